Context: an optimization exercise on an open-source flow, tuned for small area. The choices shown serve that exercise and are no tape-out recipe. In this exercise RTL edits were held to simulation tests only and were not proved equivalent to the original. Runs are listed by start time; runs that overlapped did not see each other's results, and the first one shown may already differ from the original design. The series may have gaps, and a smaller design here may also do less where the tests do not look.

## design/flow/design.v

```verilog
package motor_pkg;
	typedef struct packed {
		logic               write;
		logic [15-1:0] addr;
		logic [32-1:0] wdata;
	} reg_req_t;
	typedef struct packed {
		logic a;
		logic b;
	} enc_in_t;
	typedef struct packed {
		logic pwm;
		logic brake;
		logic droff;     
	} motor_out_t;
	typedef enum logic [8-1:0] {
		OFS_INC_CNT     = 8'd0,
		OFS_INC_ERR     = 8'd1,
		OFS_PWM_CYCLE   = 8'd2,
		OFS_MOTION_CTRL = 8'd3
	} reg_ofs_e;
	typedef struct packed {
		logic brake;     
		logic enable;    
	} motion_ctrl_t;
endpackage
`timescale 1ns/1ps
module reset_gen (
	input  logic clk_100m,
	input  logic rst_n,
	input  logic fpga_rstn,
	output logic core_rst_n
);
	localparam int CNT_W = $clog2(8 + 1);
	logic [CNT_W-1:0] stretch_cnt;
	always_ff @(posedge clk_100m)
	begin
		if (!rst_n || !fpga_rstn)
		begin
			stretch_cnt <= CNT_W'(8);    
			core_rst_n  <= 1'b0;
		end
		else
		begin
			if (stretch_cnt != '0)
				stretch_cnt <= stretch_cnt - 1'b1;
			core_rst_n <= (stretch_cnt <= CNT_W'(1));    
		end
	end
endmodule
`timescale 1ns/1ps
module spi_slave (
	input  logic                clk_100m,
	input  logic                core_rst_n,
	input  logic                sclk,
	input  logic                mosi,
	input  logic                cs_n,
	output logic                miso,
	output motor_pkg::reg_req_t req,
	output logic                req_valid,
	input  logic [32-1:0]  rdata
);
	localparam int HDR_W   = 1 + 15;         
	localparam int FRAME_W = HDR_W + 32;
	localparam int CNT_W   = $clog2(FRAME_W + 1);
	localparam logic [CNT_W-1:0] HDR_LAST   = CNT_W'(HDR_W - 1);
	localparam logic [CNT_W-1:0] HDR_DONE   = CNT_W'(HDR_W);
	localparam logic [CNT_W-1:0] FRAME_LAST = CNT_W'(FRAME_W - 1);
	localparam logic [CNT_W-1:0] FRAME_END  = CNT_W'(FRAME_W);
	logic [2-1:0] sclk_sync, mosi_sync, cs_sync;
	logic                 sclk_s, mosi_s, cs_s, sclk_d;
	logic                 sclk_rise, sclk_fall;
	logic [CNT_W-1:0]     bit_cnt;
	logic [FRAME_W-2:0]   shift_in;               
	logic [32-1:0]   shift_out;
	assign sclk_s    = sclk_sync[2-1];
	assign mosi_s    = mosi_sync[2-1];
	assign cs_s      = cs_sync[2-1];
	assign sclk_rise = sclk_s & ~sclk_d;
	assign sclk_fall = ~sclk_s & sclk_d;
	assign miso      = shift_out[32-1];
	always_ff @(posedge clk_100m)
	begin
		if (!core_rst_n)
		begin
			sclk_sync <= '0;
			mosi_sync <= '0;
			cs_sync   <= '1;
			sclk_d    <= 1'b0;
			bit_cnt   <= '0;
			req_valid <= 1'b0;
			shift_out <= '0;
		end
		else
		begin
			sclk_sync <= {sclk_sync[2-2:0], sclk};
			mosi_sync <= {mosi_sync[2-2:0], mosi};
			cs_sync   <= {cs_sync[2-2:0], cs_n};
			sclk_d    <= sclk_s;
			req_valid <= 1'b0;
			if (cs_s)
				bit_cnt <= '0;                        
			else if (sclk_rise && bit_cnt != FRAME_END)
			begin
				bit_cnt <= bit_cnt + 1'b1;
				if (bit_cnt == HDR_LAST)
					req_valid <= 1'b1;                
				if (bit_cnt == FRAME_LAST)
					req_valid <= shift_in[FRAME_W-2];  
			end
			if (cs_s)
				shift_out <= '0;
			else if (req_valid && !req.write)
				shift_out <= rdata;                   
			else if (sclk_fall && bit_cnt > HDR_DONE)
				shift_out <= {shift_out[32-2:0], 1'b0};
		end
	end
	always_ff @(posedge clk_100m)
	begin
		if (sclk_rise && !cs_s)
		begin
			shift_in <= {shift_in[FRAME_W-3:0], mosi_s};
			if (bit_cnt == HDR_LAST)
			begin
				req.write <= 1'b0;
				req.addr  <= {shift_in[HDR_W-3:0], mosi_s};
			end
			if (bit_cnt == FRAME_LAST)
			begin
				req.write <= shift_in[FRAME_W-2];
				req.wdata <= {shift_in[32-2:0], mosi_s};
			end
		end
	end
endmodule
`timescale 1ns/1ps
module quad_decoder (
	input  logic               clk_100m,
	input  logic               core_rst_n,
	input  motor_pkg::enc_in_t enc,
	input  logic               preset_valid,
	input  logic [32-1:0] preset_val,
	output logic [32-1:0] count,
	output logic [32-1:0] err_count
);
	logic [2-1:0] a_sync, b_sync;
	logic [1:0]           prev, curr;    
	logic                 step_up, step_dn, illegal;
	assign curr    = {a_sync[2-1], b_sync[2-1]};
	assign illegal = &(prev ^ curr);     
	always_comb
	begin
		step_up = 1'b0;
		step_dn = 1'b0;
		case ({prev, curr})
			4'b0001, 4'b0111, 4'b1110, 4'b1000: step_up = 1'b1;
			4'b0010, 4'b1011, 4'b1101, 4'b0100: step_dn = 1'b1;
			default: ;
		endcase
	end
	always_ff @(posedge clk_100m)
	begin
		if (!core_rst_n)
		begin
			a_sync    <= '0;
			b_sync    <= '0;
			prev      <= 2'b00;
			count     <= '0;
			err_count <= '0;
		end
		else
		begin
			a_sync <= {a_sync[2-2:0], enc.a};
			b_sync <= {b_sync[2-2:0], enc.b};
			prev   <= curr;
			if (preset_valid)
				count <= preset_val;         
			else if (step_up)
				count <= count + 1'b1;
			else if (step_dn)
				count <= count - 1'b1;
			if (illegal)
				err_count <= err_count + 1'b1;
		end
	end
endmodule
`timescale 1ns/1ps
module pwm_gen (
	input  logic             clk_100m,
	input  logic             core_rst_n,
	input  logic             enable,
	input  logic [16-1:0] duty,
	output logic             pwm
);
	localparam int CNT_W  = $clog2(100);
	localparam int DUTY_W = $clog2(100 + 1);
	logic [CNT_W-1:0]  period_cnt;
	logic [DUTY_W-1:0] duty_clamp, duty_q, duty_now;
	logic              period_start;
	assign period_start = (period_cnt == '0);
	assign duty_clamp   = (duty >= 16'(100)) ? DUTY_W'(100)
	                                                      : duty[DUTY_W-1:0];
	assign duty_now     = period_start ? duty_clamp : duty_q;    
	always_ff @(posedge clk_100m)
	begin
		if (!core_rst_n)
		begin
			period_cnt <= '0;
			duty_q     <= '0;
			pwm        <= 1'b0;
		end
		else
		begin
			period_cnt <= (period_cnt == CNT_W'(100 - 1)) ? '0 : period_cnt + 1'b1;
			if (period_start)
				duty_q <= duty_clamp;
			pwm <= enable && (DUTY_W'(period_cnt) < duty_now);
		end
	end
endmodule
`timescale 1ns/1ps
module motor_channel #(
	parameter int MOTOR_IDX = 0
) (
	input  logic                  clk_100m,
	input  logic                  core_rst_n,
	input  motor_pkg::reg_req_t   req,
	input  logic                  req_valid,
	input  motor_pkg::enc_in_t    enc,
	output motor_pkg::motor_out_t pins,
	output logic [32-1:0]    motor_rdata,
	output logic                  hit
);
	localparam logic [15-1:0] BASE = 15'((15'h0100 * ((MOTOR_IDX) + 1)));
	logic               in_block, wr_en, preset_valid, pwm_out;
	logic [8-1:0]  ofs;
	logic [16-1:0]  pwm_cycle;
	motor_pkg::motion_ctrl_t       motion;
	logic [32-1:0] inc_cnt, inc_err;
	assign in_block     = (req.addr[15-1:8] == BASE[15-1:8]);
	assign ofs          = req.addr[8-1:0];
	assign wr_en        = req_valid && req.write && in_block;
	assign preset_valid = wr_en && (ofs == motor_pkg::OFS_INC_CNT);
	always_comb
	begin
		hit         = in_block;
		motor_rdata = 32'hFFFF_FFFF;
		case (ofs)
			motor_pkg::OFS_INC_CNT:     motor_rdata = inc_cnt;
			motor_pkg::OFS_INC_ERR:     motor_rdata = inc_err;
			motor_pkg::OFS_PWM_CYCLE:   motor_rdata = 32'(pwm_cycle);
			motor_pkg::OFS_MOTION_CTRL: motor_rdata = 32'(motion);
			default:         hit = 1'b0;
		endcase
	end
	always_ff @(posedge clk_100m)
	begin
		if (!core_rst_n)
		begin
			pwm_cycle <= '0;
			motion    <= '0;
		end
		else if (wr_en)
			case (ofs)
				motor_pkg::OFS_PWM_CYCLE:   pwm_cycle <= req.wdata[16-1:0];
				motor_pkg::OFS_MOTION_CTRL: motion <= req.wdata[1:0];                   
				default: ;                            
			endcase
	end
	quad_decoder u_quad (.clk_100m(clk_100m), .core_rst_n(core_rst_n), .enc(enc),
		.preset_valid(preset_valid), .preset_val(req.wdata), .count(inc_cnt),
		.err_count(inc_err));
	pwm_gen u_pwm (.clk_100m(clk_100m), .core_rst_n(core_rst_n), .enable(motion.enable),
		.duty(pwm_cycle), .pwm(pwm_out));
	assign pins = {pwm_out, motion.brake, ~motion.enable};    
endmodule
`timescale 1ns/1ps
module reg_map (
	input  logic                clk_100m,
	input  logic                core_rst_n,
	input  motor_pkg::reg_req_t req,
	input  logic [3:0]          dip,
	input  logic [4-1:0][32-1:0] motor_rdata,
	input  logic [4-1:0] motor_hit,
	output logic [32-1:0]  rdata
);
	logic [2-1:0][3:0] dip_sync;
	always_ff @(posedge clk_100m)
	begin
		if (!core_rst_n)
			dip_sync <= '0;
		else
			dip_sync <= {dip_sync[2-2:0], dip};
	end
	always_comb
	begin
		rdata = 32'hFFFF_FFFF;
		if (req.addr == 15'h0000)
			rdata = 32'h0004_0100;
		else if (req.addr == 15'h0001)
			rdata = 32'(dip_sync[2-1]);    
		else
		begin
			for (int m = 0; m < 4; m++)
			begin
				if (motor_hit[m])
					rdata = motor_rdata[m];
			end
		end
	end
endmodule
`timescale 1ns/1ps
module board_top (
	input  logic                  clk_100m,
	input  logic                  rst_n,
	input  logic                  fpga_rstn,
	input  logic                  sclk,
	input  logic                  mosi,
	input  logic                  cs_n,
	output logic                  miso,
	input  logic [3:0]            dip,
	input  logic [4-1:0] enc_a,           
	input  logic [4-1:0] enc_b,           
	output logic [4-1:0] motor_pwm,       
	output logic [4-1:0] motor_brake,
	output logic [4-1:0] motor_droff
);
	logic                   core_rst_n;
	motor_pkg::reg_req_t               req;
	logic                   req_valid;
	logic [32-1:0]     rdata;
	logic [4-1:0][32-1:0] motor_rdata;
	logic [4-1:0] motor_hit;
	reset_gen u_reset (.clk_100m(clk_100m), .rst_n(rst_n), .fpga_rstn(fpga_rstn),
		.core_rst_n(core_rst_n));
	spi_slave u_spi (.clk_100m(clk_100m), .core_rst_n(core_rst_n), .sclk(sclk),
		.mosi(mosi), .cs_n(cs_n), .miso(miso), .req(req), .req_valid(req_valid),
		.rdata(rdata));
	reg_map u_regs (.clk_100m(clk_100m), .core_rst_n(core_rst_n), .req(req), .dip(dip),
		.motor_rdata(motor_rdata), .motor_hit(motor_hit), .rdata(rdata));
	for (genvar m = 0; m < 4; m++)
	begin : g_motor
		motor_pkg::enc_in_t    enc_m;
		motor_pkg::motor_out_t pins_m;
		assign enc_m          = {enc_a[m], enc_b[m]};    
		assign motor_pwm[m]   = pins_m.pwm;
		assign motor_brake[m] = pins_m.brake;
		assign motor_droff[m] = pins_m.droff;
		motor_channel #(.MOTOR_IDX(m)) u_motor (.clk_100m(clk_100m),
			.core_rst_n(core_rst_n), .req(req), .req_valid(req_valid), .enc(enc_m),
			.pins(pins_m), .motor_rdata(motor_rdata[m]), .hit(motor_hit[m]));
	end
endmodule
```

## design/flow/run.sh

```bash
#!/bin/bash
# synth_recipe.tcl (not shown) runs the flow's synth.tcl, then flattens the netlist and writes it again
# the make line also repeats each setting of config.mk as NAME=value (left out here)
make -C /OpenROAD-flow-scripts/flow DESIGN_CONFIG=/design/flow/config.mk WORK_HOME=/design/flow/orfs CLKGATE_MAP_FILE= SYNTH_SCRIPT=/design/flow/synth_recipe.tcl finish
```

## design/flow/config.mk

```make
export PLATFORM = sky130hd
export DESIGN_NAME = board_top
export DESIGN_NICKNAME = board_top
export VERILOG_FILES = /design/flow/design.v
export SDC_FILE = /design/flow/constraint.sdc
export NUM_CORES = 4
export LEC_CHECK = 0
export CAP_MARGIN = 20
export CORE_MARGIN = 2
export CORE_UTILIZATION = 40
export SLEW_MARGIN = 20
```

## design/flow/constraint.sdc

```tcl
create_clock -name core_clock -period 10.0 [get_ports {clk_100m}]
set_input_delay 2.0000 -clock core_clock [delete_from_list [all_inputs] [get_ports {clk_100m}]]
set_output_delay 2.0000 -clock core_clock [all_outputs]
set_load 0.01 [all_outputs]
```

==> results of run 1 <==
## cell families after synthesis
family	Yosys count	share of synthesized area [%]
AND/OR/NAND/NOR	1314	19.5
AO/OA/AOI/OAI	1092	22.1
flip-flops	574	39.9
buffers and inverters	279	3.50
XOR/XNOR	231	6.49
adder cells (fa/ha/maj)	165	6.72
multiplexers	50	1.77
## path summary, 6_finish.rpt
kind | to | cells after the start
setup reg to reg | g_motor[2].u_motor.u_quad.count[19] | 12
setup / recovery | motor_droff[2] | 2
hold / removal | u_regs.dip_sync[7] | 1
hold reg to reg | u_regs.dip_sync[7] | 1
## Yosys cell counts (22+ instances only)
cell | count | area, um^2
ha_1 | 161 | 2010
a31oi_1 | 36 | 225
o211ai_1 | 22 | 165
nor4_1 | 34 | 213
dfxtp_1 | 479 | 9590
edfxtp_1 | 95 | 2850
or3_1 | 46 | 288
and2_1 | 63 | 394
nand2_1 | 469 | 1760
a22oi_1 | 39 | 293
a221oi_1 | 69 | 604
nand4_1 | 44 | 275
xnor2_1 | 114 | 998
a311oi_1 | 45 | 394
and3_1 | 59 | 369
nor2_1 | 350 | 1310
o21ai_0 | 234 | 1170
inv_1 | 64 | 240
nor3_1 | 53 | 265
a21o_1 | 72 | 541
mux2i_1 | 44 | 440
nand3_1 | 112 | 561
clkbuf_1 | 183 | 687
a21oi_1 | 374 | 1870
xor2_1 | 117 | 1020
o21a_1 | 25 | 188
a211oi_1 | 43 | 323
## sequential cells by signal (all words and copies together) (netlist names), 28 cells and up
name and flops:
g_motor.u_motor.pwm_cycle 64, g_motor.u_motor.u_pwm.period_cnt 28, u_spi.req 48, u_spi.shift_in 47, g_motor.u_motor.u_quad.count 128, g_motor.u_motor.u_quad.err_count 128, g_motor.u_motor.u_pwm.duty_q 28, u_spi.shift_out 32
## placed cells by master, fill, tap and decap left out, types with 71 or more instances in the layout
| master | netlist | routed |
|---|---|---|
| edfxtp_1 | 95 | 95 |
| nor2_1 | 350 | 344 |
| o21ai_0 | 234 | 234 |
| dfxtp_1 | 479 | 478 |
| xnor2_1 | 114 | 114 |
| xor2_1 | 117 | 117 |
| ha_1 | 161 | 161 |
| clkbuf_16 | 0 | 71 |
| a21oi_1 | 374 | 374 |
| a21o_1 | 72 | 72 |
| nand2_1 | 469 | 468 |
| nand3_1 | 112 | 112 |
## metal layers
metal / wire length (um) / vias to the layer above
met5: 0 / -
met4: 2990 / 0
met3: 7420 / 149
met2: 42000 / 894
met1: 44500 / 13200
li1: - / 13300
## area by class of cell
class | instances | area [um^2]
repair buffers | 73 | 636
fillers | 7610 | 42600
inverters | 65 | 251
flip-flops and latches | 574 | 12400
clock buffers | 87 | 1900
well taps | 1040 | 1300
multi-input cells | 2852 | 17700
clock inverters | 35 | 531
## worst max-delay path, stage by stage, from the launching register on
cell             delay [ps]
dfxtp_1                 560
inv_1                    80
clkdlybuf4s50_1         480
## per-stage QoR
step,util (%),worst slack (ps),instances,hold slack (ps)
6_report,44.9,6250,4726,418
5_1_grt,44.9,5920,4726,428
4_1_cts,44.9,6200,4726,421
3_5_place_dp,41.8,6380,4604,406
3_3_place_gp,41.8,6450,4603,402
2_1_floorplan,-,6610,3705,386
==> reports/qor.txt, run 1 <==
Status: complete, no violations
Area growth, synth to finish: 11.4%
Inserted Clock Buffers: 68
Design area: 34,700 um^2
First-pass iteration count of the detailed router: 10
Antenna viol nets, final: 0
Initial antenna violation count: 1
ANT cells: 0
Root buf cell: clkbuf_16
Number of I/O pins: 31
Top FF cell, synth: dfxtp_1
Setup CP Type: flip-flop to primary output
# hold bufs at CTS: 0
Quantity of I/O buffers inserted on ports: 30
Vias: 27.5k
Via density: 5.82
R2R Setup Slk: 6320 ps
Synth warnings: 9
Routing usage on met2: 35.6%
Hold WC Path Type: flip-flop to flip-flop
Core area: 77,300 um^2
Synth Instances: 3,705
Routability cong.: 0.915
Iteration-0 DRC Markers: 2,844
Share of cells above drive strength 1: 5.51%
Worst skew pair latency: 630 ps
Detailed-route DRC error count: 0
Met3 Use GR: 4.61%
# Post-CTS Setup Buffers: 0
Worst r2r src: g_motor[2].u_motor.u_quad.step_up
Die Area: 80,200 um^2
H-Tree Depth: 3
Wirelength per Cell: 20.5 um
Max_cap viols: 0
CP startpoint: g_motor[2].u_motor.motion[0]
Met1 usage: 33.1%
Syn Std Cell Area: 31,200 um^2
Syn Nets: 3,888
Least-Margin Pin Slew: 1150 ps
Avg Synthesized Cell Area: 8.42 um^2
Die H: 283 um
Pin count of the biggest net entering global routing: 183
Hold path start: u_regs.dip_sync[3]
# clock sinks: 574
CP startpoint kind: flip-flop
Clock-pin slew on the worst setup and hold paths: 60 ps
Slew headroom: 23.3%
Yosys cell types: 91
Post-synthesis register bit count: 574
Register area share after synthesis: 39.9%
Clock buffer depth: 3
RSZ-0062 raised after global routing: no
Final Cycle Share: 37.5%
CP Data Arrival Time: 1750 ps
Maximum fanout along the worst path: 4
Max Slew Vio Count: 0
Global-route wire length before repair: 150,000 um
DP Wirelength: 69,200 um
All-Layer GR Usage: 23.5%
F_max: 267 MHz
Rows: 102
Setup TNS: 0 ps
Critical path capture point type: primary output
Async S/R FF share, synth: 0%
Gr busiest metal: met2
Die Width: 283 um
Grt total ovfl: 0
WP data required: 8000 ps
Area after DPL: 32,300 um^2
CTS tree: built
Vias in the first global route: 25.2k
Number of flops mapped to enable cells by yosys: 95
Post-CTS sizing: 0
Routed wire length: 97,000 um
Initial core utilization: 40.3%
Fin crit period: 3750 ps
Final setup fails: 0
Skew final: 39.8 ps
Fin nets: 3,817
Hold Violations, Final: 0
Power of run 1 is not shown: the default activity estimate is doubtful for this run.
==> run 2, diff against run 1 <==
==> design/flow/design.v (replaced) <==
package motor_pkg;
	typedef struct packed {
		logic               write;
		logic [15-1:0] addr;
		logic [32-1:0] wdata;
	} reg_req_t;
	typedef struct packed {
		logic a;
		logic b;
	} enc_in_t;
	typedef struct packed {
		logic pwm;
		logic brake;
		logic droff;     
	} motor_out_t;
	typedef enum logic [8-1:0] {
		OFS_INC_CNT     = 8'd0,
		OFS_INC_ERR     = 8'd1,
		OFS_PWM_CYCLE   = 8'd2,
		OFS_MOTION_CTRL = 8'd3
	} reg_ofs_e;
	typedef struct packed {
		logic brake;     
		logic enable;    
	} motion_ctrl_t;
endpackage
`timescale 1ns/1ps
module board_top (
	input  logic                  clk_100m,
	input  logic                  rst_n,
	input  logic                  fpga_rstn,
	input  logic                  sclk,
	input  logic                  mosi,
	input  logic                  cs_n,
	output logic                  miso,
	input  logic [3:0]            dip,
	input  logic [4-1:0] enc_a,           
	input  logic [4-1:0] enc_b,           
	output logic [4-1:0] motor_pwm,       
	output logic [4-1:0] motor_brake,
	output logic [4-1:0] motor_droff
);
	logic [3:0] rst_cnt;
	logic       core_rst_n;
	assign core_rst_n = rst_cnt[3];
	always_ff @(posedge clk_100m)
	begin
		if (!rst_n || !fpga_rstn)
			rst_cnt <= '0;
		else if (!rst_cnt[3])
			rst_cnt <= rst_cnt + 1'b1;
	end
	logic [1:0]  sclk_sync, mosi_sync, cs_sync;
	logic        sclk_s, mosi_s, cs_s, sclk_d, sclk_rise, sclk_fall;
	logic [5:0]  bit_cnt;
	logic        req_valid, out_en;
	logic [32:0] shreg;
	logic [1:0]  wr_mot, wr_ofs;         
	logic        rd_req, wr_req;
	logic [31:0] rdata, wdata;
	logic [14:0] addr;
	assign sclk_s    = sclk_sync[1];
	assign mosi_s    = mosi_sync[1];
	assign cs_s      = cs_sync[1];
	assign sclk_rise = sclk_s & ~sclk_d;
	assign sclk_fall = ~sclk_s & sclk_d;
	assign rd_req    = req_valid & ~bit_cnt[5];    
	assign wr_req    = req_valid & bit_cnt[5];     
	assign addr      = shreg[14:0];
	assign wdata     = shreg[31:0];
	assign miso      = out_en & (sclk_d ? shreg[32] : shreg[31]);
	always_ff @(posedge clk_100m)
	begin
		if (!core_rst_n)
		begin
			sclk_sync <= '0;
			sclk_d    <= 1'b0;
			bit_cnt   <= '0;
			req_valid <= 1'b0;
			out_en    <= 1'b0;
		end
		else
		begin
			sclk_sync <= {sclk_sync[0], sclk};
			sclk_d    <= sclk_s;
			req_valid <= 1'b0;
			if (cs_s)
				bit_cnt <= '0;
			else if (sclk_rise && bit_cnt != 6'd48)
			begin
				bit_cnt <= bit_cnt + 1'b1;
				if (bit_cnt == 6'd15 || bit_cnt == 6'd47)
					req_valid <= 1'b1;
			end
			if (cs_s)
				out_en <= 1'b0;
			else if (rd_req)
				out_en <= 1'b1;
			else if (sclk_fall && bit_cnt == 6'd48)
				out_en <= 1'b0;
		end
	end
	always_ff @(posedge clk_100m)
	begin
		mosi_sync <= {mosi_sync[0], mosi};
		cs_sync   <= {cs_sync[0], cs_n};
		if (rd_req)
			shreg <= {rdata[31], rdata};
		else if (sclk_rise)
			shreg <= {shreg[31:0], mosi_s};
	end
	logic       mot_blk, mot_hit;
	logic [1:0] mot_idx;
	assign mot_blk = (addr[14:11] == 4'd0) && (addr[10:8] != 3'd0) && (addr[10:8] <= 3'd4);
	assign mot_idx = 2'(addr[10:8] - 3'd1);
	assign mot_hit = mot_blk && (addr[7:2] == 6'd0);
	always_ff @(posedge clk_100m)
	begin
		if (req_valid)
		begin
			wr_mot <= mot_idx;
			wr_ofs <= (shreg[15] && mot_hit) ? addr[1:0] : 2'd1;
		end
	end
	logic [3:0] dip_s0, dip_s1;
	always_ff @(posedge clk_100m)
	begin
		dip_s0 <= dip;
		dip_s1 <= dip_s0;
	end
	logic [6:0] period_cnt;
	logic       period_start;
	assign period_start = (period_cnt == 7'd0);
	always_ff @(posedge clk_100m)
	begin
		if (!core_rst_n || period_cnt == 7'd99)
			period_cnt <= '0;
		else
			period_cnt <= period_cnt + 1'b1;
	end
	logic [3:0][31:0] cnt, err;
	logic [3:0][15:0] duty;
	logic [3:0][1:0]  motion;     
	logic [31:0] wdata_g;
	assign wdata_g = wdata & {32{core_rst_n}};
	for (genvar m = 0; m < 4; m++)
	begin : g_motor
		logic [1:0]  a_sync, b_sync, prev, curr;
		logic        step, step_dn, illegal, sel, ld_cnt, ld_duty, ld_motion;
		logic [6:0]  duty_q, duty_sat;
		logic [32:0] c_cnt, c_err;
		assign sel       = wr_req && (wr_mot == 2'(m));
		assign ld_cnt    = !core_rst_n || (sel && wr_ofs == 2'd0);
		assign ld_duty   = !core_rst_n || (sel && wr_ofs == 2'd2);
		assign ld_motion = !core_rst_n || (sel && wr_ofs == 2'd3);
		assign curr      = {a_sync[1], b_sync[1]};
		assign illegal   = &(prev ^ curr);
		assign step      = ^(prev ^ curr);
		assign step_dn   = !(prev[1] ^ curr[0]);
		assign c_cnt[0] = step;
		assign c_err[0] = illegal;
		for (genvar i = 0; i < 32; i++)
		begin : g_bit
			assign c_cnt[i+1] = c_cnt[i] & (cnt[m][i] ^ step_dn);
			assign c_err[i+1] = c_err[i] & err[m][i];
		end
		always_ff @(posedge clk_100m)
		begin
			if (!core_rst_n)
			begin
				a_sync <= '0;
				b_sync <= '0;
				prev   <= '0;
			end
			else
			begin
				a_sync <= {a_sync[0], enc_a[m]};
				b_sync <= {b_sync[0], enc_b[m]};
				prev   <= curr;
			end
			cnt[m] <= ld_cnt ? wdata_g : (cnt[m] ^ c_cnt[31:0]);
			err[m] <= (err[m] ^ c_err[31:0]) & {32{core_rst_n}};
			if (ld_duty)
				duty[m] <= wdata_g[15:0];
			if (ld_motion)
				motion[m] <= wdata_g[1:0];
		end
		assign duty_sat = (|duty[m][15:7]) ? 7'h7F : duty[m][6:0];
		always_ff @(posedge clk_100m)
		begin
			if (period_start)
				duty_q <= duty_sat;
			motor_pwm[m] <= core_rst_n && motion[m][0] &&
				(period_start ? (duty[m] != 16'd0) : (period_cnt < duty_q));
		end
		assign motor_brake[m] = motion[m][1];
		assign motor_droff[m] = ~motion[m][0];
	end
	logic       is_ver, is_dip, unmapped;
	logic [3:0] sel_m;
	assign is_ver   = (addr == 15'h0000);
	assign is_dip   = (addr == 15'h0001);
	assign sel_m    = mot_hit ? (4'd1 << mot_idx) : 4'd0;
	assign unmapped = !is_ver && !is_dip && !mot_hit;
	always_comb
	begin
		rdata = {32{unmapped}} | ({32{is_ver}} & 32'h0004_0100) | {28'd0, {4{is_dip}} & dip_s1};
		for (int m = 0; m < 4; m++)
			rdata = rdata
				| ({32{sel_m[m] && addr[1:0] == 2'd0}} & cnt[m])
				| ({32{sel_m[m] && addr[1:0] == 2'd1}} & err[m])
				| ({32{sel_m[m] && addr[1:0] == 2'd2}} & {16'd0, duty[m]})
				| ({32{sel_m[m] && addr[1:0] == 2'd3}} & {30'd0, motion[m]});
	end
endmodule
==> run 2 against run 1 <==
Synthesized area decreased by 27%. Die area decreased by 27%. Maximum frequency shrank 48%. Clock skew increased by 5.6 ps. Highest routed layer unchanged. Non-clock buffer count fell by 9. Hold slack lost 110 ps.
==> reports/qor.txt, run 2 <==
WP data required: 10,450 ps
Number of I/O pins: 31
Syn Nets: 2,455
DP Wirelength: 44,600 um
Final core utilization: 44.8%
Quantity of I/O buffers inserted on ports: 30
Grt total ovfl: 0
Setup ws final: 2860 ps
Final Cycle Share: 71.4%
Die Area: 58,700 um^2
RSZ-0062 raised after global routing: no
Wirelength per Cell: 22.0 um
Final setup fails: 0
# hold bufs at CTS: 0
All-Layer GR Usage: 22.4%
Global-route wire length before repair: 103,000 um
Most frequent CP cell: ha_1
Status: complete, no violations
Area growth, synth to finish: 10.9%
Max_cap viols: 0
Share of cells above drive strength 1: 8.10%
Avg Synthesized Cell Area: 9.98 um^2
Post-synthesis compound-gate area fraction: 14.1%
Setup TNS: 0 ps
Synth Instances: 2,275
Crit-path max cell delay: 490 ps
Routed wire length: 66,700 um
Async S/R FF share, synth: 0%
Register area share after synthesis: 46.2%
Fin nets: 2,412
Synth area leaders: dfxtp_1 (28%), edfxtp_1 (18%), ha_1 (8.9%), xnor2_1 (5.1%), and2_1 (4.9%)
Initial core utilization: 40.3%
First-pass iteration count of the detailed router: 6
CP startpoint kind: flip-flop
Mux cell area share after synthesis: 1.73%
WHS: 312 ps
Syn Std Cell Area: 22,700 um^2
# Post-CTS Setup Buffers: 0
Post-synth top cells: dfxtp_1 (318), nor2_1 (214), and2_1 (178), ha_1 (162), clkbuf_1 (140)
Routability cong.: 0.835
Hold WC Path Type: flip-flop to flip-flop
Die H: 242 um
Clock buffer depth: 3
Top FF cell, synth: dfxtp_1
Initial antenna violation count: 2
Number of flops mapped to enable cells by yosys: 137
Critical path capture point type: flip-flop
Pin count of the biggest net entering global routing: 103
R2R Setup Slk: 2860 ps
Pre-CTS setup slack: 2960 ps
Skew final: 45.4 ps
Root buf cell: clkbuf_16
Worst skew pair latency: 640 ps
WHS Path Cells: 0
Iteration-0 DRC Markers: 1,570
Clock-pin slew on the worst setup and hold paths: 60 ps
Least-Margin Pin Slew: 1100 ps
Largest family of logic cells by synthesized area: simple AND/OR/NAND/NOR gates
Worst r2r src: g_motor[0].b_sync[1]
Setup CP Type: flip-flop to flip-flop
Vias in the first global route: 17.3k
Via density: 5.79
Slowest-stage cell, CP: dfxtp_1
# clock sinks: 455
Yosys top cell area share: 28.0%
CTS tree: built
Post-CTS sizing: 0
Antenna viol nets, final: 0
Detailed-route DRC error count: 0
Post-synthesis register bit count: 455
Post-synthesis adder-cell area fraction: 8.93%
Slew headroom: 26.0%
Worst Reg-to-Reg Cells: 35
Inserted Clock Buffers: 50
CP Data Arrival Time: 7590 ps
Most common cell after layout, fill and taps aside: dfxtp_1
WHS Endpoint: dip_s1[3]
Most frequent cell after synthesis: dfxtp_1
Synth warnings: 1
Xor and xnor fraction of the mapped netlist area: 7.04%
Maximum fanout along the worst path: 4
Simple-gate share of the synthesized area: 18.5%
Commonest non-fill, non-tap cells in the layout: dfxtp_1 (317), nor2_1 (214), and2_1 (178)
R2r endpoint: err[31]
F_max: 140 MHz
Hold path start: dip_s0[3]
Yosys cell types: 63
Synth area leader: dfxtp_1
Vias: 17.5k
Top flop regs: cnt (128), err (128), duty (64)
Max Slew Vio Count: 0
H-Tree Depth: 2
Die Width: 242 um
Hold Violations, Final: 0
Rows: 87
Core area: 56,300 um^2
Fin crit period: 7140 ps
ANT cells: 0
==> run 2: worst max-delay path: cells and delay by family (launching register included) <==
kind                     cells  cell delay, ps
adder cells (fa/ha/maj)     32            6120
flip-flops                   1             490
XOR/XNOR                     2             260
AND/OR/NAND/NOR              1              50
==> run 2: final cells by class <==
type | instances | area (um^2)
fillers | 5266 | 31100
repair buffers | 64 | 556
clock inverters | 23 | 155
multi-input cells | 1620 | 11500
inverters | 41 | 155
well taps | 756 | 946
flip-flops and latches | 455 | 10500
clock buffers | 69 | 1420
==> run 2: stage by stage <==
step	std cells	cell area, um^2
after CTS	3028	25200
after global placement	2936	23600
after global routing	3028	25200
final	3028	25200
after floorplan	2275	22700
after detailed placement	2936	23600
==> run 2: per-layer routing <==
metal | global-route usage, % | vias up | share of wire (%)
met5 | 0 | - | 0
met4 | 8.13 | 0 | 2.9
met3 | 2.79 | 129 | 6.6
met2 | 37.0 | 637 | 47
met1 | 30.3 | 8567 | 44
li1 | - | 8210 | -
==> run 2: cell families after synthesis <==
| family | Yosys count |
|---|---|
| simple gates | 785 |
| compound gates | 456 |
| flops | 455 |
| buf+inv | 200 |
| xor+xnor | 179 |
| fa+ha+maj | 162 |
| mux | 38 |
==> run 2: how the worst max path moves through the flow <==
stage | start | end
2_1_floorplan | g_motor[2].b_sync[1] | err[94]
6_report | g_motor[0].b_sync[1] | err[31]
3_3_place_gp | g_motor[2].b_sync[1] | err[95]
3_5_place_dp | g_motor[0].b_sync[1] | err[30]
4_1_cts | g_motor[3].b_sync[1] | err[127]
5_1_grt | g_motor[2].prev[1] | err[95]
Power of run 2 is not shown: the default activity estimate is doubtful for this run.
==> run 3, diff against run 2 <==
--- a/design/flow/config.mk
+++ b/design/flow/config.mk
@@ -8,4 +8,5 @@
 export CAP_MARGIN = 20
 export CORE_MARGIN = 2
-export CORE_UTILIZATION = 40
+export CORE_UTILIZATION = 70
+export CTS_BUF_LIST = sky130_fd_sc_hd__clkbuf_4
 export SLEW_MARGIN = 20
==> run 3 against run 2 <==
Hold slack improved by 5.7 ps. Utilization rose by 33 points. Sequential share of layout area rose by 0.88 points. Critical path depth fell by 1. Worst setup slack got worse by 14 ps. Flip-flop and latch count did not move. Synthesized cell count did not move. Global-route usage rose by 15 points. Synthesized area did not move. Register-to-register slack barely moved. Final cell count fell by 8.1%. First-iteration DRC count rose by 44%.
==> reports/qor.txt, run 3 <==
Slowest-stage cell, CP: dfxtp_1
Most common cell after layout, fill and taps aside: dfxtp_1
Initial antenna violation count: 4
Number of I/O pins: 31
Setup TNS: 0 ps
Least-Margin Pin Slew: 1010 ps
Syn Std Cell Area: 22,700 um^2
Initial core utilization: 71.6%
RSZ-0062 raised after global routing: no
Top FF cell, synth: dfxtp_1
Rows: 65
Setup CP Type: flip-flop to flip-flop
Final Cycle Share: 71.5%
Fin crit period: 7150 ps
Final setup fails: 0
Quantity of I/O buffers inserted on ports: 30
Synth Instances: 2,275
H-Tree Depth: 3
Routed wire length: 63,300 um
All-Layer GR Usage: 37.6%
CP Data Arrival Time: 7840 ps
Antenna viol nets, final: 0
Yosys cell types: 63
DP Wirelength: 41,600 um
Worst skew pair latency: 840 ps
# hold bufs at CTS: 0
Vias in the first global route: 17.8k
Post-synth top cells: dfxtp_1 (318), nor2_1 (214), and2_1 (178), ha_1 (162), clkbuf_1 (140)
Synth area leaders: dfxtp_1 (28%), edfxtp_1 (18%), ha_1 (8.9%), xnor2_1 (5.1%), and2_1 (4.9%)
Global-route wire length before repair: 97,500 um
Clock-pin slew on the worst setup and hold paths: 70 ps
Core area: 31,700 um^2
Most frequent cell after synthesis: dfxtp_1
Register area share after synthesis: 46.2%
Hold WC Path Type: flip-flop to flip-flop
Max Slew Vio Count: 0
Skew final: 53.3 ps
Area growth, synth to finish: 8.65%
Share of cells above drive strength 1: 12.1%
F_max: 140 MHz
Die Area: 33,900 um^2
Commonest non-fill, non-tap cells in the layout: dfxtp_1 (317), nor2_1 (214), and2_1 (178)
Inserted Clock Buffers: 112
Post-synthesis register bit count: 455
Vias: 18.4k
Synth warnings: 1
Clock buffer depth: 3
Final core utilization: 77.8%
CP top delay family: adder cells
WP data required: 10,690 ps
Die H: 184 um
Fin nets: 2,465
Routability cong.: 0.913
Detailed-route DRC error count: 0
Synth area leader: dfxtp_1
Syn Nets: 2,455
Grt total ovfl: 0
# Post-CTS Setup Buffers: 0
Max_cap viols: 0
Yosys top cell area share: 28.0%
Die Width: 184 um
Post-CTS sizing: 0
Critical path capture point type: flip-flop
Design area: 24,700 um^2
Worst Path Buf+Inv: 0
Number of flops mapped to enable cells by yosys: 137
Maximum fanout along the worst path: 3
Status: complete, no violations
Area after DPL: 23,100 um^2
Pin count of the biggest net entering global routing: 97
Via density: 6.62
Crit-path max cell delay: 460 ps
CTS tree: built
# clock sinks: 455
Slew headroom: 32.2%
Top flop regs: cnt (128), err (128), duty (64)
Hold Violations, Final: 0
Wirelength per Cell: 22.7 um
Avg Synthesized Cell Area: 9.98 um^2
First-pass iteration count of the detailed router: 9
Most frequent CP cell: ha_1
Iteration-0 DRC Markers: 2,254
Root buf cell: clkbuf_4
Async S/R FF share, synth: 0%
CP startpoint kind: flip-flop
run 3: cell counts after synthesis:
Identical to the previous run, type by type.
run 3: kinds of logic after synthesis:
group           share of synthesized area, %
fa+ha+maj                               8.93
compound gates                          14.1
simple gates                            18.5
xor+xnor                                7.04
flops                                   46.2
mux                                     1.73
buf+inv                                 3.54
run 3: final timing paths:
| check | slack (ps) | cells past startpoint | start | end |
|---|---|---|---|---|
| max | 2850 | 34 | g_motor[1].prev[1] | err[62] |
| min | 320 | 0 | cs_sync[0] | cs_sync[1] |
| max reg2reg | 2850 | 34 | g_motor[1].prev[1] | err[62] |
| min reg2reg | 320 | 0 | cs_sync[0] | cs_sync[1] |
run 3: through the flow:
stage | std cells | hold slack (ps) | setup WS [ps]
after global placement | 2573 | 310 | 3070
final | 2782 | 318 | 2850
after global routing | 2780 | 337 | 2510
after floorplan | 2275 | 310 | 3620
after detailed placement | 2573 | 312 | 2940
after CTS | 2779 | 320 | 2880
run 3: final cells by class:
| class | instances | area (um^2) |
|---|---|---|
| timing repair buffer | 55 | 488 |
| sequential | 455 | 10500 |
| multi-input combinational | 1620 | 11500 |
| fill | 2185 | 7050 |
| antenna | 3 | 7.51 |
| clock buffer | 175 | 1310 |
| clock inverter | 31 | 239 |
| tap | 402 | 503 |
| inverter | 41 | 155 |
run 3: layer usage:
| metal | track usage, % | share of wire [%] | routed length, um |
|---|---|---|---|
| met2 | 59.0 | 45 | 28400 |
| met3 | 8.10 | 11 | 6800 |
| met1 | 49.1 | 40 | 25000 |
| met5 | 0 | 0.019 | 12 |
| met4 | 19.5 | 4.8 | 3020 |
run 3: worst register-to-register path: cells and delay by family (launching register included):
kind	cells	cell delay [ps]
xor+xnor	1	130
fa+ha+maj	32	6270
flops	1	460
simple gates	1	160
Power of run 3 is not shown: the default activity estimate is doubtful for this run.
==> run 4, diff against run 3 <==
--- a/design/flow/design.v
+++ b/design/flow/design.v
@@ -42,11 +42,13 @@
 );
 	logic [3:0] rst_cnt;
-	logic       core_rst_n;
+	logic       core_rst_n, age2, age3;
 	assign core_rst_n = rst_cnt[3];
+	assign age2       = rst_cnt[3] & rst_cnt[1];
+	assign age3       = age2 & rst_cnt[0];
 	always_ff @(posedge clk_100m)
 	begin
 		if (!rst_n || !fpga_rstn)
 			rst_cnt <= '0;
-		else if (!rst_cnt[3])
+		else if (!age3)
 			rst_cnt <= rst_cnt + 1'b1;
 	end
@@ -60,9 +62,9 @@
 	logic [31:0] rdata, wdata;
 	logic [14:0] addr;
-	assign sclk_s    = sclk_sync[1];
+	assign sclk_s    = sclk_sync[1] & age2;
 	assign mosi_s    = mosi_sync[1];
 	assign cs_s      = cs_sync[1];
-	assign sclk_rise = sclk_s & ~sclk_d;
-	assign sclk_fall = ~sclk_s & sclk_d;
+	assign sclk_rise = sclk_s & ~(sclk_d & age3);
+	assign sclk_fall = ~sclk_s & sclk_d & age3;
 	assign rd_req    = req_valid & ~bit_cnt[5];    
 	assign wr_req    = req_valid & bit_cnt[5];     
@@ -74,6 +76,4 @@
 		if (!core_rst_n)
 		begin
-			sclk_sync <= '0;
-			sclk_d    <= 1'b0;
 			bit_cnt   <= '0;
 			req_valid <= 1'b0;
@@ -82,6 +82,4 @@
 		else
 		begin
-			sclk_sync <= {sclk_sync[0], sclk};
-			sclk_d    <= sclk_s;
 			req_valid <= 1'b0;
 			if (cs_s)
@@ -103,4 +101,6 @@
 	always_ff @(posedge clk_100m)
 	begin
+		sclk_sync <= {sclk_sync[0], sclk};
+		sclk_d    <= sclk_sync[1];
 		mosi_sync <= {mosi_sync[0], mosi};
 		cs_sync   <= {cs_sync[0], cs_n};
@@ -146,5 +146,5 @@
 	for (genvar m = 0; m < 4; m++)
 	begin : g_motor
-		logic [1:0]  a_sync, b_sync, prev, curr;
+		logic [1:0]  a_sync, b_sync, prev, prev_m, curr;
 		logic        step, step_dn, illegal, sel, ld_cnt, ld_duty, ld_motion;
 		logic [6:0]  duty_q, duty_sat;
@@ -154,8 +154,9 @@
 		assign ld_duty   = !core_rst_n || (sel && wr_ofs == 2'd2);
 		assign ld_motion = !core_rst_n || (sel && wr_ofs == 2'd3);
-		assign curr      = {a_sync[1], b_sync[1]};
-		assign illegal   = &(prev ^ curr);
-		assign step      = ^(prev ^ curr);
-		assign step_dn   = !(prev[1] ^ curr[0]);
+		assign curr      = {a_sync[1], b_sync[1]} & {2{age2}};
+		assign prev_m    = prev & {2{age3}};
+		assign illegal   = &(prev_m ^ curr);
+		assign step      = ^(prev_m ^ curr);
+		assign step_dn   = !(prev_m[1] ^ curr[0]);
 		assign c_cnt[0] = step;
 		assign c_err[0] = illegal;
@@ -167,16 +168,7 @@
 		always_ff @(posedge clk_100m)
 		begin
-			if (!core_rst_n)
-			begin
-				a_sync <= '0;
-				b_sync <= '0;
-				prev   <= '0;
-			end
-			else
-			begin
-				a_sync <= {a_sync[0], enc_a[m]};
-				b_sync <= {b_sync[0], enc_b[m]};
-				prev   <= curr;
-			end
+			a_sync <= {a_sync[0], enc_a[m]};
+			b_sync <= {b_sync[0], enc_b[m]};
+			prev   <= {a_sync[1], b_sync[1]};
 			cnt[m] <= ld_cnt ? wdata_g : (cnt[m] ^ c_cnt[31:0]);
 			err[m] <= (err[m] ^ c_err[31:0]) & {32{core_rst_n}};
--- a/design/flow/config.mk
+++ b/design/flow/config.mk
@@ -8,5 +8,7 @@
 export CAP_MARGIN = 20
 export CORE_MARGIN = 2
-export CORE_UTILIZATION = 70
-export CTS_BUF_LIST = sky130_fd_sc_hd__clkbuf_4
+export CORE_UTILIZATION = 65
+export CTS_BUF_LIST = sky130_fd_sc_hd__clkbuf_16
+export CTS_CLUSTER_DIAMETER = 60
+export CTS_CLUSTER_SIZE = 25
 export SLEW_MARGIN = 20
==> run 4 against run 3 <==
Clock skew decreased by 37 ps. Synthesized cell count decreased by 0.62%. First-iteration DRC count rose by 0.35%. Clock-buffer cell count down 136. Register-to-register slack lost 690 ps. Die area is 7.2% higher. Final cell count shrank 2.6%. Sequential share of layout area rose by 0.13 points. Global-route usage decreased by 0.36 points. Highest routed layer is now met4. Worst setup slack lost 690 ps. Critical path type unchanged.
==> reports/qor.txt, run 4 <==
Register area share after synthesis: 46.3%
WP data required: 10,450 ps
Pin count of the biggest net entering global routing: 95
Routability cong.: 0.917
Clock-pin slew on the worst setup and hold paths: 70 ps
Final setup fails: 0
Largest family of logic cells by synthesized area: simple AND/OR/NAND/NOR gates
Xor and xnor fraction of the mapped netlist area: 7.63%
Critical path capture point type: flip-flop
Placed Cells: 2,645
Rows: 68
Avg Synthesized Cell Area: 10.0 um^2
Initial antenna violation count: 1
Mux cell area share after synthesis: 0.868%
Most common cell after layout, fill and taps aside: dfxtp_1
Die Width: 191 um
Hold WC Path Type: flip-flop to flip-flop
CTS tree: built
Fin nets: 2,409
Most frequent CP cell: ha_1
Post-synthesis compound-gate area fraction: 15.9%
Synth area leaders: dfxtp_1 (28%), edfxtp_1 (18%), ha_1 (9.0%), xnor2_1 (4.5%), and2_1 (4.0%)
H-Tree Depth: 2
All-Layer GR Usage: 37.2%
Design area: 24,600 um^2
Yosys top cell area share: 28.1%
CP startpoint kind: flip-flop
Global-route wire length before repair: 102,000 um
Detailed-route DRC error count: 0
RSZ-0062 raised after global routing: no
Yosys cell types: 73
Worst skew pair latency: 570 ps
Core area: 34,400 um^2
Syn Std Cell Area: 22,600 um^2
Antenna viol nets, final: 0
Root buf cell: clkbuf_16
Most frequent cell after synthesis: dfxtp_1
Initial core utilization: 65.8%
Quantity of I/O buffers inserted on ports: 30
Max Slew Vio Count: 0
Final Cycle Share: 78.4%
Post-CTS sizing: 0
Post-synthesis adder-cell area fraction: 8.96%
Simple-gate share of the synthesized area: 16.8%
Maximum fanout along the worst path: 22
# hold bufs at CTS: 0
Grt total ovfl: 0
Least-Margin Pin Slew: 1060 ps
Crit-path max cell delay: 870 ps
Hold Violations, Final: 0
Final non-filler cell total: 2,711
# clock sinks: 455
Syn Nets: 2,441
Vias in the first global route: 17.1k
Via density: 6.67
Fin crit period: 7840 ps
DP Wirelength: 46,900 um
CP Data Arrival Time: 8290 ps
Vias: 18.1k
Slowest-stage cell, CP: dfxtp_1
Final core utilization: 71.5%
Skew final: 16.0 ps
Die H: 191 um
Clock buffer depth: 3
Iteration-0 DRC Markers: 2,262
Post-synth top cells: dfxtp_1 (318), nor2_1 (165), ha_1 (162), and2_1 (144), edfxtp_1 (137)
Setup CP Type: flip-flop to flip-flop
Die Area: 36,300 um^2
Setup TNS: 0 ps
Post-synthesis register bit count: 455
Top FF cell, synth: dfxtp_1
First-pass iteration count of the detailed router: 6
Number of flops mapped to enable cells by yosys: 137
Inserted Clock Buffers: 37
Synth area leader: dfxtp_1
Routed wire length: 66,900 um
Status: complete, no violations
Max_cap viols: 0
# Post-CTS Setup Buffers: 0
Slew headroom: 29.1%
Synth Instances: 2,261
Area after DPL: 23,300 um^2
R2R Setup Slk: 2160 ps
Share of cells above drive strength 1: 7.94%
Wirelength per Cell: 24.7 um
Number of I/O pins: 31
Area growth, synth to finish: 8.69%
Top flop regs: cnt (128), err (128), duty (64)
Synth warnings: 1
F_max: 128 MHz
Async S/R FF share, synth: 0%
Commonest non-fill, non-tap cells in the layout: dfxtp_1 (317), nor2_1 (165), ha_1 (162)
[run 4: final cells by class]
class | count | area (um^2)
inverters | 50 | 188
multi-input cells | 1609 | 11400
clock inverters | 26 | 317
repair buffers | 76 | 646
clock buffers | 39 | 976
flip-flops and latches | 455 | 10500
diodes | 1 | 2.50
well taps | 455 | 569
fillers | 2640 | 9780
[run 4: cells by family after synthesis]
family,Yosys count
adders and majority gates,162
muxes,19
xor gates and xnor gates,197
buffers and inverters,197
AOI/OAI and AO/OA,505
and+or+nand+nor,726
DFF,455
[run 4: final timing paths]
| kind | from | endpoint | cells past startpoint |
|---|---|---|---|
| worst max-delay path | rst_cnt[0] | err[62] | 36 |
| worst min-delay path | sclk_sync[0] | sclk_sync[1] | 0 |
| worst max register to register | rst_cnt[0] | err[62] | 36 |
| worst min register to register | sclk_sync[0] | sclk_sync[1] | 0 |
[run 4: routing by layer]
metal | vias to the layer above | global-route usage [%] | wire (um)
li1 | 8216 | - | -
met1 | 8672 | 51.5 | 27300
met2 | 1000 | 57.0 | 29300
met3 | 195 | 6.72 | 7110
met4 | 0 | 17.1 | 3170
met5 | - | 0 | 0
[run 4: worst max-delay path, delay by kind of cell (launching register included)]
kind / cells / cell delay [ps]
XOR/XNOR: 1 / 210
adder cells (fa/ha/maj): 32 / 6230
flip-flops: 1 / 870
AND/OR/NAND/NOR: 3 / 410
[run 4: per-stage QoR]
step	hold slack [ps]	setup slack, ps
after floorplan	310	2970
after global placement	311	2440
after detailed placement	313	2300
after CTS	334	2250
after global routing	347	1740
final	329	2160
Power of run 4 is not shown: the default activity estimate is doubtful for this run.
==> run 5, diff against run 4 <==
--- a/design/flow/config.mk
+++ b/design/flow/config.mk
@@ -10,5 +10,5 @@
 export CORE_UTILIZATION = 65
 export CTS_BUF_LIST = sky130_fd_sc_hd__clkbuf_16
-export CTS_CLUSTER_DIAMETER = 60
-export CTS_CLUSTER_SIZE = 25
+export CTS_CLUSTER_DIAMETER = 45
+export CTS_CLUSTER_SIZE = 30
 export SLEW_MARGIN = 20
==> run 5 against run 4 <==
Still clean. Critical path depth unchanged. Clock-buffer cell count increased by 11. Maximum frequency increased by 0.64%. Register-to-register slack improved by 50 ps. Wire length increased by 0.61%. Via count decreased by 0.13%.
==> reports/qor.txt, run 5 <==
F_max: 128 MHz
Die Area: 36,300 um^2
Max Slew Vio Count: 0
Setup ws final: 2210 ps
Top flop regs: cnt (128), err (128), duty (64)
WP data required: 10,470 ps
Most frequent CP cell: ha_1
Number of flops mapped to enable cells by yosys: 137
First-pass iteration count of the detailed router: 8
Global-route wire length before repair: 103,000 um
H-Tree Depth: 2
Maximum fanout along the worst path: 22
Setup CP Type: flip-flop to flip-flop
Pin count of the biggest net entering global routing: 95
Final Cycle Share: 77.9%
Post-synth top cells: dfxtp_1 (318), nor2_1 (165), ha_1 (162), and2_1 (144), edfxtp_1 (137)
Worst Reg-to-Reg Cells: 36
Detailed-route DRC error count: 0
Core area: 34,400 um^2
Worst r2r src: rst_cnt[0]
Area growth, synth to finish: 10.0%
# hold bufs at CTS: 0
Syn Nets: 2,441
CP startpoint kind: flip-flop
Hold path start: sclk_sync[0]
Clock buffer depth: 3
Synth Instances: 2,261
Mux cell area share after synthesis: 0.868%
Quantity of I/O buffers inserted on ports: 30
Simple-gate share of the synthesized area: 16.8%
Final setup fails: 0
Rows: 68
Top FF cell, synth: dfxtp_1
Pre-CTS setup slack: 2300 ps
Wirelength per Cell: 24.6 um
Avg Synthesized Cell Area: 10.0 um^2
Syn Std Cell Area: 22,600 um^2
Fill cells: 2,580
Vias in the first global route: 17.3k
Commonest non-fill, non-tap cells in the layout: dfxtp_1 (317), nor2_1 (165), ha_1 (162)
Status: complete, no violations
CTS tree: built
Largest family of logic cells by synthesized area: simple AND/OR/NAND/NOR gates
Post-CTS sizing: 0
Hold Violations, Final: 0
Vias: 18.1k
Critical path capture point type: flip-flop
# Post-CTS Setup Buffers: 0
Skew final: 23.3 ps
Post-synthesis adder-cell area fraction: 8.96%
Synth warnings: 1
Fin nets: 2,419
Slew headroom: 27.3%
Fin crit period: 7790 ps
Slowest-stage cell, CP: dfxtp_1
Iteration-0 DRC Markers: 2,290
CP Data Arrival Time: 8260 ps
Grt total ovfl: 0
Via density: 6.61
Synth area leader: dfxtp_1
Die Width: 191 um
Die H: 191 um
Post-synthesis compound-gate area fraction: 15.9%
Most common cell after layout, fill and taps aside: dfxtp_1
Worst skew pair latency: 600 ps
Least-Margin Pin Slew: 1090 ps
Share of cells above drive strength 1: 8.78%
RSZ-0062 raised after global routing: no
Inserted Clock Buffers: 47
Initial antenna violation count: 2
Yosys top cell area share: 28.1%
# clock sinks: 455
CP startpoint: rst_cnt[0]
Register area share after synthesis: 46.3%
Routed wire length: 67,300 um
WHS Path Cells: 0
Async S/R FF share, synth: 0%
Crit-path max cell delay: 850 ps
Routability cong.: 0.917
Xor and xnor fraction of the mapped netlist area: 7.63%
Initial core utilization: 65.8%
Root buf cell: clkbuf_16
Antenna viol nets, final: 0
Post-synthesis register bit count: 455
Setup TNS: 0 ps
Synth area leaders: dfxtp_1 (28%), edfxtp_1 (18%), ha_1 (9.0%), xnor2_1 (4.5%), and2_1 (4.0%)
Hold WC Path Type: flip-flop to flip-flop
Yosys cell types: 73
All-Layer GR Usage: 37.4%
Most frequent cell after synthesis: dfxtp_1
Clock-pin slew on the worst setup and hold paths: 70 ps
DP Wirelength: 46,900 um
Max_cap viols: 0
Number of I/O pins: 31
run 5: cell count changes in the layout (fill, tap and decap cells not counted), sizes merged:
cell / before / now
clkbuf: 39 / 50
clkinv: 8 / 16
inv: 61 / 66
bufinv: 3 / 1
clkinvlp: 4 / 5
run 5: final cells by class:
| class | instances | area [um^2] | area share [%] |
|---|---|---|---|
| tap | 455 | 569 | 2.29 |
| sequential | 455 | 10500 | 42.1 |
| inverter | 50 | 188 | 0.754 |
| timing repair buffer | 76 | 646 | 2.59 |
| clock buffer | 50 | 1250 | 5.03 |
| clock inverter | 38 | 347 | 1.39 |
| antenna | 1 | 2.50 | 0.0101 |
| multi-input combinational | 1609 | 11400 | 45.8 |
run 5: logic make-up after synthesis:
family                   after synthesis
AO/OA/AOI/OAI                        505
XOR/XNOR                             197
adder cells (fa/ha/maj)              162
buffers and inverters                197
flip-flops                           455
multiplexers                          19
AND/OR/NAND/NOR                      726
run 5: per-stage QoR:
step           utilization [%]  std cells  hold WS [ps]  cell area, um^2
2_1_floorplan                -       2261           310            22600
3_3_place_gp              67.8       2645           311            23300
3_5_place_dp              67.8       2645           313            23300
4_1_cts                   72.4       2733           330            24900
5_1_grt                   72.4       2734           339            24900
6_report                  72.4       2734           331            24900
run 5: critical path: cells and delay by family, from the launching register on:
kind	cells	cell delay [ps]
adder cells (fa/ha/maj)	32	6230
XOR/XNOR	1	200
AND/OR/NAND/NOR	3	380
flip-flops	1	850
run 5: layer usage:
| layer | routed length [um] | vias up | GRT usage, % | share of wire [%] |
|---|---|---|---|---|
| met5 | 0 | - | 0 | 0 |
| met4 | 2970 | 0 | 15.4 | 4.4 |
| met3 | 6750 | 203 | 8.10 | 10 |
| met2 | 29800 | 940 | 57.3 | 44 |
| met1 | 27900 | 8681 | 51.6 | 41 |
| li1 | - | 8236 | - | - |
run 5: worst paths after layout:
path	to	slack, ps
worst max-delay path	err[62]	2210
worst min-delay path	sclk_sync[1]	330
worst max register to register	err[62]	2210
worst min register to register	sclk_sync[1]	330
Power of run 5 is not shown: the default activity estimate is doubtful for this run.
==> run 6, diff against run 5 <==
--- a/design/flow/config.mk
+++ b/design/flow/config.mk
@@ -10,5 +10,5 @@
 export CORE_UTILIZATION = 65
 export CTS_BUF_LIST = sky130_fd_sc_hd__clkbuf_16
-export CTS_CLUSTER_DIAMETER = 45
+export CTS_CLUSTER_DIAMETER = 100
 export CTS_CLUSTER_SIZE = 30
 export SLEW_MARGIN = 20
==> run 6 against run 5 <==
Clock-buffer cell count fell by 31. Synthesized cell count did not move. Clock skew rose by 14 ps. Final cell count fell by 2.1%. Non-clock buffer count did not move. Synthesized area did not move.
==> reports/qor.txt, run 6 <==
Status: complete, no violations
Routed wl met3: 6970 um
Synth area leader: dfxtp_1
First-pass iteration count of the detailed router: 9
Register area share after synthesis: 46.3%
Root buf cell: clkbuf_16
# clock sinks: 455
Worst skew pair latency: 560 ps
Pin count of the biggest net entering global routing: 95
WP data required: 10,470 ps
Most frequent CP cell: ha_1
Die Area: 36,300 um^2
H-Tree Depth: 1
Critical path capture point type: flip-flop
Maximum fanout along the worst path: 22
Global-route wire length before repair: 101,000 um
CP startpoint kind: flip-flop
Clock buffer depth: 3
CTS tree: built
Initial core utilization: 65.8%
Synth area leaders: dfxtp_1 (28%), edfxtp_1 (18%), ha_1 (9.0%), xnor2_1 (4.5%), and2_1 (4.0%)
F_max: 128 MHz
Yosys cell types: 73
Post-CTS sizing: 0
Iteration-0 DRC Markers: 2,505
Max_cap viols: 0
WHS Path Cells: 0
Rows: 68
Via density: 6.71
Top Layer Used: met4
Top flop regs: cnt (128), err (128), duty (64)
Final Cycle Share: 77.8%
Clock-pin slew on the worst setup and hold paths: 120 ps
Least-Margin Pin Slew: 1040 ps
Hold WC Path Type: flip-flop to flip-flop
Area growth, synth to finish: 5.39%
# Post-CTS Setup Buffers: 0
Slew headroom: 30.4%
Number of flops mapped to enable cells by yosys: 137
Vias in the first global route: 16.9k
RSZ-0062 raised after global routing: no
Most common cell after layout, fill and taps aside: dfxtp_1
Slowest-stage cell, CP: dfxtp_1
All-Layer GR Usage: 36.5%
Commonest non-fill, non-tap cells in the layout: dfxtp_1 (317), nor2_1 (165), ha_1 (162)
Syn Nets: 2,441
Synth Instances: 2,261
Final setup fails: 0
Worst Reg-to-Reg Cells: 36
Yosys top cell area share: 28.1%
Number of I/O pins: 31
Initial antenna violation count: 1
Quantity of I/O buffers inserted on ports: 30
Die H: 191 um
# hold bufs at CTS: 0
Inserted Clock Buffers: 19
Synth warnings: 1
Routed wire length: 66,400 um
Wirelength per Cell: 24.8 um
Met2 WL: 29,400 um
Grt total ovfl: 0
Setup CP Type: flip-flop to flip-flop
CP Data Arrival Time: 8260 ps
Async S/R FF share, synth: 0%
DP Wirelength: 46,900 um
Share of cells above drive strength 1: 6.12%
Skew final: 37.8 ps
Post-synthesis register bit count: 455
Setup TNS: 0 ps
Detailed-route DRC error count: 0
Die Width: 191 um
Fin nets: 2,391
Routability cong.: 0.917
Core area: 34,400 um^2
Metal-1 WL: 27,500 um
Syn Std Cell Area: 22,600 um^2
Crit-path max cell delay: 870 ps
Fin crit period: 7780 ps
Max Slew Vio Count: 0
Most frequent cell after synthesis: dfxtp_1
Hold Violations, Final: 0
Avg Synthesized Cell Area: 10.0 um^2
Vias: 18.0k
Antenna viol nets, final: 0
Post-synth top cells: dfxtp_1 (318), nor2_1 (165), ha_1 (162), and2_1 (144), edfxtp_1 (137)
Top FF cell, synth: dfxtp_1
[run 6: critical path: cells and delay by family (launching register included)]
kind                       cells  cell delay, ps
and+or+nand+nor                3             390
DFF                            1             870
xor gates and xnor gates       1             200
adders and majority gates     32            6230
[run 6: logic make-up after synthesis]
kind of cell    Yosys count  synth area share (%)
compound gates          505                  15.9
xor+xnor                197                  7.63
fa+ha+maj               162                  8.96
buf+inv                 197                  3.55
flops                   455                  46.3
mux                      19                 0.868
simple gates            726                  16.8
[run 6: final cells by class]
| type | count | area (um^2) |
|---|---|---|
| Multi-Input combinational cell | 1609 | 11400 |
| Fill cell | 2746 | 10500 |
| Sequential cell | 455 | 10500 |
| Timing Repair Buffer | 76 | 646 |
| Tap cell | 455 | 569 |
| Clock buffer | 19 | 475 |
| Inverter | 50 | 188 |
| Clock inverter | 12 | 71.3 |
| Antenna cell | 1 | 2.50 |
[run 6: metal layers]
metal	vias up	GRT usage (%)
met5	-	0
met4	0	13.1
met3	163	5.83
met2	1061	56.7
met1	8592	51.8
li1	8143	-
[run 6: final timing paths]
path | start | to | slack (ps)
worst max-delay path | rst_cnt[0] | err[62] | 2220
worst min-delay path | sclk_sync[0] | sclk_sync[1] | 340
worst max register to register | rst_cnt[0] | err[62] | 2220
worst min register to register | sclk_sync[0] | sclk_sync[1] | 340
[run 6: through the flow]
| stage | hold WS [ps] | instances | cell area, um^2 | util, % | setup WS, ps |
|---|---|---|---|---|---|
| floorplan | 310 | 2261 | 22600 | - | 2970 |
| global placement | 311 | 2645 | 23300 | 67.8 | 2440 |
| detailed placement | 313 | 2645 | 23300 | 67.8 | 2300 |
| CTS | 343 | 2676 | 23800 | 69.4 | 2280 |
| global route | 353 | 2677 | 23800 | 69.4 | 1790 |
| finish | 340 | 2677 | 23800 | 69.4 | 2220 |
Power of run 6 is not shown: the default activity estimate is doubtful for this run.
==> run 7, diff against run 6 <==
--- a/design/flow/config.mk
+++ b/design/flow/config.mk
@@ -6,9 +6,9 @@
 export NUM_CORES = 4
 export LEC_CHECK = 0
-export CAP_MARGIN = 20
+export CAP_MARGIN = 0
 export CORE_MARGIN = 2
 export CORE_UTILIZATION = 65
 export CTS_BUF_LIST = sky130_fd_sc_hd__clkbuf_16
 export CTS_CLUSTER_DIAMETER = 100
-export CTS_CLUSTER_SIZE = 30
-export SLEW_MARGIN = 20
+export CTS_CLUSTER_SIZE = 26
+export SLEW_MARGIN = 0
==> run 7 against run 6 <==
Largest cell class unchanged. Hold slack lost 3.2 ps. Final cell count grew 0.15%. Synthesized cell count is the same. Clock-buffer cell count grew 2. Flip-flop and latch count is the same. First-iteration DRC count shrank 7.9%. Critical path type unchanged. Sequential share of layout area shrank 0.074 points. Non-clock buffer count is the same. Utilization grew 0.12 points. Still clean on timing, DRC and antenna. Synthesized area is the same.
==> reports/qor.txt, run 7 <==
Global-route wire length before repair: 101,000 um
Least-Margin Pin Slew: 1110 ps
Top Layer Used: met4
Crit-path max cell delay: 870 ps
Final setup fails: 0
Synth warnings: 1
Antenna viol nets, final: 0
Max_cap viols: 0
Post-synthesis register bit count: 455
Worst Reg-to-Reg Cells: 36
Die H: 191 um
Most frequent cell after synthesis: dfxtp_1
Critical path capture point type: flip-flop
Most common cell after layout, fill and taps aside: dfxtp_1
Syn Nets: 2,441
Maximum fanout along the worst path: 22
Core area: 34,400 um^2
Slew headroom: 25.9%
Top flop regs: cnt (128), err (128), duty (64)
Setup TNS: 0 ps
Worst Path Buf+Inv: 0
Root buf cell: clkbuf_16
Synth Instances: 2,261
Skew final: 18.7 ps
Wirelength per Cell: 24.7 um
Register area: 10,500 um^2
Iteration-0 DRC Markers: 2,306
Pin count of the biggest net entering global routing: 95
First-pass iteration count of the detailed router: 6
H-Tree Depth: 1
Hold Violations, Final: 0
Inserted Clock Buffers: 21
Area of the multi-input gates: 11,400 um^2
Post-synth top cells: dfxtp_1 (318), nor2_1 (165), ha_1 (162), and2_1 (144), edfxtp_1 (137)
Yosys cell types: 73
Clock-pin slew on the worst setup and hold paths: 110 ps
Synth area leader: dfxtp_1
Placed Cells: 2,645
Final non-filler cell total: 2,681
# hold bufs at CTS: 0
Yosys top cell area share: 28.1%
Share of cells above drive strength 1: 6.20%
Metal-1 WL: 27,100 um
Via density: 6.66
Die Width: 191 um
Slowest-stage cell, CP: dfxtp_1
Number of I/O pins: 31
Final Cycle Share: 78.5%
Fin crit period: 7850 ps
CP startpoint kind: flip-flop
Design area: 23,900 um^2
Worst skew pair latency: 560 ps
Die Area: 36,300 um^2
F_max: 127 MHz
CP startpoint: rst_cnt[0]
Detailed-route DRC error count: 0
Area growth, synth to finish: 5.57%
Initial antenna violation count: 1
Grt total ovfl: 0
Commonest non-fill, non-tap cells in the layout: dfxtp_1 (317), nor2_1 (165), ha_1 (162)
Register area share after synthesis: 46.3%
CP top delay family: adder cells
CP Data Arrival Time: 8320 ps
Fill cells: 2,734
Top FF cell, synth: dfxtp_1
Worst Setup EP: err[94]
Async S/R FF share, synth: 0%
RSZ-0062 raised after global routing: no
Routed wl met3: 7270 um
DP Wirelength: 46,900 um
Quantity of I/O buffers inserted on ports: 30
R2R Setup Slk: 2150 ps
# Post-CTS Setup Buffers: 0
WHS Path Cells: 0
Area after DPL: 23,300 um^2
Setup CP Type: flip-flop to flip-flop
Post-CTS sizing: 0
R2r endpoint: err[94]
WP data required: 10,470 ps
Routability cong.: 0.917
Status: complete, no violations
WP depth: 36
Vias in the first global route: 16.8k
Routed wire length: 66,100 um
Hold WC Path Type: flip-flop to flip-flop
Fin nets: 2,393
Initial core utilization: 65.8%
Rows: 68
Max Slew Vio Count: 0
Syn Std Cell Area: 22,600 um^2
Clock buffer depth: 3
Number of flops mapped to enable cells by yosys: 137
Worst r2r src: rst_cnt[0]
All-Layer GR Usage: 36.5%
Most frequent CP cell: ha_1
Met2 WL: 29,100 um
Synth area leaders: dfxtp_1 (28%), edfxtp_1 (18%), ha_1 (9.0%), xnor2_1 (4.5%), and2_1 (4.0%)
Vias: 17.9k
Avg Synthesized Cell Area: 10.0 um^2
CTS tree: built
# clock sinks: 455
## run 7: stage by stage
| step | hold slack (ps) | utilization, % | setup slack (ps) |
|---|---|---|---|
| 2_1_floorplan | 310 | - | 2970 |
| 3_3_place_gp | 311 | 67.8 | 2440 |
| 3_5_place_dp | 313 | 67.8 | 2300 |
| 4_1_cts | 339 | 69.5 | 2220 |
| 5_1_grt | 351 | 69.5 | 1770 |
| 6_report | 337 | 69.5 | 2150 |
## run 7: worst register-to-register path: cells and delay by family (launching register included)
family,cells,cell delay [ps]
xor+xnor,1,210
fa+ha+maj,32,6300
flops,1,870
simple gates,3,410
## run 7: final cells by class
type	count	share of cell area [%]
antenna	1	0.0105
clock buffer	21	2.20
clock inverter	14	0.272
inverter	50	0.786
multi-input combinational	1609	47.8
sequential	455	43.9
tap	455	2.38
timing repair buffer	76	2.70
## run 7: cell families after synthesis
group / synth area share (%)
multiplexers: 0.868
adder cells (fa/ha/maj): 8.96
flip-flops: 46.3
XOR/XNOR: 7.63
AND/OR/NAND/NOR: 16.8
buffers and inverters: 3.55
AO/OA/AOI/OAI: 15.9
## run 7: worst min-delay path by stage
stage	from	endpoint	slack [ps]
4_1_cts	dip_s0[2]	dip_s1[2]	340
2_1_floorplan	cs_sync[0]	cs_sync[1]	310
5_1_grt	dip_s0[2]	dip_s1[2]	350
3_3_place_gp	mosi_sync[0]	mosi_sync[1]	310
6_report	sclk_sync[0]	sclk_sync[1]	340
3_5_place_dp	dip_s0[3]	dip_s1[3]	310
## run 7: metal layers
layer  global-route usage (%)  vias to the layer above
li1                         -                     8154
met4                     13.3                        0
met2                     55.9                     1032
met1                     51.9                     8511
met5                        0                        -
met3                     6.35                      170
Power of run 7 is not shown: the default activity estimate is doubtful for this run.
==> run 8, diff against run 7 <==
==> design/flow/flow/run.sh (new file) <==
#!/bin/bash
# Standard layout with two changes: CTS adds no dummy loads, and the port
# buffers are buf_1 cells. Each tool's log is kept under orfs/logs.
set -euo pipefail
export CTS_ARGS="-sink_clustering_enable -repair_clock_nets -dont_use_dummy_load -buf_list sky130_fd_sc_hd__clkbuf_16 -sink_clustering_size 26 -sink_clustering_max_diameter 100"
export BUFFER_PORTS_ARGS="-buffer_cell sky130_fd_sc_hd__buf_1"
bash standard.sh > standard_make.log 2>&1
==> design/flow/standard.sh (new file) <==
#!/bin/bash
# synth_recipe.tcl (not shown) runs the flow's synth.tcl, then flattens the netlist and writes it again
# the make line also repeats each setting of config.mk as NAME=value (left out here)
make -C /OpenROAD-flow-scripts/flow DESIGN_CONFIG=/design/flow/config.mk WORK_HOME=/design/flow/orfs CLKGATE_MAP_FILE= SYNTH_SCRIPT=/design/flow/synth_recipe.tcl "${@:-finish}"
removed: design/flow/run.sh
==> run 8 against run 7 <==
Flip-flop and latch count unchanged. Register-to-register slack gained 110 ps. Sequential share of layout area increased by 0.53 points. Synthesized area is the same. Non-clock buffer count is 5 lower. Die area stayed put. Final area decreased by 1.2%. Global-route usage is 0.49 points lower. Worst setup slack better by 110 ps. Critical path depth unchanged. Hold slack got worse by 2.4 ps. Critical endpoint unchanged.
==> reports/qor.txt, run 8 <==
Status: complete, no violations
Yosys cell types: 73
Worst Path Buf+Inv: 0
Most common cell after layout, fill and taps aside: dfxtp_1
# hold bufs at CTS: 0
Synth area leaders: dfxtp_1 (28%), edfxtp_1 (18%), ha_1 (9.0%), xnor2_1 (4.5%), and2_1 (4.0%)
Share of cells above drive strength 1: 5.98%
# clock sinks: 455
Fill cells: 2,713
Largest family of logic cells by synthesized area: simple AND/OR/NAND/NOR gates
H-Tree Depth: 1
Clock buffer depth: 3
Crit-path max cell delay: 820 ps
Iteration-0 DRC Markers: 2,136
Antenna viol nets, final: 0
Area growth, synth to finish: 4.30%
Rows: 68
Global-route wire length before repair: 99,000 um
First-pass iteration count of the detailed router: 9
Via density: 6.66
CP top delay family: adder cells
Vias in the first global route: 16.7k
Post-synthesis compound-gate area fraction: 15.9%
R2R Setup Slk: 2260 ps
Yosys top cell area share: 28.1%
Maximum fanout along the worst path: 22
Setup TNS: 0 ps
Synth warnings: 1
Most frequent CP cell: ha_1
Synth area leader: dfxtp_1
Simple-gate share of the synthesized area: 16.8%
Final Cycle Share: 77.4%
Root buf cell: clkbuf_16
WP data required: 10,460 ps
Syn Nets: 2,441
Most frequent cell after synthesis: dfxtp_1
Vias: 17.7k
Max Slew Vio Count: 0
Inserted Clock Buffers: 21
Top flop regs: cnt (128), err (128), duty (64)
Hold Violations, Final: 0
Max_cap viols: 0
Die Width: 191 um
Skew final: 42.4 ps
Xor and xnor fraction of the mapped netlist area: 7.63%
Slowest-stage cell, CP: dfxtp_1
ANT cells: 0
All-Layer GR Usage: 36.0%
Pin count of the biggest net entering global routing: 90
Number of flops mapped to enable cells by yosys: 137
CP startpoint kind: flip-flop
Core area: 34,400 um^2
Post-synthesis adder-cell area fraction: 8.96%
Routed wire length: 65,700 um
Initial core utilization: 65.8%
Wirelength per Cell: 24.7 um
CP Data Arrival Time: 8200 ps
Final setup fails: 0
Synth Instances: 2,261
Slew headroom: 27.0%
Quantity of I/O buffers inserted on ports: 30
Worst skew pair latency: 570 ps
Fin crit period: 7740 ps
Critical path capture point type: flip-flop
Initial antenna violation count: 0
Syn Std Cell Area: 22,600 um^2
Grt total ovfl: 0
F_max: 129 MHz
Register area share after synthesis: 46.3%
Post-CTS sizing: 0
Mux cell area share after synthesis: 0.868%
Number of I/O pins: 31
Commonest non-fill, non-tap cells in the layout: dfxtp_1 (317), nor2_1 (165), ha_1 (162)
Die H: 191 um
Async S/R FF share, synth: 0%
Routability cong.: 0.909
Hold WC Path Type: flip-flop to flip-flop
# Post-CTS Setup Buffers: 0
Detailed-route DRC error count: 0
CTS tree: built
Post-synthesis register bit count: 455
RSZ-0062 raised after global routing: no
Least-Margin Pin Slew: 1090 ps
Post-synth top cells: dfxtp_1 (318), nor2_1 (165), ha_1 (162), and2_1 (144), edfxtp_1 (137)
Avg Synthesized Cell Area: 10.0 um^2
Setup CP Type: flip-flop to flip-flop
Fin nets: 2,388
Top FF cell, synth: dfxtp_1
Die Area: 36,300 um^2
Clock-pin slew on the worst setup and hold paths: 100 ps
DP Wirelength: 46,000 um
## run 8: per-stage QoR
stage | area [um^2] | cells | hold WS (ps) | util [%] | setup WS (ps)
after floorplan | 22600 | 2261 | 310 | - | 2970
after global placement | 23100 | 2640 | 310 | 67.1 | 2430
after detailed placement | 23100 | 2640 | 314 | 67.1 | 2310
after CTS | 23600 | 2661 | 337 | 68.7 | 2270
after global routing | 23600 | 2661 | 342 | 68.7 | 1900
final | 23600 | 2661 | 335 | 68.7 | 2260
## run 8: final cells by class
cell class,count,area (um^2),share of cell area [%]
clock buffer,21,526,2.23
inverter,50,188,0.795
multi-input combinational,1609,11400,48.4
sequential,455,10500,44.4
tap,455,569,2.41
timing repair buffer,71,420,1.78
## run 8: final timing paths
kind,from,end,cells past startpoint
setup / recovery,rst_cnt[0],err[94],36
hold / removal,dip_s0[2],dip_s1[2],0
setup reg to reg,rst_cnt[0],err[94],36
hold reg to reg,dip_s0[2],dip_s1[2],0
## run 8: cells by family (layout without fill, tap and decap cells)
| kind of cell | Yosys count | in the layout |
|---|---|---|
| mux | 19 | 19 |
| flops | 455 | 455 |
| compound gates | 505 | 505 |
| fa+ha+maj | 162 | 162 |
| buf+inv | 197 | 142 |
| xor+xnor | 197 | 197 |
| simple gates | 726 | 726 |
## run 8: metal layers
metal	track usage [%]	vias to the layer above	routed length, um
met3	5.58	168	6920
met2	55.9	919	28800
met5	0	-	0
met4	13.9	0	2710
li1	-	8126	-
met1	50.7	8507	27300
Power of run 8 is not shown: the default activity estimate is doubtful for this run.
==> run 9, diff against run 8 <==
==> design/flow/flow/run.sh (replaced) <==
#!/bin/bash
# Own layout flow: the standard synthesis, then the combinational gates
# re-mapped by ABC for area (registers untouched), then the standard
# layout with CTS adding no dummy loads and buf_1 port buffers.
# Each tool's log is written to this folder (and ORFS's under orfs/logs).
set -euo pipefail
WORK=$(pwd)
FLOW_DIR=$WORK/flow
RES=$WORK/orfs/results/$FLOW_PLATFORM/board_top/base
YOSYS=$FLOW_HOME/../tools/install/yosys/bin/yosys
[[ -x $YOSYS ]] || YOSYS=yosys

bash standard.sh synth > standard_synth.log 2>&1

cp $RES/1_2_yosys.v $WORK/standard_1_2_yosys.v
export REMAP_LIB=$FLOW_HOME/platforms/$FLOW_PLATFORM/lib/sky130_fd_sc_hd__tt_025C_1v80.lib
export REMAP_NETLIST=$WORK/standard_1_2_yosys.v
export REMAP_SCRIPT=$FLOW_DIR/remap.abc
export REMAP_OUT=$WORK/remap.v
export REMAP_DONT_USE="$(sed -n '/DONT_USE_CELLS += /,/^#/p' $FLOW_HOME/platforms/$FLOW_PLATFORM/config.mk | grep -o 'sky130_fd_sc_hd__[a-z0-9_]*' | tr '\n' ' ')"
$YOSYS -c $FLOW_DIR/remap.tcl > remap_yosys.log 2>&1
cp $REMAP_OUT $RES/1_2_yosys.v
touch $RES/1_2_yosys.v

export CTS_ARGS="-sink_clustering_enable -repair_clock_nets -dont_use_dummy_load -buf_list sky130_fd_sc_hd__clkbuf_16 -sink_clustering_size 26 -sink_clustering_max_diameter 100"
export BUFFER_PORTS_ARGS="-buffer_cell sky130_fd_sc_hd__buf_1"
bash standard.sh > standard_finish.log 2>&1
==> design/flow/flow/remap.abc (new file) <==
&get -n
&st
&dch
&nf -R 1000 -p
&st
&dch
&nf -R 1000 -p
&st
&dch
&nf -R 1000 -p
&put
==> design/flow/flow/remap.tcl (new file) <==
# Re-map the combinational logic of the standard synthesis for area.
# Registers are kept as the instances, names and cell types the standard
# synthesis gave them; only the gates between them are mapped again.
yosys -import
set lib $::env(REMAP_LIB)
set netlist $::env(REMAP_NETLIST)
read_liberty -ignore_miss_func $lib
read_verilog $netlist
hierarchy -top $::env(FLOW_TOP)
set seq {}
foreach c [split [string trim [tee -q -s result.string select -list-mod t:sky130_fd_sc_hd__*df* t:sky130_fd_sc_hd__*dl*]] "\n"] {
  lappend seq $c
}
set cells [lsort -unique [regexp -all -inline {sky130_fd_sc_hd__\w+} [exec cat $netlist]]]
set keep {}
foreach c $cells {
  if { [regexp {__(s?e?df|dl|sdl)} $c] } { lappend keep $c }
}
puts "registers kept as cells: $keep"
foreach c $keep { setattr -mod -set keep_hierarchy 1 $c }
flatten
opt_clean -purge
set du {}
foreach c $::env(REMAP_DONT_USE) { lappend du -dont_use $c }
abc -liberty $lib {*}$du -script $::env(REMAP_SCRIPT)
opt_clean -purge
hilomap -singleton -hicell sky130_fd_sc_hd__conb_1 HI -locell sky130_fd_sc_hd__conb_1 LO
insbuf -buf sky130_fd_sc_hd__buf_4 A X
select board_top
write_verilog -selected -noattr -nohex -nodec $::env(REMAP_OUT).raw.v
select -clear
design -reset
read_liberty -lib $lib
read_verilog $::env(REMAP_OUT).raw.v
hierarchy -check -top $::env(FLOW_TOP)
tee -o remap_stat.txt stat -liberty $lib
check -assert -mapped
write_verilog -noattr -nohex -nodec $::env(REMAP_OUT)
--- a/design/flow/config.mk
+++ b/design/flow/config.mk
@@ -9,6 +9,3 @@
 export CORE_MARGIN = 2
 export CORE_UTILIZATION = 65
-export CTS_BUF_LIST = sky130_fd_sc_hd__clkbuf_16
-export CTS_CLUSTER_DIAMETER = 100
-export CTS_CLUSTER_SIZE = 26
 export SLEW_MARGIN = 0
==> run 9 against run 8 <==
Critical path depth fell by 10. Synthesized cell count is 4.5% lower. Utilization rose by 2.5 points. First-iteration DRC count increased by 11%. Clock skew up 7.6 ps. Die area down 9.6%. Synthesized area down 9.8%. Wire length is 7.2% lower. Critical endpoint is now err[63].
==> reports/qor.txt, run 9 <==
Routed wire length: 61,000 um
Inserted Clock Buffers: 21
Synth Instances: 2,160
Iteration-0 DRC Markers: 2,375
# clock sinks: 455
Core area: 30,700 um^2
Clock buffer depth: 3
Pin count of the biggest net entering global routing: 94
Final Cycle Share: 73.3%
Share of cells above drive strength 1: 3.39%
Syn Nets: 2,178
Initial core utilization: 66.4%
All-Layer GR Usage: 36.5%
Root buf cell: clkbuf_16
Grt total ovfl: 0
Wirelength per Cell: 23.1 um
Avg Synthesized Cell Area: 9.45 um^2
Via density: 6.87
Status: complete, no violations
Slew headroom: 9.71%
Fin crit period: 7330 ps
Fin nets: 2,265
Critical path capture point type: flip-flop
# Post-CTS Setup Buffers: 0
# hold bufs at CTS: 0
Syn Std Cell Area: 20,400 um^2
Detailed-route DRC error count: 0
RSZ-0062 raised after global routing: no
CTS tree: built
DP Wirelength: 42,900 um
Area growth, synth to finish: 7.12%
Synth warnings: 1
Most common cell after layout, fill and taps aside: dfxtp_1
Clock-pin slew on the worst setup and hold paths: 100 ps
Max Slew Vio Count: 0
Hold Violations, Final: 0
Final non-filler cell total: 2,641
Die Area: 32,800 um^2
Vias: 18.2k
F_max: 136 MHz
CP startpoint kind: flip-flop
Hold WC Path Type: flip-flop to flip-flop
CP Data Arrival Time: 7790 ps
Placed Cells: 2,620
Setup TNS: 0 ps
Die H: 181 um
Worst skew pair latency: 560 ps
Final setup fails: 0
Die Width: 181 um
Rows: 64
Commonest non-fill, non-tap cells in the layout: dfxtp_1 (317), nand2_1 (259), nor2_1 (212)
Initial antenna violation count: 0
Maximum fanout along the worst path: 29
Routability cong.: 0.951
Area after DPL: 21,300 um^2
Fill cells: 2,422
Max_cap viols: 0
Skew final: 50.0 ps
Least-Margin Pin Slew: 1340 ps
Number of I/O pins: 31
Post-CTS sizing: 0
H-Tree Depth: 1
Global-route wire length before repair: 94,400 um
Quantity of I/O buffers inserted on ports: 30
ANT cells: 0
Setup CP Type: flip-flop to flip-flop
Antenna viol nets, final: 0
Design area: 21,900 um^2
WP data required: 10,460 ps
First-pass iteration count of the detailed router: 9
Vias in the first global route: 17.0k
Top flop regs: cnt (128), err (128), duty (64)
## run 9: final cells by class
type	count	area, um^2	share of cell area [%]
sequential	455	10500	47.9
clock buffer	21	526	2.40
multi-input combinational	1649	9770	44.7
tap	396	495	2.27
inverter	52	195	0.893
timing repair buffer	68	398	1.82
## run 9: stage by stage
step	worst slack, ps	hold WS [ps]	utilization (%)
2_1_floorplan	1390	310	-
3_3_place_gp	3250	311	69.4
3_5_place_dp	2900	314	69.4
4_1_cts	2830	311	71.1
5_1_grt	1730	312	71.1
6_report	2670	308	71.1
## run 9: final timing paths
path | startpoint | endpoint | slack [ps] | depth (start not counted)
worst max register to register | rst_cnt[0] | err[63] | 2670 | 26
worst max-delay path | rst_cnt[0] | err[63] | 2670 | 26
worst min register to register | g_motor[0].a_sync[0] | g_motor[0].a_sync[1] | 310 | 0
worst min-delay path | g_motor[0].a_sync[0] | g_motor[0].a_sync[1] | 310 | 0
## run 9: routing by layer
layer,vias up,routed length (um),GRT usage (%)
met5,-,0,0
met4,0,2630,15.3
met3,175,7360,8.20
met2,1091,26900,56.7
met1,8596,24200,49.7
li1,8290,-,-
## run 9: worst max-delay path, cell delays in order (launching register included)
cell	delay, ps
dfxtp_1	840
a21oi_1	150
nor3_1	300
and2_0	290
nand3_1	130
nor2b_1	370
nand3_1	160
nor2b_1	490
nand3_1	190
nor2b_1	390
nand3_1	160
nor2b_1	480
nand3_1	170
nor2b_1	330
nand3_1	160
nor2b_1	410
nand3_1	170
nor2b_1	450
nand3_1	170
nor2b_1	350
nand3_1	150
nor2b_1	350
nand4_1	220
nor2_1	160
nand2_1	70
nand2_1	60
nor2_1	40
Power of run 9 is not shown: the default activity estimate is doubtful for this run.
==> run 10, diff against run 9 <==
--- a/design/flow/design.v
+++ b/design/flow/design.v
@@ -55,6 +55,6 @@
 	logic [1:0]  sclk_sync, mosi_sync, cs_sync;
 	logic        sclk_s, mosi_s, cs_s, sclk_d, sclk_rise, sclk_fall;
-	logic [5:0]  bit_cnt;
-	logic        req_valid, out_en;
+	logic [5:0]  state;
+	logic        out_en;
 	logic [32:0] shreg;
 	logic [1:0]  wr_mot, wr_ofs;         
@@ -67,6 +67,7 @@
 	assign sclk_rise = sclk_s & ~(sclk_d & age3);
 	assign sclk_fall = ~sclk_s & sclk_d & age3;
-	assign rd_req    = req_valid & ~bit_cnt[5];    
-	assign wr_req    = req_valid & bit_cnt[5];     
+	assign rd_req    = (state == 6'd16);
+	assign wr_req    = (state == 6'd49);
+	assign out_en    = (state >= 6'd17) && (state <= 6'd50);
 	assign addr      = shreg[14:0];
 	assign wdata     = shreg[31:0];
@@ -74,28 +75,10 @@
 	always_ff @(posedge clk_100m)
 	begin
-		if (!core_rst_n)
-		begin
-			bit_cnt   <= '0;
-			req_valid <= 1'b0;
-			out_en    <= 1'b0;
-		end
-		else
-		begin
-			req_valid <= 1'b0;
-			if (cs_s)
-				bit_cnt <= '0;
-			else if (sclk_rise && bit_cnt != 6'd48)
-			begin
-				bit_cnt <= bit_cnt + 1'b1;
-				if (bit_cnt == 6'd15 || bit_cnt == 6'd47)
-					req_valid <= 1'b1;
-			end
-			if (cs_s)
-				out_en <= 1'b0;
-			else if (rd_req)
-				out_en <= 1'b1;
-			else if (sclk_fall && bit_cnt == 6'd48)
-				out_en <= 1'b0;
-		end
+		if (!core_rst_n || cs_s)
+			state <= '0;
+		else if (state == 6'd49 || state == 6'd50)
+			state <= {5'b11001, sclk_fall};
+		else if (rd_req || (sclk_rise && state <= 6'd48))
+			state <= state + 1'b1;
 	end
 	always_ff @(posedge clk_100m)
@@ -117,5 +100,5 @@
 	always_ff @(posedge clk_100m)
 	begin
-		if (req_valid)
+		if (rd_req)
 		begin
 			wr_mot <= mot_idx;
@@ -148,6 +131,8 @@
 		logic [1:0]  a_sync, b_sync, prev, prev_m, curr;
 		logic        step, step_dn, illegal, sel, ld_cnt, ld_duty, ld_motion;
-		logic [6:0]  duty_q, duty_sat;
+		logic [6:0]  duty_q;
+		logic        duty_hi, duty_hi_q;
 		logic [32:0] c_cnt, c_err;
+		logic [31:0] y_cnt, s_cnt, s_err;
 		assign sel       = wr_req && (wr_mot == 2'(m));
 		assign ld_cnt    = !core_rst_n || (sel && wr_ofs == 2'd0);
@@ -161,8 +146,11 @@
 		assign c_cnt[0] = step;
 		assign c_err[0] = illegal;
+		assign y_cnt    = cnt[m] ^ {32{step_dn}};
 		for (genvar i = 0; i < 32; i++)
 		begin : g_bit
-			assign c_cnt[i+1] = c_cnt[i] & (cnt[m][i] ^ step_dn);
-			assign c_err[i+1] = c_err[i] & err[m][i];
+			assign s_cnt[i]   = y_cnt[i] ^ c_cnt[i];
+			assign c_cnt[i+1] = y_cnt[i] & c_cnt[i];
+			assign s_err[i]   = err[m][i] ^ c_err[i];
+			assign c_err[i+1] = err[m][i] & c_err[i];
 		end
 		always_ff @(posedge clk_100m)
@@ -171,6 +159,6 @@
 			b_sync <= {b_sync[0], enc_b[m]};
 			prev   <= {a_sync[1], b_sync[1]};
-			cnt[m] <= ld_cnt ? wdata_g : (cnt[m] ^ c_cnt[31:0]);
-			err[m] <= (err[m] ^ c_err[31:0]) & {32{core_rst_n}};
+			cnt[m] <= ld_cnt ? wdata_g : (s_cnt ^ {32{step_dn}});
+			err[m] <= s_err & {32{core_rst_n}};
 			if (ld_duty)
 				duty[m] <= wdata_g[15:0];
@@ -178,11 +166,15 @@
 				motion[m] <= wdata_g[1:0];
 		end
-		assign duty_sat = (|duty[m][15:7]) ? 7'h7F : duty[m][6:0];
+		assign duty_hi = |duty[m][15:7];
 		always_ff @(posedge clk_100m)
 		begin
 			if (period_start)
-				duty_q <= duty_sat;
+			begin
+				duty_q    <= duty[m][6:0];
+				duty_hi_q <= duty_hi;
+			end
 			motor_pwm[m] <= core_rst_n && motion[m][0] &&
-				(period_start ? (duty[m] != 16'd0) : (period_cnt < duty_q));
+				(period_start ? (duty_hi || duty[m][6:0] != 7'd0) :
+				                (duty_hi_q || period_cnt < duty_q));
 		end
 		assign motor_brake[m] = motion[m][1];
--- a/design/flow/flow/run.sh
+++ b/design/flow/flow/run.sh
@@ -16,5 +16,5 @@
 export REMAP_LIB=$FLOW_HOME/platforms/$FLOW_PLATFORM/lib/sky130_fd_sc_hd__tt_025C_1v80.lib
 export REMAP_NETLIST=$WORK/standard_1_2_yosys.v
-export REMAP_SCRIPT=$FLOW_DIR/remap.abc
+export REMAP_SCRIPTS="$(ls $FLOW_DIR/remap*.abc | tr "\n" " ")"
 export REMAP_OUT=$WORK/remap.v
 export REMAP_DONT_USE="$(sed -n '/DONT_USE_CELLS += /,/^#/p' $FLOW_HOME/platforms/$FLOW_PLATFORM/config.mk | grep -o 'sky130_fd_sc_hd__[a-z0-9_]*' | tr '\n' ' ')"
--- a/design/flow/flow/remap.tcl
+++ b/design/flow/flow/remap.tcl
@@ -1,5 +1,6 @@
 # Re-map the combinational logic of the standard synthesis for area.
 # Registers are kept as the instances, names and cell types the standard
-# synthesis gave them; only the gates between them are mapped again.
+# synthesis gave them; only the gates between them are mapped again. Each
+# ABC script in REMAP_SCRIPTS is tried and the smallest result is kept.
 yosys -import
 set lib $::env(REMAP_LIB)
@@ -8,8 +9,4 @@
 read_verilog $netlist
 hierarchy -top $::env(FLOW_TOP)
-set seq {}
-foreach c [split [string trim [tee -q -s result.string select -list-mod t:sky130_fd_sc_hd__*df* t:sky130_fd_sc_hd__*dl*]] "\n"] {
-  lappend seq $c
-}
 set cells [lsort -unique [regexp -all -inline {sky130_fd_sc_hd__\w+} [exec cat $netlist]]]
 set keep {}
@@ -21,8 +18,24 @@
 flatten
 opt_clean -purge
+design -save base
 set du {}
 foreach c $::env(REMAP_DONT_USE) { lappend du -dont_use $c }
-abc -liberty $lib {*}$du -script $::env(REMAP_SCRIPT)
-opt_clean -purge
+set best_area 1e18
+set best_script ""
+foreach script $::env(REMAP_SCRIPTS) {
+  design -load base
+  abc -liberty $lib {*}$du -script $script
+  opt_clean -purge
+  set st [tee -q -s result.string stat -liberty $lib]
+  regexp {Chip area for (?:top )?module '[^']*board_top': ([0-9.]+)} $st -> area
+  puts "REMAP script $script area $area"
+  if { $area < $best_area } {
+    set best_area $area
+    set best_script $script
+    design -save best
+  }
+}
+puts "REMAP best $best_script area $best_area"
+design -load best
 hilomap -singleton -hicell sky130_fd_sc_hd__conb_1 HI -locell sky130_fd_sc_hd__conb_1 LO
 insbuf -buf sky130_fd_sc_hd__buf_4 A X
==> design/flow/flow/remap1.abc (new file) <==
&get -n
&st
&dch
&nf -R 1000 -p
&put
==> design/flow/flow/remap2.abc (new file) <==
&get -n
&st
&dch
&nf -R 1000 -p
&st
&dch
&nf -R 1000 -p
&st
&dch
&nf -R 1000 -p
&put
==> design/flow/flow/remap3.abc (new file) <==
&get -n
&st
&dch
&nf -R 1000 -p -a -F 8 -A 8
&st
&dch
&nf -R 1000 -p -a
&put
==> design/flow/flow/remap4.abc (new file) <==
&get -n
&st
&syn2
&dch -f
&nf -R 1000 -p
&st
&syn2
&dch -f
&nf -R 1000 -p
&put
==> design/flow/flow/remap5.abc (new file) <==
&get -n
&st
&dch
&nf -R 1000
&put
removed: design/flow/flow/remap.abc
==> run 10 against run 9 <==
First-iteration DRC count is 19% higher. Non-clock buffer count down 2. Largest cell class unchanged. Clock skew down 4.7 ps. Wire length shrank 3.7%. Via count shrank 4.9%. Hold slack improved by 17 ps. Die area down 2.8%. Synthesized cell count is 7.8% lower.
==> reports/qor.txt, run 10 <==
Status: complete, no violations
H-Tree Depth: 1
Top Layer Used: met4
F_max: 134 MHz
DP Wirelength: 40,700 um
Pin count of the biggest net entering global routing: 67
Core area: 29,900 um^2
Clock buffer depth: 3
Fill cells: 2,301
Critical path capture point type: flip-flop
Least-Margin Pin Slew: 1320 ps
# clock sinks: 457
RSZ-0062 raised after global routing: no
Antenna viol nets, final: 0
Rows: 63
CTS tree: built
CP startpoint kind: flip-flop
Routed wl met3: 8150 um
Final setup fails: 0
Global-route wire length before repair: 90,300 um
WP data required: 10,420 ps
Commonest non-fill, non-tap cells in the layout: dfxtp_1 (315), a21oi_1 (170), o21ai_0 (151)
Number of I/O pins: 31
Wirelength per Cell: 23.9 um
Top flop regs: cnt (128), err (128), duty (64)
Inserted Clock Buffers: 21
Hold WC Path Type: flip-flop to flip-flop
Register area: 10,600 um^2
Vias in the first global route: 15.8k
Quantity of I/O buffers inserted on ports: 30
Most common cell after layout, fill and taps aside: dfxtp_1
Maximum fanout along the worst path: 42
Die H: 179 um
Max_cap viols: 0
Root buf cell: clkbuf_16
Share of cells above drive strength 1: 3.66%
Setup TNS: 0 ps
Routability cong.: 0.934
Skew final: 45.3 ps
Initial antenna violation count: 0
Iteration-0 DRC Markers: 2,819
Via density: 7.00
Fin nets: 2,094
Routed wire length: 58,800 um
Synth Instances: 1,991
# hold bufs at CTS: 0
Design area: 21,300 um^2
First-pass iteration count of the detailed router: 8
Area after DPL: 20,700 um^2
Avg Synthesized Cell Area: 9.96 um^2
CP Data Arrival Time: 7890 ps
Slew headroom: 10.9%
Max Slew Vio Count: 0
All-Layer GR Usage: 37.0%
Fin crit period: 7470 ps
Metal-1 WL: 24,200 um
Initial core utilization: 66.4%
Met2 WL: 24,900 um
ANT cells: 0
Hold Violations, Final: 0
Syn Std Cell Area: 19,800 um^2
Die Area: 31,900 um^2
Detailed-route DRC error count: 0
# Post-CTS Setup Buffers: 0
WHS: 325 ps
Area of the multi-input gates: 9160 um^2
Area growth, synth to finish: 7.26%
Clock-pin slew on the worst setup and hold paths: 110 ps
Synth warnings: 1
Post-CTS sizing: 0
Grt total ovfl: 0
Setup CP Type: flip-flop to flip-flop
Syn Nets: 2,009
Final Cycle Share: 74.7%
Vias: 17.3k
Worst skew pair latency: 570 ps
Die Width: 179 um
run 10: layout make-up:
cell class | instances | area share, %
Inverter | 38 | 0.671
Multi-Input combinational cell | 1492 | 43.1
Sequential cell | 457 | 49.7
Clock buffer | 21 | 2.47
Timing Repair Buffer | 66 | 1.80
Tap cell | 390 | 2.29
run 10: path summary, 6_finish.rpt:
path                            slack (ps)                    to  cells past startpoint            startpoint
worst max-delay path                  2530               cnt[31]                     22            rst_cnt[3]
worst min register to register         330  g_motor[1].b_sync[1]                      0  g_motor[1].b_sync[0]
worst min-delay path                   330  g_motor[1].b_sync[1]                      0  g_motor[1].b_sync[0]
worst max register to register        2530               cnt[31]                     22            rst_cnt[3]
run 10: per-stage QoR:
step           setup WS [ps]  utilization (%)  std cells
2_1_floorplan          -50.8                -       1991
3_3_place_gp            2870             69.4       2443
3_5_place_dp            2580             69.4       2443
4_1_cts                 2600             71.2       2464
5_1_grt                 1750             71.2       2464
6_report                2530             71.2       2464
run 10: critical path, cell delays in order, from the launching register on:
cell and delay [ps]:
dfxtp_4 630, nand2_1 480, nor3_2 280, buf_4 450, xnor2_1 180, nand2b_1 130
a21o_1 220, a21oi_1 260, o21ai_0 260, a21oi_1 340, a21boi_0 500, o21ai_0 350
a21oi_1 330, a21boi_0 390, o21ai_0 280, a211o_1 330, a211oi_1 440, o21ai_0 330
a211o_1 350, a211oi_1 360, o21ai_0 190, xor2_1 170, a22oi_1 70
run 10: per-layer routing:
layer,global-route usage [%],vias to the layer above
met4,9.32,0
met1,54.1,8190
met3,10.1,143
li1,-,7796
met5,0,-
met2,54.4,1130
Power of run 10 is not shown: the default activity estimate is doubtful for this run.
==> run 11, diff against run 10 <==
--- a/design/flow/config.mk
+++ b/design/flow/config.mk
@@ -8,4 +8,4 @@
 export CAP_MARGIN = 0
 export CORE_MARGIN = 2
-export CORE_UTILIZATION = 65
+export CORE_UTILIZATION = 80
 export SLEW_MARGIN = 0
==> run 11 against run 10 <==
First-iteration DRC count grew 34%. Critical path depth is the same. Clock skew grew 9.5 ps. Largest cell class unchanged.
==> reports/qor.txt, run 11 <==
Grt total ovfl: 0
Rows: 57
CTS tree: built
# clock sinks: 457
Critical path capture point type: flip-flop
Area growth, synth to finish: 6.64%
Synth Instances: 1,991
Routing usage on met2: 71.7%
Setup ws final: 2060 ps
CP Data Arrival Time: 8430 ps
Maximum fanout along the worst path: 61
Clock buffer depth: 3
Top flop regs: cnt (128), err (128), duty (64)
Setup CP Type: flip-flop to flip-flop
H-Tree Depth: 1
Post-CTS sizing: 0
Initial antenna violation count: 3
Setup TNS: 0 ps
Most frequent CP cell: o21ai_0
Final setup fails: 0
# Post-CTS Setup Buffers: 0
First-pass iteration count of the detailed router: 10
Die Width: 161 um
Met3 Use GR: 16.3%
Share of cells above drive strength 1: 3.33%
Hold WC Path Type: flip-flop to flip-flop
Routed wire length: 62,400 um
CP top delay family: compound AO/OA/AOI/OAI gates
Worst Reg-to-Reg Cells: 22
Vias: 18.4k
Inserted Clock Buffers: 21
Iteration-0 DRC Markers: 3,787
Worst Path Buf+Inv: 1
Final Cycle Share: 79.4%
Detailed-route DRC error count: 0
WP depth: 22
Die Area: 26,100 um^2
Quantity of I/O buffers inserted on ports: 30
WHS: 300 ps
CP startpoint kind: flip-flop
All-Layer GR Usage: 47.2%
Hold Violations, Final: 0
Vias in the first global route: 17.5k
Syn Nets: 2,009
R2r endpoint: cnt[31]
Status: complete, no violations
Max Slew Vio Count: 0
Root buf cell: clkbuf_16
CP startpoint: rst_cnt[3]
# hold bufs at CTS: 0
Clock-pin slew on the worst setup and hold paths: 120 ps
Avg Synthesized Cell Area: 9.96 um^2
Least-Margin Pin Slew: 1290 ps
Die H: 161 um
Pin count of the biggest net entering global routing: 86
Global-route wire length before repair: 96,000 um
Initial core utilization: 81.5%
Worst skew pair latency: 570 ps
Synth warnings: 1
Crit-path max cell delay: 770 ps
Slowest-stage cell, CP: dfxtp_4
WP data required: 10,490 ps
Core area: 24,300 um^2
Critical path, cell by cell: nand2_1 -> nor3_2 -> buf_4 -> xnor2_1 -> nand2b_1 -> a21o_1 -> a21oi_1 -> o21ai_0 -> a21oi_1 -> a21boi_0 -> o21ai_0 -> a21oi_1 -> a21boi_0 -> o21ai_0 -> a211o_1 -> a211oi_1 -> o21ai_0 -> a211o_1 -> a211oi_1 -> o21ai_0 -> xor2_1 -> a22oi_1
DP Wirelength: 42,800 um
Fin crit period: 7940 ps
Worst r2r src: rst_cnt[3]
Syn Std Cell Area: 19,800 um^2
Number of I/O pins: 31
RSZ-0062 raised after global routing: no
R2R Setup Slk: 2060 ps
Skew final: 54.8 ps
Commonest non-fill, non-tap cells in the layout: dfxtp_1 (315), a21oi_1 (170), o21ai_0 (151)
Via density: 7.68
Wirelength per Cell: 26.1 um
F_max: 126 MHz
Fin nets: 2,090
Pre-CTS setup slack: 2360 ps
Worst Setup EP: cnt[31]
Most common cell after layout, fill and taps aside: dfxtp_1
Final core utilization: 86.9%
Gr busiest metal: met2
Slew headroom: 14.1%
Met1 usage: 62.6%
Max_cap viols: 0
Antenna viol nets, final: 0
Routability cong.: 0.999
run 11: cell types whose count changed in the layout (fill, tap and decap cells not counted):
| cell | delta |
|---|---|
| nor2b_1 | +1 |
| nor2_1 | +2 |
| nor2_4 | -1 |
| diode_2 | +1 |
| nor2b_2 | -1 |
| nor2_2 | -1 |
| buf_4 | -4 |
run 11: cell type report:
type	instances	area (um^2)
timing repair buffer	62	353
multi-input combinational	1492	9150
inverter	38	143
tap	324	405
fill	1279	3180
clock buffer	21	526
antenna	1	2.50
sequential	457	10600
run 11: metrics by stage:
step	std cells	instance area [um^2]
final	2395	21100
after global routing	2394	21100
after CTS	2394	21100
after detailed placement	2373	20600
after global placement	2373	20600
after floorplan	1991	19800
run 11: layer usage:
metal  wire [um]  share of wire (%)
met4        3270                5.2
met2       26900                 43
met3       10400                 17
met5         105               0.17
met1       21800                 35
run 11: worst min-delay path by stage:
stage	start	to	slack, ps	cells past startpoint
2_1_floorplan	cs_sync[0]	cs_sync[1]	310	0
3_5_place_dp	g_motor[2].b_sync[0]	g_motor[2].b_sync[1]	310	0
4_1_cts	g_motor[2].b_sync[0]	g_motor[2].b_sync[1]	300	0
5_1_grt	g_motor[1].b_sync[0]	g_motor[1].b_sync[1]	310	0
3_3_place_gp	g_motor[3].b_sync[0]	g_motor[3].b_sync[1]	310	0
6_report	g_motor[2].b_sync[0]	g_motor[2].b_sync[1]	300	0
Power of run 11 is not shown: the default activity estimate is doubtful for this run.
==> run 12, diff against run 11 <==
==> design/flow/flow/remap6.abc (new file) <==
&get -n
&st
&dch
&nf -R 1000 -p -C 32
&st
&dch
&nf -R 1000 -p -C 32
&st
&dch
&nf -R 1000 -p -C 32
&put
==> design/flow/flow/remap7.abc (new file) <==
&get -n
&st
&dch
&nf -R 1000 -p
&st
&dch
&nf -R 1000 -p
&st
&dch
&nf -R 1000 -p
&st
&dch
&nf -R 1000 -p
&st
&dch
&nf -R 1000 -p
&put
==> design/flow/flow/remap8.abc (new file) <==
&get -n
&st
&dc2
&dch
&nf -R 1000 -p
&st
&dc2
&dch
&nf -R 1000 -p
&st
&dc2
&dch
&nf -R 1000 -p
&put
--- a/design/flow/config.mk
+++ b/design/flow/config.mk
@@ -8,4 +8,4 @@
 export CAP_MARGIN = 0
 export CORE_MARGIN = 2
-export CORE_UTILIZATION = 80
+export CORE_UTILIZATION = 70
 export SLEW_MARGIN = 0
==> run 12 against run 11 <==
Highest routed layer is now met4. Largest cell class unchanged. Hold slack improved by 29 ps. Critical path depth unchanged. First-iteration DRC count decreased by 29%. Maximum frequency decreased by 2.1%. Final cell count increased by 2.0%. Sequential share of layout area decreased by 0.19 points. Die area increased by 14%. Flip-flop and latch count unchanged.
==> reports/qor.txt, run 12 <==
Slew headroom: 11.3%
Detailed-route DRC error count: 0
Commonest non-fill, non-tap cells in the layout: dfxtp_1 (315), a21oi_1 (163), o21ai_0 (151)
Via density: 7.09
Antenna viol nets, final: 0
Final Cycle Share: 81.0%
Grt total ovfl: 0
Share of cells above drive strength 1: 3.73%
Routed wire length: 58,500 um
Quantity of I/O buffers inserted on ports: 30
Fin crit period: 8100 ps
Inserted Clock Buffers: 21
Max_cap viols: 0
Initial core utilization: 71.2%
Routability cong.: 0.916
Least-Margin Pin Slew: 1330 ps
Hold WC Path Type: flip-flop to flip-flop
Synth Instances: 1,980
Die H: 172 um
First-pass iteration count of the detailed router: 9
Synth warnings: 1
Skew final: 52.0 ps
Core area: 27,800 um^2
WP data required: 10,450 ps
Setup CP Type: flip-flop to flip-flop
Top flop regs: cnt (128), err (128), duty (64)
Clock-pin slew on the worst setup and hold paths: 110 ps
Avg Synthesized Cell Area: 10.0 um^2
F_max: 123 MHz
Hold Violations, Final: 0
Max Slew Vio Count: 0
Wirelength per Cell: 24.0 um
Number of I/O pins: 31
# clock sinks: 457
CP startpoint kind: flip-flop
Area growth, synth to finish: 7.21%
Most common cell after layout, fill and taps aside: dfxtp_1
Clock buffer depth: 3
Vias: 17.3k
CTS tree: built
Global-route wire length before repair: 88,200 um
All-Layer GR Usage: 39.0%
H-Tree Depth: 1
# Post-CTS Setup Buffers: 0
Critical path capture point type: flip-flop
ANT cells: 0
Root buf cell: clkbuf_16
CP Data Arrival Time: 8550 ps
Fill cells: 1,982
Die Width: 172 um
Pin count of the biggest net entering global routing: 75
Syn Nets: 1,998
Final setup fails: 0
Die Area: 29,600 um^2
Vias in the first global route: 15.6k
Rows: 61
Maximum fanout along the worst path: 72
Post-CTS sizing: 0
Fin nets: 2,084
Final core utilization: 76.4%
Status: complete, no violations
DP Wirelength: 40,000 um
# hold bufs at CTS: 0
Syn Std Cell Area: 19,800 um^2
Worst skew pair latency: 560 ps
Initial antenna violation count: 0
RSZ-0062 raised after global routing: no
Iteration-0 DRC Markers: 2,706
==> run 12: worst max-delay path: stages, from the launching register on <==
cell and delay, ps:
dfxtp_4 820, nand2_1 560, nor3_4 320, buf_4 440, xnor2_1 210, nand2b_1 150
a21o_1 240, a21oi_1 270, o21ai_0 280, a21oi_1 320, a21boi_0 470, o21ai_0 330
a21oi_1 310, a21boi_0 390, o21ai_0 300, a211o_1 350, a211oi_1 450, o21ai_0 320
a211o_1 360, a211oi_1 480, o21ai_0 240, xor2_1 200, a22oi_1 190
==> run 12: worst paths after layout <==
path | start | to | slack [ps] | depth (start not counted)
worst min-delay path | g_motor[1].b_sync[0] | g_motor[1].b_sync[1] | 330 | 0
worst max-delay path | rst_cnt[3] | cnt[127] | 1900 | 22
worst max register to register | rst_cnt[3] | cnt[127] | 1900 | 22
worst min register to register | g_motor[1].b_sync[0] | g_motor[1].b_sync[1] | 330 | 0
==> run 12: per-stage QoR <==
stage                     setup WS [ps]  cells  instance area, um^2  hold WS, ps  setup TNS (ps)
after global routing               1240   2442                21200          333               0
after global placement             2450   2421                20700          311               0
after CTS                          2050   2442                21200          331               0
after floorplan                   -52.0   1980                19800          310           -96.3
after detailed placement           2090   2421                20700          312               0
final                              1900   2442                21200          328               0
==> run 12: cell type report <==
| class | count | area, um^2 | share of cell area [%] |
|---|---|---|---|
| Clock buffer | 21 | 526 | 2.48 |
| Timing Repair Buffer | 67 | 390 | 1.84 |
| Sequential cell | 457 | 10600 | 49.8 |
| Inverter | 38 | 143 | 0.672 |
| Tap cell | 378 | 473 | 2.23 |
| Multi-Input combinational cell | 1481 | 9130 | 43.0 |
==> run 12: per-layer routing <==
| metal | vias to the layer above | wire (um) | track usage (%) |
|---|---|---|---|
| li1 | 7768 | - | - |
| met1 | 8210 | 22100 | 52.7 |
| met2 | 1113 | 26500 | 62.8 |
| met3 | 213 | 7220 | 6.82 |
| met4 | 0 | 2760 | 16.0 |
| met5 | - | 0 | 0 |
Power of run 12 is not shown: the default activity estimate is doubtful for this run.
==> run 13, diff against run 12 <==
--- a/design/flow/flow/run.sh
+++ b/design/flow/flow/run.sh
@@ -23,5 +23,5 @@
 touch $RES/1_2_yosys.v
 
-export CTS_ARGS="-sink_clustering_enable -repair_clock_nets -dont_use_dummy_load -buf_list sky130_fd_sc_hd__clkbuf_16 -sink_clustering_size 26 -sink_clustering_max_diameter 100"
+export CTS_ARGS="-sink_clustering_enable -repair_clock_nets -dont_use_dummy_load -buf_list sky130_fd_sc_hd__clkbuf_16 -sink_clustering_size 28 -sink_clustering_max_diameter 100"
 export BUFFER_PORTS_ARGS="-buffer_cell sky130_fd_sc_hd__buf_1"
 bash standard.sh > standard_finish.log 2>&1
--- a/design/flow/config.mk
+++ b/design/flow/config.mk
@@ -8,4 +8,4 @@
 export CAP_MARGIN = 0
 export CORE_MARGIN = 2
-export CORE_UTILIZATION = 70
+export CORE_UTILIZATION = 65
 export SLEW_MARGIN = 0
==> run 13 against run 12 <==
Flip-flop and latch count is the same. Global-route usage fell by 1.9 points. Critical endpoint is now err[31]. Final area stayed put. Maximum frequency grew 6.1%. Synthesized cell count unchanged. Final cell count increased by 0.45%. Hold slack worse by 48 ps. Die area increased by 7.5%. Register-to-register slack improved by 460 ps.
==> reports/qor.txt, run 13 <==
Fill cells: 2,332
WHS Endpoint: g_motor[0].a_sync[1]
Clock buffer depth: 3
Die H: 179 um
Die Width: 179 um
Least-Margin Pin Slew: 1270 ps
Share of cells above drive strength 1: 3.68%
# Post-CTS Setup Buffers: 0
Antenna viol nets, final: 0
Setup TNS: 0 ps
Final non-filler cell total: 2,453
Crit-path max cell delay: 790 ps
CTS tree: built
Hold WC Path Type: flip-flop to flip-flop
Syn Std Cell Area: 19,800 um^2
Final setup fails: 0
Vias in the first global route: 15.9k
WP data required: 10,450 ps
Max_cap viols: 0
Syn Nets: 1,998
Commonest non-fill, non-tap cells in the layout: dfxtp_1 (315), a21oi_1 (163), o21ai_0 (151)
F_max: 131 MHz
Worst Reg-to-Reg Cells: 26
Area after DPL: 20,700 um^2
Worst skew pair latency: 560 ps
First-pass iteration count of the detailed router: 9
Most common cell after layout, fill and taps aside: dfxtp_1
Global-route wire length before repair: 90,800 um
Maximum fanout along the worst path: 64
Synth Instances: 1,980
Initial antenna violation count: 0
Design area: 21,200 um^2
Via density: 7.00
CP Data Arrival Time: 8090 ps
Root buf cell: clkbuf_16
Max Slew Vio Count: 0
Hold Violations, Final: 0
Die Area: 31,900 um^2
Inserted Clock Buffers: 20
# hold bufs at CTS: 0
RSZ-0062 raised after global routing: no
Fin crit period: 7640 ps
Area growth, synth to finish: 7.21%
Iteration-0 DRC Markers: 2,389
Most frequent CP cell: and3_1
Vias: 17.2k
Quantity of I/O buffers inserted on ports: 30
R2r endpoint: err[31]
Synth warnings: 1
Slew headroom: 14.9%
Clock-pin slew on the worst setup and hold paths: 110 ps
Final Cycle Share: 76.4%
Fin nets: 2,083
Core area: 29,800 um^2
Hold path start: g_motor[0].a_sync[0]
Top flop regs: cnt (128), err (128), duty (64)
Pin count of the biggest net entering global routing: 83
DP Wirelength: 40,500 um
Critical path capture point type: flip-flop
Post-CTS sizing: 0
Routability cong.: 0.918
Grt total ovfl: 0
CP startpoint kind: flip-flop
Setup CP Type: flip-flop to flip-flop
Initial core utilization: 66.4%
Status: complete, no violations
ANT cells: 0
# clock sinks: 457
Wirelength per Cell: 24.1 um
WHS Path Cells: 0
Routed wire length: 59,100 um
All-Layer GR Usage: 37.2%
Detailed-route DRC error count: 0
Slowest-stage cell, CP: dfxtp_4
Number of I/O pins: 31
R2R Setup Slk: 2360 ps
Skew final: 65.5 ps
Rows: 63
Worst r2r src: rst_cnt[3]
H-Tree Depth: 1
Avg Synthesized Cell Area: 10.0 um^2
Placed Cells: 2,433
==> run 13: how the worst max path moves through the flow <==
stage / startpoint / to / slack (ps)
floorplan: rst_cnt[3] / cnt[31] / -50
CTS: rst_cnt[3] / cnt[127] / 2450
global route: rst_cnt[3] / cnt[127] / 1510
global placement: rst_cnt[3] / cnt[95] / 2710
finish: rst_cnt[3] / err[31] / 2360
detailed placement: rst_cnt[3] / cnt[127] / 2460
==> run 13: through the flow <==
| stage | utilization, % | worst slack (ps) | hold WS (ps) |
|---|---|---|---|
| 6_report | 71.2 | 2360 | 280 |
| 5_1_grt | 71.2 | 1510 | 285 |
| 4_1_cts | 71.2 | 2450 | 287 |
| 3_5_place_dp | 69.5 | 2460 | 312 |
| 3_3_place_gp | 69.5 | 2710 | 310 |
| 2_1_floorplan | - | -52.0 | 310 |
==> run 13: area by class of cell <==
cell class	count	area (um^2)	area share, %
Sequential cell	457	10600	49.8
Multi-Input combinational cell	1481	9140	43.0
Clock buffer	20	500	2.36
Tap cell	390	488	2.30
Timing Repair Buffer	67	390	1.84
Inverter	38	143	0.672
==> run 13: critical path: cells and delay by family, from the launching register on <==
kind / cells / cell delay [ps]
flops: 1 / 790
simple gates: 26 / 6750
==> run 13: per-layer routing <==
metal,routed length (um),vias up,global-route usage [%]
li1,-,7762,-
met1,23600,8233,51.2
met2,26700,1006,59.5
met3,6270,182,5.73
met4,2610,0,14.0
met5,0,-,0
Power of run 13 is not shown: the default activity estimate is doubtful for this run.

separate check: timing with driven ports:
No port has a modelled driver above. Below, the same layouts with a new extraction and two added sets of constraints. Step 1 sets driving cells, clkbuf_16 on the clock port and buf_2 on the other inputs (assumed; they add their load-dependent delay and slew). Step 2, shift: input delay + t, output delay - t, t = (earliest + latest rising clock arrival at the registers) / 2. This alone moves slack from input paths to output paths. a / b / c = ideal / step 1 / step 2; a / b = the first two.
run | t, ns | setup slack, ns | hold slack, ns | slew at the worst register clock pin (ns) | pins driven straight from the clock port
run 1 | 0.680 | 6.253 / 6.188 / 6.323 | 0.418 / 0.418 / 0.418 | 0.07 / 0.07 | 1
run 2 | 0.668 | 2.861 / 2.861 / 2.861 | 0.312 / 0.312 / 0.312 | 0.07 / 0.07 | 1
run 3 | 0.866 | 2.848 / 2.848 / 2.848 | 0.318 / 0.318 / 0.318 | 0.08 / 0.08 | 1
run 4 | 0.617 | 2.160 / 2.160 / 2.160 | 0.329 / 0.329 / 0.329 | 0.09 / 0.09 | 1
run 5 | 0.638 | 2.210 / 2.210 / 2.210 | 0.331 / 0.331 / 0.331 | 0.07 / 0.07 | 1
run 6 | 0.597 | 2.216 / 2.216 / 2.216 | 0.340 / 0.340 / 0.340 | 0.12 / 0.12 | 1
run 7 | 0.607 | 2.150 / 2.150 / 2.150 | 0.337 / 0.337 / 0.337 | 0.11 / 0.11 | 1
run 8 | 0.601 | 2.259 / 2.259 / 2.259 | 0.335 / 0.335 / 0.335 | 0.11 / 0.11 | 1
run 9 | 0.590 | 2.669 / 2.669 / 2.669 | 0.308 / 0.308 / 0.308 | 0.11 / 0.11 | 1
run 10 | 0.603 | 2.528 / 2.528 / 2.528 | 0.325 / 0.325 / 0.325 | 0.11 / 0.11 | 1
run 11 | 0.595 | 2.063 / 2.063 / 2.063 | 0.300 / 0.300 / 0.300 | 0.12 / 0.12 | 1
run 12 | 0.587 | 1.896 / 1.896 / 1.896 | 0.328 / 0.328 / 0.328 | 0.11 / 0.11 | 1
run 13 | 0.577 | 2.361 / 2.361 / 2.361 | 0.280 / 0.280 / 0.280 | 0.12 / 0.12 | 1
After both steps every run listed still meets setup and hold.
